Background: an optimization exercise with open tools, aiming at small area, a short achievable clock period and few clock cycles. Do not read the settings as production practice. Function was checked by simulation only, so behaviour that the tests miss may differ from the original. Runs are listed by start time; runs that overlapped did not see each other's results, and the first one shown may already differ from the original design. Not every run is shown, and edits may drop behaviour that the tests do not exercise. Power is estimated from default activity; no workload was simulated.

--- design/flow/design.v ---
package noc_pkg;
  localparam logic [2:0] EAST  = 3'd0;
  localparam logic [2:0] WEST  = 3'd1;
  localparam logic [2:0] NORTH = 3'd2;
  localparam logic [2:0] SOUTH = 3'd3;
  localparam logic [2:0] LOCAL = 3'd4;
  localparam int NUM_PORTS   = 5;
  localparam int FLIT_WIDTH  = 16;
  localparam int COORD_WIDTH = 4;
  localparam int HDR_DST_Y_LSB = 0;
  localparam int HDR_DST_X_LSB = COORD_WIDTH;
  localparam int SIZE_COUNT_LSB = 0;
endpackage
`timescale 1ns/100ps
import noc_pkg::*;
module input_buffer
#(
  parameter int BUFFER_DEPTH = 4
) (
  input  logic  clock,
  input  logic  rst_i,
  input  logic [FLIT_WIDTH-1:0] data_i,
  input  logic  rx_i,
  output logic  credit_o,
  output logic [FLIT_WIDTH-1:0] head_o,
  output logic  empty_o,
  input  logic  pop_i
);
  localparam int PTR_W = (BUFFER_DEPTH > 1) ? $clog2(BUFFER_DEPTH) : 1;
  localparam int CNT_W = $clog2(BUFFER_DEPTH + 1);
  logic [FLIT_WIDTH-1:0]            mem [BUFFER_DEPTH];
  logic [PTR_W-1:0] wr_ptr;
  logic [PTR_W-1:0] rd_ptr;
  logic [CNT_W-1:0] count;
  logic             full;
  logic             push;
  logic             pull;
  logic [PTR_W-1:0] wr_next;
  logic [PTR_W-1:0] rd_next;
  assign wr_next = (wr_ptr == PTR_W'(BUFFER_DEPTH - 1)) ? PTR_W'(0) : wr_ptr + 1'b1;
  assign rd_next = (rd_ptr == PTR_W'(BUFFER_DEPTH - 1)) ? PTR_W'(0) : rd_ptr + 1'b1;
  assign full     = (count == CNT_W'(BUFFER_DEPTH));
  assign empty_o  = (count == '0);
  assign credit_o = !full;
  assign head_o   = mem[rd_ptr];
  assign push = rx_i && !full;
  assign pull = pop_i && !empty_o;
  always_ff @(posedge clock) begin
    if (push) begin
      mem[wr_ptr] <= data_i;
    end
  end
  always_ff @(posedge clock) begin
    if (rst_i) begin
      wr_ptr <= '0;
      rd_ptr <= '0;
      count  <= '0;
    end else begin
      if (push) begin
        wr_ptr <= wr_next;
      end
      if (pull) begin
        rd_ptr <= rd_next;
      end
      case ({push, pull})
        2'b10:   count <= count + 1'b1;
        2'b01:   count <= count - 1'b1;
        default: count <= count;
      endcase
    end
  end
endmodule
`timescale 1ns/100ps
import noc_pkg::*;
module packet_counter
(
  input  logic       clock,
  input  logic       rst_i,
  input  logic [FLIT_WIDTH-1:0]      head_i,
  input  logic       empty_i,
  input  logic       pop_i,
  output logic         req_o,
  output logic [2*COORD_WIDTH-1:0] dst_o,
  output logic         done_o,
  input  logic         grant_i
);
  localparam logic [1:0] P_HEADER  = 2'd0;
  localparam logic [1:0] P_SIZE    = 2'd1;
  localparam logic [1:0] P_PAYLOAD = 2'd2;
  logic [1:0] pos;
  logic       routed;
  logic [7:0] remaining;
  logic       last_flit;
  assign dst_o = head_i[2*COORD_WIDTH-1:0];
  assign req_o = (pos == P_HEADER) && !empty_i && !routed;
  always_comb begin
    last_flit = 1'b0;
    if (pos == P_SIZE) begin
      last_flit = (head_i[SIZE_COUNT_LSB+:8] == 8'd0);
    end else if (pos == P_PAYLOAD) begin
      last_flit = (remaining == 8'd1);
    end
  end
  assign done_o = pop_i && last_flit;
  always_ff @(posedge clock) begin
    if (rst_i) begin
      pos       <= P_HEADER;
      routed    <= 1'b0;
      remaining <= '0;
    end else begin
      if (grant_i) begin
        routed <= 1'b1;
      end else if (done_o) begin
        routed <= 1'b0;
      end
      if (pop_i) begin
        case (pos)
          P_HEADER: pos <= P_SIZE;
          P_SIZE: begin
            remaining <= head_i[SIZE_COUNT_LSB+:8];
            pos       <= (head_i[SIZE_COUNT_LSB+:8] == 8'd0) ? P_HEADER : P_PAYLOAD;
          end
          P_PAYLOAD: begin
            remaining <= remaining - 1'b1;
            if (remaining == 8'd1) begin
              pos <= P_HEADER;
            end
          end
          default: pos <= P_HEADER;
        endcase
      end
    end
  end
endmodule
`timescale 1ns/100ps
import noc_pkg::*;
module switch_control
#(
  parameter int ADDR_X = 0,
  parameter int ADDR_Y = 0
) (
  input  logic                       clock,
  input  logic                       rst_i,
  input  logic [NUM_PORTS-1:0]       req_i,
  input  logic [NUM_PORTS-1:0][2*COORD_WIDTH-1:0] dst_i,
  input  logic [NUM_PORTS-1:0]       done_i,
  output logic [NUM_PORTS-1:0]       grant_o,
  output logic [NUM_PORTS-1:0][2:0]  conn_sel_o,
  output logic [NUM_PORTS-1:0]       conn_valid_o
);
  localparam logic [COORD_WIDTH-1:0] MY_X = COORD_WIDTH'(ADDR_X);
  localparam logic [COORD_WIDTH-1:0] MY_Y = COORD_WIDTH'(ADDR_Y);
  localparam logic [1:0] S_IDLE      = 2'd0;
  localparam logic [1:0] S_ARBITRATE = 2'd1;
  localparam logic [1:0] S_ROUTE     = 2'd2;
  logic [1:0]           state;
  logic [2:0]           sel;
  logic [2:0]           last;
  logic [2:0]           next_sel;
  logic                 found;
  logic [NUM_PORTS-1:0] req_vec;
  logic [NUM_PORTS-1:0] done_vec;
  logic [2*COORD_WIDTH-1:0]         dst_arr [NUM_PORTS];
  logic [2*COORD_WIDTH-1:0]         dst_sel;
  logic [2:0]           out_port;
  logic                 route_ok;
  for (genvar i = 0; i < NUM_PORTS; i++) begin : g_port
    assign req_vec[i]  = req_i[i];
    assign done_vec[i] = done_i[i];
    assign dst_arr[i]  = dst_i[i];
    assign grant_o[i]  = (state == S_ROUTE) && route_ok && (sel == 3'(i));
  end
  always_comb begin
    int idx;
    found    = 1'b0;
    next_sel = last;
    for (int k = NUM_PORTS; k >= 1; k--) begin
      idx = (int'(last) + k) % NUM_PORTS;
      if (req_vec[idx]) begin
        found    = 1'b1;
        next_sel = 3'(idx);
      end
    end
  end
  always_comb begin
    dst_sel = dst_arr[sel];
    if (dst_sel[HDR_DST_X_LSB+:COORD_WIDTH] > MY_X) begin
      out_port = EAST;
    end else if (dst_sel[HDR_DST_X_LSB+:COORD_WIDTH] < MY_X) begin
      out_port = WEST;
    end else if (dst_sel[HDR_DST_Y_LSB+:COORD_WIDTH] > MY_Y) begin
      out_port = NORTH;
    end else if (dst_sel[HDR_DST_Y_LSB+:COORD_WIDTH] < MY_Y) begin
      out_port = SOUTH;
    end else begin
      out_port = LOCAL;
    end
    route_ok = !conn_valid_o[out_port];
  end
  always_ff @(posedge clock) begin
    if (rst_i) begin
      state        <= S_IDLE;
      sel          <= '0;
      last         <= 3'(NUM_PORTS - 1);
      conn_sel_o   <= '0;
      conn_valid_o <= '0;
    end else begin
      for (int o = 0; o < NUM_PORTS; o++) begin
        if (conn_valid_o[o] && done_vec[conn_sel_o[o]]) begin
          conn_valid_o[o] <= 1'b0;
        end
      end
      case (state)
        S_IDLE: begin
          if (|req_vec) begin
            state <= S_ARBITRATE;
          end
        end
        S_ARBITRATE: begin
          if (found) begin
            sel   <= next_sel;
            state <= S_ROUTE;
          end else begin
            state <= S_IDLE;
          end
        end
        S_ROUTE: begin
          last <= sel;
          if (route_ok) begin
            conn_valid_o[out_port] <= 1'b1;
            conn_sel_o[out_port]   <= sel;
          end
          state <= S_IDLE;
        end
        default: state <= S_IDLE;
      endcase
    end
  end
endmodule
`timescale 1ns/100ps
import noc_pkg::*;
module crossbar
(
  input  logic [NUM_PORTS-1:0][2:0] conn_sel_i,
  input  logic [NUM_PORTS-1:0]      conn_valid_i,
  input  logic [NUM_PORTS-1:0][FLIT_WIDTH-1:0]     head_i,
  input  logic [NUM_PORTS-1:0]      empty_i,
  input  logic [NUM_PORTS-1:0]      credit_i,
  output logic [NUM_PORTS-1:0][FLIT_WIDTH-1:0]     data_o,
  output logic [NUM_PORTS-1:0]      tx_o,
  output logic [NUM_PORTS-1:0]      pop_o
);
  always_comb begin
    logic [2:0] src;
    data_o = '0;
    tx_o   = '0;
    pop_o  = '0;
    for (int o = 0; o < NUM_PORTS; o++) begin
      src = conn_sel_i[o];
      if (conn_valid_i[o]) begin
        data_o[o] = head_i[src];
        if (!empty_i[src] && credit_i[o]) begin
          tx_o[o]    = 1'b1;
          pop_o[src] = 1'b1;
        end
      end
    end
  end
endmodule
`timescale 1ns/100ps
import noc_pkg::*;
module router
#(
  parameter int ADDR_X       = 0,
  parameter int ADDR_Y       = 0,
  parameter int BUFFER_DEPTH = 4
) (
  input  logic                  clock,
  input  logic                  rst_i,
  input  logic [NUM_PORTS-1:0][FLIT_WIDTH-1:0] data_i,
  input  logic [NUM_PORTS-1:0]  rx_i,
  output logic [NUM_PORTS-1:0]  credit_o,
  output logic [NUM_PORTS-1:0][FLIT_WIDTH-1:0] data_o,
  output logic [NUM_PORTS-1:0]  tx_o,
  input  logic [NUM_PORTS-1:0]  credit_i
);
  logic [NUM_PORTS-1:0][FLIT_WIDTH-1:0]      head;
  logic [NUM_PORTS-1:0]       empty;
  logic [NUM_PORTS-1:0]       pop;
  logic [NUM_PORTS-1:0][2:0]  conn_sel;
  logic [NUM_PORTS-1:0]       conn_valid;
  logic [NUM_PORTS-1:0]         rt_req;
  logic [NUM_PORTS-1:0][2*COORD_WIDTH-1:0] rt_dst;
  logic [NUM_PORTS-1:0]         rt_done;
  logic [NUM_PORTS-1:0]         rt_grant;
  for (genvar p = 0; p < NUM_PORTS; p++) begin : g_input
    input_buffer #(
      .BUFFER_DEPTH (BUFFER_DEPTH)
    ) u_buffer (
      .clock    (clock),
      .rst_i    (rst_i),
      .data_i   (data_i[p]),
      .rx_i     (rx_i[p]),
      .credit_o (credit_o[p]),
      .head_o   (head[p]),
      .empty_o  (empty[p]),
      .pop_i    (pop[p])
    );
    packet_counter u_counter (
      .clock   (clock),
      .rst_i   (rst_i),
      .head_i  (head[p]),
      .empty_i (empty[p]),
      .pop_i   (pop[p]),
      .req_o   (rt_req[p]),
      .dst_o   (rt_dst[p]),
      .done_o  (rt_done[p]),
      .grant_i (rt_grant[p])
    );
  end
  switch_control #(
    .ADDR_X (ADDR_X),
    .ADDR_Y (ADDR_Y)
  ) u_ctrl (
    .clock        (clock),
    .rst_i        (rst_i),
    .req_i        (rt_req),
    .dst_i        (rt_dst),
    .done_i       (rt_done),
    .grant_o      (rt_grant),
    .conn_sel_o   (conn_sel),
    .conn_valid_o (conn_valid)
  );
  crossbar u_xbar (
    .conn_sel_i   (conn_sel),
    .conn_valid_i (conn_valid),
    .head_i       (head),
    .empty_i      (empty),
    .credit_i     (credit_i),
    .data_o       (data_o),
    .tx_o         (tx_o),
    .pop_o        (pop)
  );
endmodule
`timescale 1ns/100ps
import noc_pkg::*;
module noc_mesh
#(
  parameter int  NOC_DIM_X    = 3,
  parameter int  NOC_DIM_Y    = 3,
  parameter int  BUFFER_DEPTH = 4,
  localparam int NODES        = NOC_DIM_X * NOC_DIM_Y
) (
  input  logic              clock,
  input  logic              rst_i,
  input  logic [NODES-1:0][FLIT_WIDTH-1:0] local_data_i,
  input  logic [NODES-1:0]  local_rx_i,
  output logic [NODES-1:0]  local_credit_o,
  output logic [NODES-1:0][FLIT_WIDTH-1:0] local_data_o,
  output logic [NODES-1:0]  local_tx_o,
  input  logic [NODES-1:0]  local_credit_i
);
  logic [NUM_PORTS-1:0][FLIT_WIDTH-1:0] data_in    [NODES];
  logic [NUM_PORTS-1:0][FLIT_WIDTH-1:0] data_out   [NODES];
  logic [NUM_PORTS-1:0]  rx_in      [NODES];
  logic [NUM_PORTS-1:0]  tx_out     [NODES];
  logic [NUM_PORTS-1:0]  credit_in  [NODES];
  logic [NUM_PORTS-1:0]  credit_out [NODES];
  for (genvar i = 0; i < NOC_DIM_X; i++) begin : node_x
    for (genvar j = 0; j < NOC_DIM_Y; j++) begin : node_y
      localparam int N = i * NOC_DIM_Y + j;
      router #(
        .ADDR_X       (i),
        .ADDR_Y       (j),
        .BUFFER_DEPTH (BUFFER_DEPTH)
      ) u_router (
        .clock    (clock),
        .rst_i    (rst_i),
        .data_i   (data_in[N]),
        .rx_i     (rx_in[N]),
        .credit_o (credit_out[N]),
        .data_o   (data_out[N]),
        .tx_o     (tx_out[N]),
        .credit_i (credit_in[N])
      );
      assign data_in[N][LOCAL]   = local_data_i[N];
      assign rx_in[N][LOCAL]     = local_rx_i[N];
      assign credit_in[N][LOCAL] = local_credit_i[N];
      assign local_data_o[N]     = data_out[N][LOCAL];
      assign local_tx_o[N]       = tx_out[N][LOCAL];
      assign local_credit_o[N]   = credit_out[N][LOCAL];
      if (i == 0) begin : g_west_ground
        assign data_in[N][WEST]   = '0;
        assign rx_in[N][WEST]     = 1'b0;
        assign credit_in[N][WEST] = 1'b0;
      end else begin : g_west_link
        assign data_in[N][WEST]              = data_out[N-NOC_DIM_Y][EAST];
        assign rx_in[N][WEST]                = tx_out[N-NOC_DIM_Y][EAST];
        assign credit_in[N][WEST]            = credit_out[N-NOC_DIM_Y][EAST];
        assign data_in[N-NOC_DIM_Y][EAST]    = data_out[N][WEST];
        assign rx_in[N-NOC_DIM_Y][EAST]      = tx_out[N][WEST];
        assign credit_in[N-NOC_DIM_Y][EAST]  = credit_out[N][WEST];
      end
      if (i == NOC_DIM_X - 1) begin : g_east_ground
        assign data_in[N][EAST]   = '0;
        assign rx_in[N][EAST]     = 1'b0;
        assign credit_in[N][EAST] = 1'b0;
      end
      if (j == 0) begin : g_south_ground
        assign data_in[N][SOUTH]   = '0;
        assign rx_in[N][SOUTH]     = 1'b0;
        assign credit_in[N][SOUTH] = 1'b0;
      end else begin : g_south_link
        assign data_in[N][SOUTH]     = data_out[N-1][NORTH];
        assign rx_in[N][SOUTH]       = tx_out[N-1][NORTH];
        assign credit_in[N][SOUTH]   = credit_out[N-1][NORTH];
        assign data_in[N-1][NORTH]   = data_out[N][SOUTH];
        assign rx_in[N-1][NORTH]     = tx_out[N][SOUTH];
        assign credit_in[N-1][NORTH] = credit_out[N][SOUTH];
      end
      if (j == NOC_DIM_Y - 1) begin : g_north_ground
        assign data_in[N][NORTH]   = '0;
        assign rx_in[N][NORTH]     = 1'b0;
        assign credit_in[N][NORTH] = 1'b0;
      end
    end
  end
endmodule
--- design/flow/run.sh ---
#!/bin/bash
# synth_recipe.tcl (not shown) runs the flow's synth.tcl, then flattens the netlist and writes it again
# the make line also repeats each setting of config.mk as NAME=value (left out here)
make -C /OpenROAD-flow-scripts/flow DESIGN_CONFIG=/design/flow/config.mk WORK_HOME=/design/flow/orfs CLKGATE_MAP_FILE= SYNTH_SCRIPT=/design/flow/synth_recipe.tcl finish
--- design/flow/config.mk ---
export PLATFORM = sky130hd
export DESIGN_NAME = noc_mesh
export DESIGN_NICKNAME = noc_mesh
export VERILOG_FILES = /design/flow/design.v
export SDC_FILE = /design/flow/constraint.sdc
export NUM_CORES = 4
export LEC_CHECK = 0
export CAP_MARGIN = 20
export CORE_MARGIN = 2
export CORE_UTILIZATION = 40
export PLACE_DENSITY = 0.6
export SLEW_MARGIN = 20
--- design/flow/constraint.sdc ---
create_clock -name core_clock -period 6.0 [get_ports {clock}]
set_input_delay 1.2000 -clock core_clock [delete_from_list [all_inputs] [get_ports {clock}]]
set_output_delay 1.2000 -clock core_clock [all_outputs]
set_load 0.01 [all_outputs]
==> run notes, run 1 <==
----------------------------------------------------
[Hold path]
  Hold/Removal Path Class ... reg2reg

[Worst setup path]
  Cell-by-cell listing of the critical path ... mux2i_1, nand2_1, o21ai_0, nor2_1, a21oi_1, o21ai_0, a21oi_1, nor2_1, clkdlybuf4s50_1
  Startpoint of the worst register-to-register path ... node_x[0].node_y[1].u_router.u_ctrl.last[1]$_SDFFE_PP0N_
  Worst path buffer plus inverter count ... 1
  Category of the critical setup timing path ... reg2out
  Critical path data required time ... 4.80 ns
  End point of the critical path ... local_data_o[77]
  Endpoint arrival time on the critical path ... 4.34 ns
  Peak fanout along the critical path ... 17
  Setup slack on the worst flop-to-flop path ... 0.55 ns
  Cell with the largest stage delay on the worst path ... dfxtp_1
  Worst path max stage delay ... slightly below 0.9 ns
  Critical R2R Capture ... node_x[0].node_y[1].u_router.u_ctrl.sel[2]$_SDFFE_PP0P_
  Crit path depth ... 9
  Critical path capture point type ... output port
  Dominant delay contributor by cell family on the critical path ... simple AND/OR/NAND/NOR gates
  Critical Path Source Type ... register
  R2R cell count ... 19

[Place]
  DP HPWL ... 359000 um
  GP Congestion ... approximately 0.95
  Total cell area at the placement stage ... 179000 sq um
  I/O Buffers ... 325
  Worst setup slack after placement ... 0.660 ns

[Yosys]
  Netlist cell types ... 122
  Number of enable flip-flop cells after synthesis ... ~2100
  Warnings, synthesis ... 31
  Sequential cell area fraction in the yosys report ... ~48%
  Share of Yosys cell area claimed by the top area cell type ... 37.3%
  Post-Synthesis Cells ... 16052
  Mapped Avg Cell Area ... 10.6 sq um
  Cells taking the most area after synthesis ... edfxtp_1, dfxtp_1, mux4_2, ha_1, a21oi_1
  Biggest area consumer among synthesized cells ... edfxtp_1
  Nets in the synthesized netlist ... 17005
  Netlist area before placement ... 170000 sq um
  Most instantiated flip-flop cell in the synthesis netlist ... edfxtp_1
  Fraction of registers with async set/reset ... 0%
  Number of storage elements in the synthesis netlist ... 3064
  Leading cell type by number of instances after synthesis ... edfxtp_1
  Top post-synthesis cells by count ... edfxtp_1, nor2_1, nand2_1

[Global route]
  Total global routing track utilization ... 22.6%
  Antenna violations before repair ... 28
  Global-route wire length before repair ... 762000 um
  Total overflow reported by the global router ... 0
  Global-route met1 utilization ... between 30% and 40%
  Grt met2 use ... 34.8%
  Busiest layer in global routing ... met2
  Vias in the first global route ... 120946
  Largest net degree at the start of global routing ... 148
  M3 GR Usage ... under 10%

[Job]
  Max_cap viols ... 0

[Layout]
  Fill count ... 39117
  Area growth from synthesis to layout ... 11.8%
  FF/Latch Area ... 82500 sq um
  Share of post-route cells with drive strength above 1 ... 10.1%
  Area of all placed cells without fillers ... 190000 sq um
  Nets ... 17033
  Total area of multi-input combinational cells ... 81100 sq um

[CTS]
  Clock transition at the register clock pins on the worst setup and hold paths after CTS ... ~0.06 ns
  Clk sinks ... 3064
  Number of buffers created by CTS ... 336
  CTS tree ... built
  Number of instances resized during post-cts repair ... 0
  Worst-Skew Late Latency ... roughly 0.96 ns
  Post-CTS repair timing setup buffer count ... 0
  Maximum buffer depth of the clock tree ... 4
  # H-tree levels ... 5
  CTS root buffer ... clkbuf_16
  Quantity of hold-fixing buffers added after cts ... 0

[Floorplan]
  Core region area ... approximately 420000 sq um
  Count of boundary I/O pins ... 326
  Site Rows ... approximately 240
  Initial Util ... 40.1%
  Floorplan die area ... 431000 sq um
  Vertical die dimension ... approximately 660 um
  Die X-Extent ... 656 um

[Power and ir drop]
  Max IR drop VDD ... 0.218 mV
  P per Cell Area ... 240 nW/um^2
  Internal ... 35.4 mW
  Part of the total power dissipated in combinational logic ... roughly 4.3%
  P_leak ... 63.1 nW
  Portion of total power attributed to the clock network ... 45.8%
  Sequential share of power ... between 40 and 50%
  Switching portion of total power ... between 20% and 30%
  Switching Power ... 10.3 mW

[Drt]
  Pre-Repair DR Iteration Count ... 6
  Post-route antenna net violation count ... 0
  Average vias per placed instance ... 5.92
  First DRT Iteration DRCs ... 15163
  Vias after detailed routing ... 130568
  Routed wire length per instance ... 23.1 um
  Detailed-route DRC error count ... 0
  Total detailed-routing wirelength ... 510000 um

[STA]
  Normalized max-slew margin ... between 10% and 20%
  Max Freq ... 180 MHz
  Fin worst setup slack ... roughly 0.46 ns
  Hold violation total from the final report ... 0
  Actual transition at the worst max-transition pin ... around 1.2 ns
  Minimum clock period after layout ... 5.54 ns
  Setup repair after global routing missed its margin ... no
  Max Clock Skew ... about 0.055 ns
  Final number of max-transition violations ... 0
  Total setup violations reported at the end of the flow ... 0
  Total negative slack for setup checks ... 0 ns
  Final cycle utilization of the critical path ... 92.4%

[Run status]
  Result of the run ... complete, no violations

----------------------------------------------------
[metal layers]
layer	vias up	share of wire (%)
met4	28	4.5
met3	1170	8.1
met1	63776	43
li1	60046	-
met2	5548	44
met5	-	0.039
[sequential cells by signal, summed over array words and instances, names as in the netlist, 40 cells and up, named ones only]
signal,flops
node_x.node_y.u_router.u_ctrl.conn_valid_o,40
node_x.node_y.u_router.g_input.u_buffer.count,135
node_x.node_y.u_router.g_input.u_buffer.wr_ptr,66
node_x.node_y.u_router.g_input.u_counter.routed,45
node_x.node_y.u_router.g_input.u_buffer.rd_ptr,66
node_x.node_y.u_router.g_input.u_buffer.mem,2112
node_x.node_y.u_router.u_ctrl.conn_sel_o,108
node_x.node_y.u_router.g_input.u_counter.pos,78
node_x.node_y.u_router.g_input.u_counter.remaining,264
[logic make-up (layout without fill, tap and decap cells)]
logic type               count (synthesis)  count (layout)  synth area share, %
other                                    0               4                    0
AND/OR/NAND/NOR                       5177            5177                 14.4
flip-flops                            3064            3064                 48.5
XOR/XNOR                               202             202                 1.06
AO/OA/AOI/OAI                         3982            3982                 14.9
buffers and inverters                 1707            2025                 3.90
adder cells (fa/ha/maj)                790             790                 5.96
multiplexers                          1130            1130                 11.2
[how the worst min path moves through the flow]
stage                                                               from                                                         to  cells past startpoint
4_1_cts        node_x[2].node_y[1].u_router.u_ctrl.state[0]$_SDFFE_PP0P_  node_x[2].node_y[1].u_router.u_ctrl.state[0]$_SDFFE_PP0P_                      1
6_report       node_x[2].node_y[2].u_router.u_ctrl.state[0]$_SDFFE_PP0P_  node_x[2].node_y[2].u_router.u_ctrl.state[0]$_SDFFE_PP0P_                      1
5_1_grt        node_x[2].node_y[1].u_router.u_ctrl.state[0]$_SDFFE_PP0P_  node_x[2].node_y[1].u_router.u_ctrl.state[0]$_SDFFE_PP0P_                      1
3_3_place_gp   node_x[0].node_y[1].u_router.u_ctrl.state[0]$_SDFFE_PP0P_  node_x[0].node_y[1].u_router.u_ctrl.state[0]$_SDFFE_PP0P_                      1
2_1_floorplan  node_x[0].node_y[1].u_router.u_ctrl.state[0]$_SDFFE_PP0P_  node_x[0].node_y[1].u_router.u_ctrl.state[0]$_SDFFE_PP0P_                      1
3_5_place_dp   node_x[0].node_y[2].u_router.u_ctrl.state[0]$_SDFFE_PP0P_  node_x[0].node_y[2].u_router.u_ctrl.state[0]$_SDFFE_PP0P_                      1
[power by group through the flow]
stage               Sequential (mW)  Combinational, mW  Clock [mW]
floorplan                      23.1               1.25           0
global placement               23.2               1.94           0
detailed placement             23.2               1.95           0
CTS                            22.8               1.96        21.3
global route                   22.8               2.14        22.1
finish                         22.8               1.98        20.9
[worst register-to-register path, delay by kind of cell, from the launching register on]
family	cells	cell delay (ns)
AOI/OAI and AO/OA	7	2.15
and+or+nand+nor	4	1.06
adders and majority gates	3	0.89
buffers and inverters	3	0.55
xor gates and xnor gates	2	0.38
DFF	1	0.31
[layout make-up]
type	count	share of cell area [%]
Antenna cell	4	0.00526
Clock buffer	454	4.82
Clock inverter	174	1.05
Inverter	805	1.59
Multi-Input combinational cell	11281	42.6
Sequential cell	3064	43.4
Tap cell	5663	3.73
Timing Repair Buffer	592	2.80
[stage by stage]
| step | util, % | hold slack (ns) | instances | power, mW |
|---|---|---|---|---|
| floorplan | - | 0.406 | 16052 | 24.4 |
| global placement | 42.2 | 0.420 | 21403 | 25.2 |
| detailed placement | 42.2 | 0.422 | 21404 | 25.2 |
| CTS | 44.9 | 0.433 | 22032 | 46.1 |
| global route | 44.9 | 0.450 | 22034 | 47.0 |
| finish | 44.9 | 0.430 | 22037 | 45.7 |
[layout by cell type (no fill, tap or decap), drive strengths merged, types with 88 or more instances in the layout]
| cell type | count |
|---|---|
| nor2 | 1575 |
| nand2 | 1568 |
| a21oi | 1301 |
| a211oi | 229 |
| a22oi | 284 |
| nor2b | 116 |
| nor3 | 358 |
| xnor2 | 98 |
| and2 | 286 |
| clkbuf | 455 |
| inv | 788 |
| o22ai | 170 |
| nand3 | 240 |
| nor3b | 112 |
| clkdlybuf4s50 | 324 |
| ha | 754 |
| mux4 | 607 |
| o211ai | 88 |
| clkinv | 143 |
| o221ai | 90 |
| xor2 | 104 |
| mux2 | 90 |
| nor4 | 97 |
| buf | 267 |
| o21ai | 847 |
| nand2b | 158 |
| or3 | 164 |
| mux2i | 433 |
| dfxtp | 952 |
| and3 | 100 |
| edfxtp | 2112 |
Testbench counts, summed over its fixed seeds: cycles 3,607.
==> inputs of run 2 (changes only) <==
==> design/flow/design.v (replaced) <==
package noc_pkg;
  localparam int NUM_NODES   = 9;
  localparam int DIM_Y       = 3;
  localparam int FLIT_WIDTH  = 16;
  localparam int COORD_WIDTH = 4;
  localparam int HDR_DST_Y_LSB = 0;
  localparam int HDR_DST_X_LSB = COORD_WIDTH;
  localparam int SIZE_COUNT_LSB = 0;
endpackage
`timescale 1ns/100ps
import noc_pkg::*;
module input_buffer
(
  input  logic                  clock,
  input  logic                  rst_i,
  input  logic [FLIT_WIDTH-1:0] data_i,
  input  logic                  rx_i,
  output logic                  credit_o,
  input  logic                  hdr_i,
  input  logic                  last_i,
  output logic [FLIT_WIDTH-1:0] head_o,
  output logic                  hdr_o,
  output logic                  last_o,
  output logic                  valid_o,
  output logic                  valid_next_o,
  input  logic [NUM_NODES-1:0]  own_i,     
  input  logic [NUM_NODES-1:0]  credit_i,  
  input  logic                  pop_i      
);
  credit_select u_credit (
    .valid_i  (valid_o),
    .own_i    (own_i),
    .credit_i (credit_i),
    .credit_o (credit_o)
  );
  always_ff @(posedge clock) begin
    if (rx_i) begin
      head_o <= data_i;
      hdr_o  <= hdr_i;
      last_o <= last_i;
    end
  end
  assign valid_next_o = rx_i || (valid_o && !pop_i);
  always_ff @(posedge clock) begin
    if (rst_i) begin
      valid_o <= 1'b0;
    end else begin
      valid_o <= valid_next_o;
    end
  end
endmodule
module credit_select
(
  input  logic                 valid_i,
  input  logic [NUM_NODES-1:0] own_i,
  input  logic [NUM_NODES-1:0] credit_i,
  output logic                 credit_o
);
  assign credit_o = !valid_i || |(own_i & credit_i);
endmodule
`timescale 1ns/100ps
import noc_pkg::*;
module packet_counter
(
  input  logic                  clock,
  input  logic                  rst_i,
  input  logic [FLIT_WIDTH-1:0] data_i,
  input  logic                  push_i,
  output logic                  hdr_o,
  output logic                  last_o
);
  localparam logic [1:0] P_HEADER  = 2'd0;
  localparam logic [1:0] P_SIZE    = 2'd1;
  localparam logic [1:0] P_PAYLOAD = 2'd2;
  logic [1:0] pos;
  logic [7:0] remaining;
  logic       size_zero;
  logic       rem_one;
  assign size_zero = (data_i[SIZE_COUNT_LSB+:8] == 8'd0);
  assign rem_one   = (remaining == 8'd1);
  assign hdr_o     = (pos == P_HEADER);
  assign last_o    = (pos == P_SIZE) ? size_zero : (pos == P_PAYLOAD) && rem_one;
  always_ff @(posedge clock) begin
    if (rst_i) begin
      pos       <= P_HEADER;
      remaining <= '0;
    end else if (push_i) begin
      case (pos)
        P_HEADER: pos <= P_SIZE;
        P_SIZE: begin
          remaining <= data_i[SIZE_COUNT_LSB+:8];
          pos       <= size_zero ? P_HEADER : P_PAYLOAD;
        end
        P_PAYLOAD: begin
          remaining <= remaining - 1'b1;
          if (rem_one) begin
            pos <= P_HEADER;
          end
        end
        default: pos <= P_HEADER;
      endcase
    end
  end
endmodule
`timescale 1ns/100ps
import noc_pkg::*;
module switch_control
(
  input  logic                 clock,
  input  logic                 rst_i,
  input  logic [NUM_NODES-1:0] req_i,
  input  logic                 last_pop_i,
  output logic [NUM_NODES-1:0] owner_o,   
  output logic                 busy_o,
  output logic                 keep_o,    
  output logic                 grant_o    
);
  logic [NUM_NODES-1:0] winner;
  logic [NUM_NODES-1:0] mask;
  logic [NUM_NODES-1:0] hi_req;
  logic [NUM_NODES-1:0] hi_win;
  logic [NUM_NODES-1:0] lo_win;
  always_comb begin
    mask = '0;
    for (int i = 1; i < NUM_NODES; i++) begin
      mask[i] = mask[i-1] | owner_o[i-1];
    end
  end
  assign hi_req = req_i & mask;
  always_comb begin
    logic seen_hi;
    logic seen_lo;
    seen_hi = 1'b0;
    seen_lo = 1'b0;
    for (int i = 0; i < NUM_NODES; i++) begin
      hi_win[i] = hi_req[i] && !seen_hi;
      lo_win[i] = req_i[i]  && !seen_lo;
      seen_hi   = seen_hi | hi_req[i];
      seen_lo   = seen_lo | req_i[i];
    end
  end
  assign winner = (|hi_req) ? hi_win : lo_win;
  assign keep_o  = busy_o && !last_pop_i;
  assign grant_o = |req_i;
  always_ff @(posedge clock) begin
    if (rst_i) begin
      owner_o <= '0;
      busy_o  <= 1'b0;
    end else if (!keep_o) begin
      busy_o  <= grant_o;
      owner_o <= winner;
    end
  end
endmodule
`timescale 1ns/100ps
import noc_pkg::*;
module crossbar
(
  input  logic                                 clock,
  input  logic                                 rst_i,
  input  logic [NUM_NODES-1:0]                 owner_i,
  input  logic [NUM_NODES-1:0][FLIT_WIDTH-1:0] head_i,
  input  logic [NUM_NODES-1:0]                 last_i,
  input  logic                                 credit_i,
  input  logic                                 keep_i,
  input  logic [NUM_NODES-1:0]                 valid_next_i,
  input  logic                                 granted_i,
  output logic [FLIT_WIDTH-1:0]                data_o,
  output logic                                 tx_o,
  output logic                                 last_pop_o
);
  logic avail;
  logic avail_next;
  logic is_last;
  always_comb begin
    data_o     = '0;
    is_last    = 1'b0;
    avail_next = 1'b0;
    for (int s = 0; s < NUM_NODES; s++) begin
      data_o     = data_o | ({FLIT_WIDTH{owner_i[s]}} & head_i[s]);
      is_last    = is_last | (owner_i[s] & last_i[s]);
      avail_next = avail_next | (owner_i[s] & valid_next_i[s]);
    end
    if (!keep_i) begin
      avail_next = granted_i;
    end
  end
  always_ff @(posedge clock) begin
    if (rst_i) begin
      avail <= 1'b0;
    end else begin
      avail <= avail_next;
    end
  end
  assign tx_o       = avail && credit_i;
  assign last_pop_o = tx_o && is_last;
endmodule
`timescale 1ns/100ps
import noc_pkg::*;
module router
(
  input  logic                                 clock,
  input  logic                                 rst_i,
  input  logic [NUM_NODES-1:0][FLIT_WIDTH-1:0] data_i,
  input  logic [NUM_NODES-1:0]                 rx_i,
  output logic [NUM_NODES-1:0]                 credit_o,
  output logic [NUM_NODES-1:0][FLIT_WIDTH-1:0] data_o,
  output logic [NUM_NODES-1:0]                 tx_o,
  input  logic [NUM_NODES-1:0]                 credit_i
);
  logic [NUM_NODES-1:0][FLIT_WIDTH-1:0] head;
  logic [NUM_NODES-1:0]                 valid;
  logic [NUM_NODES-1:0]                 valid_next;
  logic [NUM_NODES-1:0]                 hdr;
  logic [NUM_NODES-1:0]                 last;
  logic [NUM_NODES-1:0]                 in_hdr;
  logic [NUM_NODES-1:0]                 in_last;
  logic [NUM_NODES-1:0]                 pop;
  logic [NUM_NODES-1:0][NUM_NODES-1:0]  own;     
  logic [NUM_NODES-1:0][NUM_NODES-1:0]  req;     
  logic [NUM_NODES-1:0][NUM_NODES-1:0]  owner;   
  logic [NUM_NODES-1:0]                 busy;
  logic [NUM_NODES-1:0]                 keep;
  logic [NUM_NODES-1:0]                 grant;
  logic [NUM_NODES-1:0]                 last_pop;
  for (genvar s = 0; s < NUM_NODES; s++) begin : g_src
    packet_counter u_counter (
      .clock  (clock),
      .rst_i  (rst_i),
      .data_i (data_i[s]),
      .push_i (rx_i[s]),
      .hdr_o  (in_hdr[s]),
      .last_o (in_last[s])
    );
    input_buffer u_buffer (
      .clock        (clock),
      .rst_i        (rst_i),
      .data_i       (data_i[s]),
      .rx_i         (rx_i[s]),
      .credit_o     (credit_o[s]),
      .hdr_i        (in_hdr[s]),
      .last_i       (in_last[s]),
      .head_o       (head[s]),
      .hdr_o        (hdr[s]),
      .last_o       (last[s]),
      .valid_o      (valid[s]),
      .valid_next_o (valid_next[s]),
      .own_i        (own[s]),
      .credit_i     (credit_i),
      .pop_i        (pop[s])
    );
    always_comb begin
      pop[s] = 1'b0;
      for (int d = 0; d < NUM_NODES; d++) begin
        own[s][d] = owner[d][s];
        pop[s]    = pop[s] | (owner[d][s] & tx_o[d]);
      end
    end
  end
  for (genvar d = 0; d < NUM_NODES; d++) begin : g_dst
    localparam logic [1:0] DX = 2'(d / DIM_Y);
    localparam logic [1:0] DY = 2'(d % DIM_Y);
    for (genvar s = 0; s < NUM_NODES; s++) begin : g_req
      assign req[d][s] = (valid[s] && hdr[s] &&
                          (head[s][HDR_DST_X_LSB+:2] == DX) &&
                          (head[s][HDR_DST_Y_LSB+:2] == DY)) ||
                         (rx_i[s] && in_hdr[s] &&
                          (data_i[s][HDR_DST_X_LSB+:2] == DX) &&
                          (data_i[s][HDR_DST_Y_LSB+:2] == DY));
    end
    switch_control u_ctrl (
      .clock      (clock),
      .rst_i      (rst_i),
      .req_i      (req[d]),
      .last_pop_i (last_pop[d]),
      .owner_o    (owner[d]),
      .busy_o     (busy[d]),
      .keep_o     (keep[d]),
      .grant_o    (grant[d])
    );
    crossbar u_xbar (
      .clock        (clock),
      .rst_i        (rst_i),
      .owner_i      (owner[d]),
      .head_i       (head),
      .last_i       (last),
      .credit_i     (credit_i[d]),
      .keep_i       (keep[d]),
      .valid_next_i (valid_next),
      .granted_i    (grant[d]),
      .data_o       (data_o[d]),
      .tx_o         (tx_o[d]),
      .last_pop_o   (last_pop[d])
    );
  end
endmodule
`timescale 1ns/100ps
import noc_pkg::*;
module noc_mesh
#(
  parameter int  NOC_DIM_X    = 3,
  parameter int  NOC_DIM_Y    = 3,
  parameter int  BUFFER_DEPTH = 4,
  localparam int NODES        = NOC_DIM_X * NOC_DIM_Y
) (
  input  logic              clock,
  input  logic              rst_i,
  input  logic [NODES-1:0][FLIT_WIDTH-1:0] local_data_i,
  input  logic [NODES-1:0]  local_rx_i,
  output logic [NODES-1:0]  local_credit_o,
  output logic [NODES-1:0][FLIT_WIDTH-1:0] local_data_o,
  output logic [NODES-1:0]  local_tx_o,
  input  logic [NODES-1:0]  local_credit_i
);
  router u_router (
    .clock    (clock),
    .rst_i    (rst_i),
    .data_i   (local_data_i),
    .rx_i     (local_rx_i),
    .credit_o (local_credit_o),
    .data_o   (local_data_o),
    .tx_o     (local_tx_o),
    .credit_i (local_credit_i)
  );
endmodule
==> design/flow/flow/run.sh (new file) <==
#!/bin/bash
set -o pipefail
export BUFFER_PORTS_ARGS="-buffer_cell sky130_fd_sc_hd__buf_1"
export SYNTH_KEEP_MODULES="credit_select"
export FASTROUTE_TCL="$PWD/flow/fastroute.tcl"
bash standard.sh > standard.log 2>&1
==> design/flow/flow/fastroute.tcl (new file) <==
# Global routing resources: as the platform's fastroute.tcl, but with more
# of met1 and met2 held back, so that global routing spreads the crossbar's
# wiring onto met3-met5 and leaves the lower layers room for pin access.
set_global_routing_layer_adjustment met1-met5 0.2
set_global_routing_layer_adjustment met1 0.5
set_global_routing_layer_adjustment met2 0.4

set_routing_layers -clock $::env(MIN_CLK_ROUTING_LAYER)-$::env(MAX_ROUTING_LAYER)
set_routing_layers -signal $::env(MIN_ROUTING_LAYER)-$::env(MAX_ROUTING_LAYER)
==> design/flow/standard.sh (new file) <==
#!/bin/bash
# synth_recipe.tcl (not shown) runs the flow's synth.tcl, then flattens the netlist and writes it again
# the make line also repeats each setting of config.mk as NAME=value (left out here)
make -C /OpenROAD-flow-scripts/flow DESIGN_CONFIG=/design/flow/config.mk WORK_HOME=/design/flow/orfs CLKGATE_MAP_FILE= SYNTH_SCRIPT=/design/flow/synth_recipe.tcl "${@:-finish}"
--- a/design/flow/config.mk
+++ b/design/flow/config.mk
@@ -8,5 +8,8 @@
 export CAP_MARGIN = 20
+export CELL_PAD_IN_SITES_DETAIL_PLACEMENT = 1
 export CORE_MARGIN = 2
-export CORE_UTILIZATION = 40
-export PLACE_DENSITY = 0.6
+export CORE_UTILIZATION = 35
+export PLACE_DENSITY = 0.55
+export SETUP_SLACK_MARGIN = 2.9
 export SLEW_MARGIN = 20
+export TNS_END_PERCENT = 5
removed: design/flow/run.sh
==> run notes, run 2 <==
----------------------------------------------------
[Run status]
  Result of the run ... complete, no violations

[Worst setup path]
  Critical path capture point type ... output port
  R2R cell count ... 7 (-12)
  Startpoint of the worst register-to-register path ... u_router.g_src[1].u_buffer.valid_o$_SDFF_PP0_
  Peak fanout along the critical path ... 9 (-8)
  Critical path startpoint ... u_router.g_src[0].u_buffer.head_o[15]$_DFFE_PP_
  Critical path data required time ... 4.80 ns (about the same)
  Setup slack on the worst flop-to-flop path ... 2.57 ns (+2.02 ns)
  Endpoint arrival time on the critical path ... 2.50 ns (-1.84 ns)
  Critical R2R Capture ... u_router.g_dst[0].u_ctrl.owner_o[8]$_SDFFE_PP0N_
  Critical Path Source Type ... register
  End point of the critical path ... local_data_o[15]
  Category of the critical setup timing path ... reg2out

[Place]
  Total cell area at the placement stage ... 28400 sq um (-84%)
  Worst setup slack after placement ... 1.95 ns (+1.29 ns)
  GP Congestion ... 1.06 (+11%)
  I/O Buffers ... 325 (unchanged)
  DP HPWL ... 117000 um (-68%)

[Yosys]
  Leading cell type by number of instances after synthesis ... clkbuf_1
  Biggest area consumer among synthesized cells ... edfxtp_1
  Top post-synthesis cells by count ... clkbuf_1, a22oi_1, nor2_1
  Warnings, synthesis ... 5 (-84%)
  Cells taking the most area after synthesis ... edfxtp_1, dfxtp_1, a22oi_1, a22o_1, a222oi_1
  Most instantiated flip-flop cell in the synthesis netlist ... dfxtp_1
  Sequential cell area fraction in the yosys report ... 33.0% (-16 points)
  Nets in the synthesized netlist ... 3409 (-80%)
  Share of Yosys cell area claimed by the top area cell type ... 18.2% (-19 points)
  Mapped Avg Cell Area ... 8.37 sq um (-21%)
  Post-Synthesis Cells ... 3200 (-80%)
  Number of storage elements in the synthesis netlist ... 360 (-88%)
  Netlist area before placement ... 26800 sq um (-84%)
  Number of enable flip-flop cells after synthesis ... 162 (-92%)
  Netlist cell types ... 78 (-36%)
  Fraction of registers with async set/reset ... 0% (unchanged)

[Layout]
  Nets ... 3572 (-79%)
  Largest registers ... u_router.g_src.u_buffer.head_o (144), u_router.g_dst.u_ctrl.owner_o (81), u_router.g_src.u_counter.remaining (72)
  Number of flip-flops in the largest register ... 144 (-93%)
  Final core area utilization ... 41.8% (-3.1 points)
  Leading cell type in the layout, fill and taps excluded ... buf_1
  Leading cell types in the layout, fill and taps excluded ... buf_1, a22oi_1, nor2_1, nand3_1, nand2_1
  Largest reg by FF count ... u_router.g_src.u_buffer.head_o
  Area growth from synthesis to layout ... 18.3%
  Area of all placed cells without fillers ... 31700 sq um (-83%)
  Share of post-route cells with drive strength above 1 ... 12.1% (+2.0 points)

[Drt]
  Post-route antenna net violation count ... 0 (unchanged)
  Pre-Repair DR Iteration Count ... 13 (+7)
  First DRT Iteration DRCs ... 3572 (-76%)
  Vias after detailed routing ... 33038 (-75%)
  Total detailed-routing wirelength ... 180000 um (-65%)
  Routed wire length per instance ... 41.0 um (+77%)
  Detailed-route DRC error count ... 0 (unchanged)
  Average vias per placed instance ... 7.51 (+27%)

[STA]
  Minimum clock period after layout ... 3.70 ns (-1.84 ns)
  Final cycle utilization of the critical path ... 61.7% (-31 points)
  Hold violation total from the final report ... 0 (unchanged)
  Normalized max-slew margin ... 16.8% (-1.2 points)
  Total setup violations reported at the end of the flow ... 0 (unchanged)
  Max Freq ... 270 MHz (+50%)
  Fin worst setup slack ... 2.30 ns (+1.84 ns)
  Tightest hold margin ... 0.476 ns (+0.0456 ns)
  Final number of max-transition violations ... 0 (unchanged)
  Setup repair after global routing missed its margin ... yes
  Actual transition at the worst max-transition pin ... 1.25 ns (+0.0298 ns)
  Total negative slack for setup checks ... 0 ns (unchanged)
  Max Clock Skew ... 0.0288 ns (-0.0266 ns)

[CTS]
  Number of buffers created by CTS ... 46 (-86%)
  Worst-Skew Late Latency ... 0.66 ns (-0.30 ns)
  Clk sinks ... 360 (-88%)
  Maximum buffer depth of the clock tree ... 3 (-1)
  Clock transition at the register clock pins on the worst setup and hold paths after CTS ... 0.07 ns (about the same)
  # H-tree levels ... 2 (-3)
  CTS root buffer ... clkbuf_16
  CTS tree ... built

[Hold path]
  Worst Hold Launch ... u_router.g_src[8].u_counter.pos[1]$_SDFFE_PP0P_
  Depth of the worst hold-timing path ... 2 (+1)
  Hold/Removal Path Class ... reg2reg

[Floorplan]
  Initial Util ... 35.3% (-4.8 points)
  Core region area ... 75800 sq um (-82%)
  Floorplan die area ... 78700 sq um (-82%)
  Die X-Extent ... 281 um (-57%)
  Site Rows ... 101 (-58%)
  Vertical die dimension ... 281 um (-57%)
  Count of boundary I/O pins ... 326 (unchanged)

[Global route]
  Total overflow reported by the global router ... 0 (unchanged)
  Antenna violations before repair ... 19 (-32%)
  Total global routing track utilization ... 56.9% (+34 points)
  Global-route wire length before repair ... 257000 um (-66%)
  Vias in the first global route ... 34532 (-71%)
  Largest net degree at the start of global routing ... 55 (-63%)

[Job]
  Max_cap viols ... 0 (unchanged)

[Power and ir drop]
  Max IR drop VDD ... 0.206 mV (-5.6%)
  P_leak ... 10.8 nW (-83%)
  P per Cell Area ... 257 nW/um^2 (+7.0%)

----------------------------------------------------
run 2: changes by cell type after synthesis, moves of 406 or more:
cell	delta
dfxtp_1	-754
edfxtp_1	-1950
inv_1	-670
mux4_2	-590
ha_1	-709
nand2_1	-1368
nor2_1	-1345
o21ai_0	-765
a21oi_1	-1162
clkbuf_1	-406
mux2i_1	-411
run 2: metal layers:
layer | up-vias | wire, um | track usage (%)
met1 | 15651 | 57900 | 63.1
li1 | 13283 | - | -
met4 | 77 | 20600 | 47.2
met2 | 2889 | 64600 | 70.2
met5 | - | 2280 | 27.6
met3 | 1138 | 34800 | 47.6
run 2: modules after synthesis, one instance, submodules excluded:
module | copies in the design | area [sq um] | cells
noc_mesh | 1 | 26300 | 3146
credit_select | 9 | 57.6 | 6
run 2: final cells by class:
class,instances,area [sq um]
Timing Repair Buffer,517,3360
Tap cell,978,1220
Multi-Input combinational cell,2344,16200
Fill cell,8927,44200
Inverter,94,363
Clock inverter,33,394
Clock buffer,53,1210
Antenna cell,19,47.5
Sequential cell,360,8870
run 2: kinds of logic (layout without fill, tap and decap cells):
kind of cell    after synthesis  after routing  synth area share (%)
other cells                   0             19                     0
buf+inv                     496            697                  7.23
compound gates             1284           1284                  37.8
flops                       360            360                  33.0
simple gates                990            990                  18.9
mux                          25             25                 0.963
fa+ha+maj                    45             45                  2.10
run 2: report_power, final:
part,total [mW],switching (mW),internal [mW]
clock,3.04,1.28,1.76
sequential,3.18,0.429,2.75
combinational,1.92,1.30,0.621
run 2: timing repair:
item	4_1_cts	5_1_grt
setup endpoints to repair	209	254
setup buffers	4	71
pin swaps	5	18
resized for setup	33	97
hold buffers	0	0
gates cloned	0	1
endpoints found under the hold margin	0	0
run 2: worst min path at each step:
stage / endpoint / slack [ns]
after floorplan: u_router.g_src[1].u_counter.pos[1]$_SDFFE_PP0P_ / 0.45
after global placement: u_router.g_dst[8].u_ctrl.owner_o[8]$_SDFFE_PP0N_ / 0.44
after detailed placement: u_router.g_dst[8].u_ctrl.owner_o[8]$_SDFFE_PP0N_ / 0.45
after CTS: u_router.g_dst[8].u_ctrl.owner_o[8]$_SDFFE_PP0N_ / 0.47
after global routing: u_router.g_dst[8].u_ctrl.owner_o[8]$_SDFFE_PP0N_ / 0.50
final: u_router.g_src[8].u_counter.pos[1]$_SDFFE_PP0P_ / 0.48
run 2: metrics by stage:
step / power [mW] / instances
CTS: 7.79 / 4286
global placement: 4.75 / 4196
floorplan: 3.97 / 3200
global route: 8.37 / 4388
finish: 8.14 / 4398
detailed placement: 4.76 / 4196
run 2: worst max-delay path: stages (launching register included):
cell and delay [ns]:
edfxtp_1 1.17, a22oi_1 0.22, nand3_1 0.22, buf_1 0.22
Testbench counts for the RTL of run 2, summed over its fixed seeds: cycles 2,366.
==> inputs of run 3 (changes only) <==
==> design/flow/flow/fastroute.tcl (replaced) <==
# Global routing resources: as the platform's fastroute.tcl, but with most
# of met1 and more of met2 held back, so that global routing spreads the
# crossbar's wiring onto met3-met5 and leaves the lower layers room for pin
# access.
set_global_routing_layer_adjustment met1-met5 0.2
set_global_routing_layer_adjustment met1 0.7
set_global_routing_layer_adjustment met2 0.5

set_routing_layers -clock $::env(MIN_CLK_ROUTING_LAYER)-$::env(MAX_ROUTING_LAYER)
set_routing_layers -signal $::env(MIN_ROUTING_LAYER)-$::env(MAX_ROUTING_LAYER)
==> run notes, run 3 <==
----------------------------------------------------
[CTS]
  # H-tree levels ... 2 (unchanged)
  Clk sinks ... 360 (unchanged)
  Number of buffers created by CTS ... 46 (unchanged)
  Maximum buffer depth of the clock tree ... 3 (unchanged)
  CTS root buffer ... clkbuf_16
  Quantity of hold-fixing buffers added after cts ... 0 (unchanged)

[Global route]
  Total global routing track utilization ... 70.7%
  Total overflow reported by the global router ... 1
  Largest net degree at the start of global routing ... 123

[Yosys]
  Nets in the synthesized netlist ... 3409 (unchanged)
  Post-Synthesis Cells ... 3200 (unchanged)
  Sequential cell area fraction in the yosys report ... 33.0% (unchanged)
  Number of storage elements in the synthesis netlist ... 360 (unchanged)
  Share of synthesized area spent on multiplexers ... 0.963% (unchanged)
  Share of Yosys cell area claimed by the top area cell type ... 18.2% (unchanged)
  Netlist cell types ... 78 (unchanged)
  Netlist area before placement ... 26800 sq um (unchanged)
  Biggest area consumer among synthesized cells ... edfxtp_1
  Adder and majority cell fraction of the synthesized area ... 2.10% (unchanged)
  Cells taking the most area after synthesis ... edfxtp_1, dfxtp_1, a22oi_1, a22o_1, a222oi_1
  Share of the synthesized area in compound gates (AO/OA/AOI/OAI) ... 37.8% (unchanged)
  Most instantiated flip-flop cell in the synthesis netlist ... dfxtp_1
  Mapped Avg Cell Area ... 8.37 sq um (unchanged)
  Combinational family with the most area after synthesis ... compound AO/OA/AOI/OAI gates
  Warnings, synthesis ... 5 (unchanged)
  Leading cell type by number of instances after synthesis ... clkbuf_1
  Simple-gate area share of the yosys netlist ... 18.9% (unchanged)
  Fraction of registers with async set/reset ... 0% (unchanged)
  Xor and xnor area share after synthesis ... 0% (unchanged)
  Top post-synthesis cells by count ... clkbuf_1, a22oi_1, nor2_1
  Number of enable flip-flop cells after synthesis ... 162 (unchanged)

[Place]
  GP Congestion ... 1.11 (+5.0%)
  DP HPWL ... 119000 um (+2.3%)
  I/O Buffers ... 325 (unchanged)
  Placed cell count ... 4192 (-0.095%)

[Run status]
  Result of the run ... stopped before the end
  Last flow stage reached ... 5_1_grt
  Tool error message ... [ERROR GRT-0232] Routing congestion too high. Check the congestion heatmap in the GUI.

[Floorplan]
  Vertical die dimension ... 281 um (unchanged)
  Initial Util ... 35.3% (unchanged)
  Count of boundary I/O pins ... 326 (unchanged)
  Site Rows ... 101 (unchanged)
  Die X-Extent ... 281 um (unchanged)

----------------------------------------------------
run 3: cell counts after synthesis:
No cell type changed its count.
run 3: per-stage QoR:
step | cell area, sq um | setup slack [ns] | utilization, % | hold slack, ns | total power [mW]
after floorplan | 26800 | 2.91 | - | 0.449 | 3.97
after global placement | 28400 | 1.98 | 37.4 | 0.440 | 4.76
after detailed placement | 28400 | 1.91 | 37.4 | 0.452 | 4.78
after CTS | 30000 | 2.39 | 39.6 | 0.460 | 7.67
run 3: worst min-delay path by stage:
stage / startpoint / end / slack [ns] / cells after the start
after CTS: u_router.g_dst[8].u_ctrl.owner_o[8]$_SDFFE_PP0N_ / u_router.g_dst[8].u_ctrl.owner_o[8]$_SDFFE_PP0N_ / 0.46 / 2
after detailed placement: u_router.g_dst[8].u_ctrl.owner_o[8]$_SDFFE_PP0N_ / u_router.g_dst[8].u_ctrl.owner_o[8]$_SDFFE_PP0N_ / 0.45 / 2
after floorplan: u_router.g_src[1].u_counter.pos[1]$_SDFFE_PP0P_ / u_router.g_src[1].u_counter.pos[1]$_SDFFE_PP0P_ / 0.45 / 2
after global placement: u_router.g_dst[8].u_ctrl.owner_o[8]$_SDFFE_PP0N_ / u_router.g_dst[8].u_ctrl.owner_o[8]$_SDFFE_PP0N_ / 0.44 / 2
run 3: cells by family after synthesis:
logic type | count (synthesis)
AOI/OAI and AO/OA | 1284
and+or+nand+nor | 990
buffers and inverters | 496
DFF | 360
muxes | 25
adders and majority gates | 45
run 3: metal layers:
layer,track usage [%],GRT overflow
met1,77.8,0
met3,64.6,0
met5,52.8,0
met2,80.8,1
met4,64.7,0
run 3: Yosys stat by module, one instance, submodules excluded:
module	flip-flops and latches	cells	cell area, sq um	times used
credit_select	0	6	57.6	9
noc_mesh	360	3146	26300	1
run 3: timing repair:
item / in CTS
pin swaps: 4
setup buffers: 3
gates resized for setup: 29
endpoints found under the hold margin: 0
endpoints found under the setup margin: 223
run 3: power by group through the flow:
stage / registers (mW) / clock network (mW) / logic, mW
CTS: 3.23 / 2.92 / 1.52
detailed placement: 3.27 / 0 / 1.51
global placement: 3.28 / 0 / 1.49
floorplan: 2.88 / 0 / 1.09
==> inputs of run 4 (changes only) <==
--- a/design/flow/design.v
+++ b/design/flow/design.v
@@ -18,7 +18,3 @@
   output logic                  credit_o,
-  input  logic                  hdr_i,
-  input  logic                  last_i,
   output logic [FLIT_WIDTH-1:0] head_o,
-  output logic                  hdr_o,
-  output logic                  last_o,
   output logic                  valid_o,
@@ -38,4 +34,2 @@
       head_o <= data_i;
-      hdr_o  <= hdr_i;
-      last_o <= last_i;
     end
@@ -68,4 +62,5 @@
   input  logic                  push_i,
-  output logic                  hdr_o,
-  output logic                  last_o
+  output logic                  hdr_o,       
+  output logic                  head_hdr_o,  
+  output logic                  head_last_o  
 );
@@ -78,6 +73,7 @@
   logic       rem_one;
-  assign size_zero = (data_i[SIZE_COUNT_LSB+:8] == 8'd0);
-  assign rem_one   = (remaining == 8'd1);
-  assign hdr_o     = (pos == P_HEADER);
-  assign last_o    = (pos == P_SIZE) ? size_zero : (pos == P_PAYLOAD) && rem_one;
+  assign size_zero   = (data_i[SIZE_COUNT_LSB+:8] == 8'd0);
+  assign rem_one     = (remaining == 8'd1);
+  assign hdr_o       = (pos == P_HEADER);
+  assign head_hdr_o  = (pos == P_SIZE);
+  assign head_last_o = (pos == P_HEADER);
   always_ff @(posedge clock) begin
@@ -216,3 +212,2 @@
   logic [NUM_NODES-1:0]                 in_hdr;
-  logic [NUM_NODES-1:0]                 in_last;
   logic [NUM_NODES-1:0]                 pop;
@@ -231,4 +226,5 @@
       .push_i (rx_i[s]),
-      .hdr_o  (in_hdr[s]),
-      .last_o (in_last[s])
+      .hdr_o       (in_hdr[s]),
+      .head_hdr_o  (hdr[s]),
+      .head_last_o (last[s])
     );
@@ -240,7 +236,3 @@
       .credit_o     (credit_o[s]),
-      .hdr_i        (in_hdr[s]),
-      .last_i       (in_last[s]),
       .head_o       (head[s]),
-      .hdr_o        (hdr[s]),
-      .last_o       (last[s]),
       .valid_o      (valid[s]),
==> design/flow/flow/fastroute.tcl (replaced) <==
# Global routing resources: as the platform's fastroute.tcl, but with more
# of met1 and met2 held back, so that global routing spreads the crossbar's
# wiring onto met3-met5 and leaves the lower layers room for pin access.
set_global_routing_layer_adjustment met1-met5 0.2
set_global_routing_layer_adjustment met1 0.5
set_global_routing_layer_adjustment met2 0.4

set_routing_layers -clock $::env(MIN_CLK_ROUTING_LAYER)-$::env(MAX_ROUTING_LAYER)
set_routing_layers -signal $::env(MIN_ROUTING_LAYER)-$::env(MAX_ROUTING_LAYER)
==> run notes, run 4 <==
----------------------------------------------------
[STA]
  Final cycle utilization of the critical path ... between 60% and 70%
  Hold violation total from the final report ... 0
  Actual transition at the worst max-transition pin ... 1.41 ns
  Total setup violations reported at the end of the flow ... 0
  Setup repair after global routing missed its margin ... yes
  Final number of max-transition violations ... 0
  Minimum clock period after layout ... about 3.8 ns
  Max Clock Skew ... 0.0346 ns
  Normalized max-slew margin ... 5.73%
  Max Freq ... 263 MHz
  Tightest hold margin ... 0.466 ns
  Total negative slack for setup checks ... 0 ns

[Layout]
  Share of post-route cells with drive strength above 1 ... a little over an eighth
  Area growth from synthesis to layout ... 18.8%
  Largest reg by FF count ... u_router.g_src.u_buffer.head_o
  Number of flip-flops in the largest register ... 144
  Leading cell types in the layout, fill and taps excluded ... buf_1, nor2_1, nand3_1, a22oi_1, a22o_1
  Nets ... 3567
  Final core area utilization ... 42.2%
  Leading cell type in the layout, fill and taps excluded ... buf_1
  Largest registers ... u_router.g_src.u_buffer.head_o (144), u_router.g_dst.u_ctrl.owner_o (81), u_router.g_src.u_counter.remaining (72)

[Floorplan]
  Initial Util ... 35.5% (+0.18 points)
  Floorplan die area ... just under 80000 sq um
  Count of boundary I/O pins ... 326 (unchanged)
  Site Rows ... 100 (-0.99%)
  Die X-Extent ... 279 um (-0.41%)
  Core region area ... 74800 sq um
  Vertical die dimension ... 279 um (-0.41%)

[Drt]
  Detailed-route DRC error count ... 0
  Total detailed-routing wirelength ... 165000 um
  First DRT Iteration DRCs ... 3827
  Post-route antenna net violation count ... 0
  Vias after detailed routing ... ~33000
  Pre-Repair DR Iteration Count ... 12
  Routed wire length per instance ... approximately 38 um
  Average vias per placed instance ... about 7.5

[Yosys]
  Share of Yosys cell area claimed by the top area cell type ... 16.3% (-1.9 points)
  Mapped Avg Cell Area ... 8.26 sq um (-1.3%)
  Fraction of registers with async set/reset ... 0% (unchanged)
  Top post-synthesis cells by count ... clkbuf_1, nor2_1, nand3_1
  Number of enable flip-flop cells after synthesis ... 144 (-11%)
  Netlist area before placement ... 26600 sq um (-0.82%)
  Post-Synthesis Cells ... 3215 (+0.47%)
  Biggest area consumer among synthesized cells ... edfxtp_1
  Number of storage elements in the synthesis netlist ... 342 (-5.0%)
  Netlist cell types ... 96 (+23%)
  Leading cell type by number of instances after synthesis ... clkbuf_1
  Sequential cell area fraction in the yosys report ... 31.2% (-1.8 points)
  Most instantiated flip-flop cell in the synthesis netlist ... dfxtp_1
  Nets in the synthesized netlist ... 3424 (+0.44%)
  Cells taking the most area after synthesis ... edfxtp_1, dfxtp_1, a22o_1, a222oi_1, a221oi_1
  Warnings, synthesis ... 5 (unchanged)

[Global route]
  Antenna violations before repair ... 18
  Vias in the first global route ... 34856
  Largest net degree at the start of global routing ... a little under 90
  Global-route wire length before repair ... 241000 um
  Total overflow reported by the global router ... 0
  Total global routing track utilization ... a little over half

[CTS]
  # H-tree levels ... 2 (unchanged)
  CTS root buffer ... clkbuf_16
  Number of buffers created by CTS ... 45 (-2.2%)
  CTS tree ... built
  Clk sinks ... 342 (-5.0%)
  Clock transition at the register clock pins on the worst setup and hold paths after CTS ... 0.06 ns
  Worst-Skew Late Latency ... 0.62 ns
  Quantity of hold-fixing buffers added after cts ... 0 (unchanged)
  Maximum buffer depth of the clock tree ... 3 (unchanged)

[Run status]
  Result of the run ... complete, no violations

[Worst setup path]
  Peak fanout along the critical path ... 9
  Critical path capture point type ... output port
  Endpoint arrival time on the critical path ... 2.61 ns
  Critical path data required time ... 4.80 ns
  Category of the critical setup timing path ... reg2out
  Critical Path Source Type ... register

[Place]
  I/O Buffers ... 325 (unchanged)
  DP HPWL ... 113000 um (-5.5%)
  GP Congestion ... 1.07 (-3.7%)

[Job]
  Max_cap viols ... 0

[Hold path]
  Hold/Removal Path Class ... reg2reg

[Power and ir drop]
  P per Cell Area ... 244 nW/um^2
  Max IR drop VDD ... 0.288 mV
  P_leak ... 10.7 nW

----------------------------------------------------
## run 4: path summary, 6_finish.rpt
path | cells after the start | start | slack [ns] | endpoint
worst max-delay path | 3 | u_router.g_src[1].u_buffer.head_o[3]$_DFFE_PP_ | 2.19 | local_data_o[19]
worst min-delay path | 2 | u_router.g_dst[7].u_ctrl.owner_o[5]$_SDFFE_PP0N_ | 0.47 | u_router.g_dst[7].u_ctrl.owner_o[5]$_SDFFE_PP0N_
worst max register to register | 9 | u_router.g_src[5].u_buffer.head_o[0]$_DFFE_PP_ | 2.68 | u_router.g_dst[5].u_ctrl.owner_o[5]$_SDFFE_PP0N_
worst min register to register | 2 | u_router.g_dst[7].u_ctrl.owner_o[5]$_SDFFE_PP0N_ | 0.47 | u_router.g_dst[7].u_ctrl.owner_o[5]$_SDFFE_PP0N_
## run 4: metal layers
metal / wire, um / GRT usage, %
met5: 1640 / 20.2
met4: 17500 / 41.6
met3: 31300 / 40.9
met2: 61500 / 67.8
met1: 53300 / 59.5
## run 4: final cells by class
cell class	instances	area [sq um]
fill	8848	43300
timing repair buffer	507	3320
sequential	342	8340
tap	969	1210
clock inverter	29	293
multi-input combinational	2364	16700
clock buffer	55	1230
antenna	16	40.0
inverter	98	375
## run 4: repair_timing
item | CTS | global route
gates cloned | 1 | 0
setup buffers | 50 | 35
pin swaps | 26 | 14
setup endpoints to repair | 239 | 255
resized for setup | 110 | 82
## run 4: kinds of logic (layout without fill, tap and decap cells)
group           after synthesis  in the layout  synth area share (%)
other cells                   0             16                     0
buf+inv                     509            689                  7.53
flops                       342            342                  31.2
fa+ha+maj                    45             45                  2.12
compound gates             1265           1265                  37.6
simple gates               1028           1028                  20.5
mux                          26             26                 0.990
## run 4: critical path, cell delays in order (launching register included)
cell	delay, ns
edfxtp_1	1.29
a221oi_1	0.24
nand3_1	0.26
buf_1	0.20
## run 4: per-module statistics from Yosys (local to each module, per instance)
module / cells inside / times used / flip-flops and latches / cell area [sq um]
credit_select: 6 / 9 / 0 / 57.6
noc_mesh: 3161 / 1 / 342 / 26000
## run 4: where the power goes
group / switching (mW) / internal, mW
Clock: 1.21 / 1.67
Combinational: 1.23 / 0.601
Sequential: 0.376 / 2.60
Total: 2.81 / 4.87
## run 4: metrics by stage
stage / power [mW] / setup slack [ns] / instance area, sq um / instances
floorplan: 3.78 / 3.00 / 26600 / 3215
global placement: 4.48 / 1.91 / 28000 / 4186
detailed placement: 4.49 / 1.84 / 28000 / 4186
CTS: 7.44 / 2.67 / 30500 / 4321
global route: 7.90 / 2.33 / 31500 / 4375
finish: 7.68 / 2.19 / 31500 / 4380
Testbench counts for the RTL of run 4, summed over its fixed seeds: cycles 2,366.
==> inputs of run 5 (changes only) <==
--- a/design/flow/design.v
+++ b/design/flow/design.v
@@ -52,3 +52,19 @@
 );
-  assign credit_o = !valid_i || |(own_i & credit_i);
+  logic [2:0] stuck_n;
+  for (genvar g = 0; g < 3; g++) begin : g_group
+    credit_group u_group (
+      .own_i    (own_i[3*g+:3]),
+      .credit_i (credit_i[3*g+:3]),
+      .none_o   (stuck_n[g])
+    );
+  end
+  assign credit_o = !(valid_i && &stuck_n);
+endmodule
+module credit_group
+(
+  input  logic [2:0] own_i,
+  input  logic [2:0] credit_i,
+  output logic       none_o
+);
+  assign none_o = !(|(own_i & credit_i));
 endmodule
==> design/flow/flow/run.sh (replaced) <==
#!/bin/bash
set -o pipefail
export BUFFER_PORTS_ARGS="-buffer_cell sky130_fd_sc_hd__buf_1"
export SYNTH_KEEP_MODULES="credit_select credit_group"
export FASTROUTE_TCL="$PWD/flow/fastroute.tcl"
bash standard.sh > standard.log 2>&1
==> run notes, run 5 <==
----------------------------------------------------
[Place]
  I/O Buffers ... 325 (unchanged)
  Worst setup slack after placement ... 2.02 ns (+0.173 ns)
  Placed cell count ... 4169 (-0.41%)
  Total cell area at the placement stage ... 27900 sq um (-0.60%)
  DP HPWL ... 114000 um (+1.2%)
  GP Congestion ... 1.06 (-1.3%)

[Yosys]
  Mapped Avg Cell Area ... 8.25 sq um (-0.16%)
  Top post-synthesis cells by count ... clkbuf_1, nor2_1, nand3_1
  Leading cell type by number of instances after synthesis ... clkbuf_1
  Number of storage elements in the synthesis netlist ... 342 (unchanged)
  Share of Yosys cell area claimed by the top area cell type ... 16.4% (+0.12 points)
  Cells taking the most area after synthesis ... edfxtp_1, dfxtp_1, a222oi_1, a221oi_1, a22o_1
  Nets in the synthesized netlist ... 3406 (-0.53%)
  Biggest area consumer among synthesized cells ... edfxtp_1
  Fraction of registers with async set/reset ... 0% (unchanged)
  Post-Synthesis Cells ... 3197 (-0.56%)
  Most instantiated flip-flop cell in the synthesis netlist ... dfxtp_1
  Netlist cell types ... 95 (-1.0%)
  Number of enable flip-flop cells after synthesis ... 144 (unchanged)
  Netlist area before placement ... 26400 sq um (-0.72%)
  Warnings, synthesis ... 5 (unchanged)
  Sequential cell area fraction in the yosys report ... 31.4% (+0.23 points)

[Layout]
  Largest registers ... u_router.g_src.u_buffer.head_o (144), u_router.g_dst.u_ctrl.owner_o (81), u_router.g_src.u_counter.remaining (72)
  Area growth from synthesis to layout ... 17.9%
  Final core area utilization ... 41.7% (-0.42 points)
  Leading cell types in the layout, fill and taps excluded ... buf_1, nor2_1, nand3_1, a22oi_1, a222oi_1
  Area of all placed cells without fillers ... 31100 sq um (-1.5%)
  Number of flip-flops in the largest register ... 144 (unchanged)
  Leading cell type in the layout, fill and taps excluded ... buf_1
  Total area of multi-input combinational cells ... 16400 sq um (-1.9%)
  Fill count ... 8792 (-0.63%)
  Post-route insts no fill ... 4377 (-0.068%)
  Nets ... 3561 (-0.17%)
  Share of post-route cells with drive strength above 1 ... 12.2% (-1.1 points)
  Largest reg by FF count ... u_router.g_src.u_buffer.head_o
  FF/Latch Area ... 8330 sq um (about the same)

[CTS]
  CTS tree ... built
  # H-tree levels ... 2 (unchanged)
  CTS root buffer ... clkbuf_16
  Maximum buffer depth of the clock tree ... 3 (unchanged)
  Clock transition at the register clock pins on the worst setup and hold paths after CTS ... 0.06 ns (about the same)
  Number of buffers created by CTS ... 45 (unchanged)
  Clk sinks ... 342 (unchanged)
  Worst-Skew Late Latency ... 0.66 ns (+0.04 ns)
  Quantity of hold-fixing buffers added after cts ... 0 (unchanged)

[STA]
  Minimum clock period after layout ... 3.93 ns (+0.120 ns)
  Total setup violations reported at the end of the flow ... 0 (unchanged)
  Max Clock Skew ... 0.0424 ns (+0.00772 ns)
  Normalized max-slew margin ... 8.31% (+2.6 points)
  Max Freq ... 255 MHz (-3.1%)
  Actual transition at the worst max-transition pin ... 1.38 ns (-0.0388 ns)
  Total negative slack for setup checks ... 0 ns (unchanged)
  Final cycle utilization of the critical path ... 65.5% (+2.0 points)
  Final number of max-transition violations ... 0 (unchanged)
  Hold violation total from the final report ... 0 (unchanged)
  Fin worst setup slack ... 2.07 ns (-0.120 ns)
  Setup repair after global routing missed its margin ... yes

[Global route]
  Vias in the first global route ... 34721 (-0.39%)
  Largest net degree at the start of global routing ... 93 (+6.9%)
  Total overflow reported by the global router ... 0 (unchanged)
  Total global routing track utilization ... 54.0% (+1.6 points)
  Antenna violations before repair ... 27 (+9)
  Global-route wire length before repair ... 245000 um (+1.9%)

[Worst setup path]
  Endpoint arrival time on the critical path ... 2.73 ns (+0.12 ns)
  Category of the critical setup timing path ... reg2out
  Critical Path Source Type ... register
  Worst path max stage delay ... 1.27 ns (-0.02 ns)
  Critical path data required time ... 4.80 ns (about the same)
  Worst path buffer plus inverter count ... 1 (unchanged)
  Cell-by-cell listing of the critical path ... a222oi_1, nand3_1, buf_1
  Critical path capture point type ... output port
  Cell with the largest stage delay on the worst path ... edfxtp_1
  Startpoint of the worst register-to-register path ... u_router.g_src[7].u_counter.pos[1]$_SDFFE_PP0P_
  Peak fanout along the critical path ... 9 (unchanged)
  Critical path startpoint ... u_router.g_src[2].u_buffer.head_o[15]$_DFFE_PP_
  Dominant delay contributor by cell family on the critical path ... flip-flops

[Drt]
  Average vias per placed instance ... 7.48 (-0.20%)
  First DRT Iteration DRCs ... 4059 (+6.1%)
  Pre-Repair DR Iteration Count ... 12 (unchanged)
  Vias after detailed routing ... 32753 (-0.27%)
  Total detailed-routing wirelength ... 168000 um (+1.6%)
  Detailed-route DRC error count ... 0 (unchanged)
  Post-route antenna net violation count ... 0 (unchanged)
  Routed wire length per instance ... 38.3 um (+1.6%)

[Hold path]
  Worst Hold Launch ... u_router.g_src[3].u_counter.pos[1]$_SDFFE_PP0P_
  Hold/Removal Path Class ... reg2reg

[Floorplan]
  Vertical die dimension ... 278 um (-0.36%)
  Die X-Extent ... 278 um (-0.36%)
  Site Rows ... 100 (unchanged)
  Initial Util ... 35.4% (-0.078 points)
  Count of boundary I/O pins ... 326 (unchanged)
  Core region area ... 74400 sq um (-0.50%)
  Floorplan die area ... 77500 sq um (-0.71%)

[Power and ir drop]
  P_leak ... 10.5 nW (-2.0%)
  Max IR drop VDD ... 0.191 mV (-34%)
  P per Cell Area ... 241 nW/um^2 (-1.0%)

[Run status]
  Result of the run ... complete, no violations

[Job]
  Max_cap viols ... 0 (unchanged)

----------------------------------------------------
## run 5: what timing repair did
action,in CTS,in global routing
gates cloned,1,0
pin swaps,18,7
setup endpoints to repair,224,257
setup buffers,58,38
gates resized for setup,86,61
## run 5: final cells by class
cell class | count | area share (%)
diodes | 19 | 0.153
clock buffers | 60 | 3.97
repair buffers | 519 | 10.5
flip-flops and latches | 342 | 26.8
clock inverters | 24 | 0.536
multi-input cells | 2346 | 52.9
inverters | 98 | 1.18
well taps | 969 | 3.90
## run 5: final timing paths
check	slack, ns	cells after the start	to
worst max-delay path	2.07	3	local_data_o[111]
worst min-delay path	0.48	2	u_router.g_src[3].u_counter.pos[1]$_SDFFE_PP0P_
worst max register to register	2.69	9	u_router.g_dst[5].u_ctrl.owner_o[4]$_SDFFE_PP0N_
worst min register to register	0.48	2	u_router.g_src[3].u_counter.pos[1]$_SDFFE_PP0P_
## run 5: worst reg2reg max path: stages, from the launching register on
cell and delay, ns:
dfxtp_1 0.33, inv_1 0.08, ha_1 0.54, nand4b_1 0.27, o22ai_1 0.87, nor2_1 0.15, o21ai_1 0.32, o41ai_2 0.12
a222oi_1 0.39, nor4_1 0.11
## run 5: per-layer routing
| layer | routed length, um | global-route usage [%] |
|---|---|---|
| met3 | 30500 | 41.0 |
| met5 | 1450 | 16.1 |
| met2 | 62700 | 69.6 |
| met4 | 18700 | 45.0 |
| met1 | 54500 | 62.2 |
## run 5: per-stage QoR
step | total power, mW | hold slack (ns)
after floorplan | 3.77 | 0.449
after global placement | 4.49 | 0.458
after detailed placement | 4.50 | 0.464
after CTS | 7.24 | 0.478
after global routing | 7.73 | 0.489
final | 7.49 | 0.482
## run 5: cells by family after synthesis
logic type               count (synthesis)  share of synthesized area [%]
AO/OA/AOI/OAI                         1256                           37.3
adder cells (fa/ha/maj)                 45                           2.14
buffers and inverters                  509                           7.58
flip-flops                             342                           31.4
multiplexers                            26                          0.997
AND/OR/NAND/NOR                       1019                           20.5
## run 5: modules after synthesis, one instance, submodules excluded
module | area (sq um) | cells inside
credit_group | 10.0 | 1
credit_select | 6.26 | 1
noc_mesh | 26000 | 3161
## run 5: power breakdown
part | internal [mW] | switching, mW
clock | 1.46 | 1.23
combinational | 0.589 | 1.22
sequential | 2.60 | 0.398
Testbench counts for the RTL of run 5, summed over its fixed seeds: cycles 2,366.
==> inputs of run 6 (changes only) <==
--- a/design/flow/design.v
+++ b/design/flow/design.v
@@ -180,3 +180,4 @@
   output logic [FLIT_WIDTH-1:0]                data_o,
-  output logic                                 tx_o,
+  output logic                                 tx_o,        
+  output logic                                 tx_int_o,    
   output logic                                 last_pop_o
@@ -206,4 +207,21 @@
   end
-  assign tx_o       = avail && credit_i;
-  assign last_pop_o = tx_o && is_last;
+  tx_gate u_tx_port (
+    .avail_i  (avail),
+    .credit_i (credit_i),
+    .tx_o     (tx_o)
+  );
+  tx_gate u_tx_int (
+    .avail_i  (avail),
+    .credit_i (credit_i),
+    .tx_o     (tx_int_o)
+  );
+  assign last_pop_o = tx_int_o && is_last;
+endmodule
+module tx_gate
+(
+  input  logic avail_i,
+  input  logic credit_i,
+  output logic tx_o
+);
+  assign tx_o = avail_i && credit_i;
 endmodule
@@ -236,2 +254,3 @@
   logic [NUM_NODES-1:0]                 last_pop;
+  logic [NUM_NODES-1:0]                 tx_int;
   for (genvar s = 0; s < NUM_NODES; s++) begin : g_src
@@ -263,3 +282,3 @@
         own[s][d] = owner[d][s];
-        pop[s]    = pop[s] | (owner[d][s] & tx_o[d]);
+        pop[s]    = pop[s] | (owner[d][s] & tx_int[d]);
       end
@@ -300,2 +319,3 @@
       .tx_o         (tx_o[d]),
+      .tx_int_o     (tx_int[d]),
       .last_pop_o   (last_pop[d])
==> design/flow/flow/run.sh (replaced) <==
#!/bin/bash
set -o pipefail
export BUFFER_PORTS_ARGS="-buffer_cell sky130_fd_sc_hd__buf_1"
export SYNTH_KEEP_MODULES="credit_select credit_group tx_gate"
export FASTROUTE_TCL="$PWD/flow/fastroute.tcl"
bash standard.sh > standard.log 2>&1
--- a/design/flow/config.mk
+++ b/design/flow/config.mk
@@ -7,3 +7,3 @@
 export LEC_CHECK = 0
-export CAP_MARGIN = 20
+export CAP_MARGIN = 35
 export CELL_PAD_IN_SITES_DETAIL_PLACEMENT = 1
@@ -13,3 +13,3 @@
 export SETUP_SLACK_MARGIN = 2.9
-export SLEW_MARGIN = 20
+export SLEW_MARGIN = 35
 export TNS_END_PERCENT = 5
==> run notes, run 6 <==
----------------------------------------------------
[Drt]
  First DRT Iteration DRCs ... 3553 (-12%)
  Average vias per placed instance ... 7.51 (+0.37%)
  Routed wire length per instance ... 38.8 um (+1.2%)
  Total detailed-routing wirelength ... 167000 um (-0.45%)
  Vias after detailed routing ... 32342 (-1.3%)
  Detailed-route DRC error count ... 0 (unchanged)
  Pre-Repair DR Iteration Count ... 14 (+2)
  Post-route antenna net violation count ... 0 (unchanged)

[Worst setup path]
  R2R cell count ... 7 (-2)
  Endpoint arrival time on the critical path ... 4.46 ns (+1.73 ns)
  Critical path startpoint ... local_rx_i[1]
  Peak fanout along the critical path ... 7 (-2)
  Crit path depth ... 8 (+5)
  Cell with the largest stage delay on the worst path ... o22ai_2
  Dominant delay contributor by cell family on the critical path ... compound AO/OA/AOI/OAI gates
  Cell-by-cell listing of the critical path ... buf_1, or4b_1, o22ai_2, o2bb2ai_1, o211ai_2, nor3_2, a221o_1, a32o_1
  Worst path buffer plus inverter count ... 1 (unchanged)
  Critical path data required time ... 6.50 ns (+1.70 ns)
  Critical path capture point type ... register
  Worst path max stage delay ... 0.95 ns (-0.32 ns)
  Setup slack on the worst flop-to-flop path ... 2.29 ns (-0.40 ns)
  Startpoint of the worst register-to-register path ... u_router.g_src[1].u_buffer.head_o[4]$_DFFE_PP_
  Category of the critical setup timing path ... in2reg
  Critical Path Source Type ... input port

[Layout]
  Leading cell type in the layout, fill and taps excluded ... buf_1
  Area growth from synthesis to layout ... 17.5%
  Largest registers ... u_router.g_src.u_buffer.head_o (144), u_router.g_dst.u_ctrl.owner_o (81), u_router.g_src.u_counter.remaining (72)
  Share of post-route cells with drive strength above 1 ... 11.6% (-0.58 points)
  Final core area utilization ... 41.5% (-0.28 points)
  Leading cell types in the layout, fill and taps excluded ... buf_1, nor2_1, a22oi_1, nand3_1, a22o_1
  Nets ... 3499 (-1.7%)
  Post-route insts no fill ... 4306 (-1.6%)
  Number of flip-flops in the largest register ... 144 (unchanged)
  Largest reg by FF count ... u_router.g_src.u_buffer.head_o

[Place]
  I/O Buffers ... 325 (unchanged)
  DP HPWL ... 113000 um (-0.83%)
  Worst setup slack after placement ... 1.82 ns (-0.193 ns)
  Placed cell count ... 4134 (-0.84%)
  GP Congestion ... 1.05 (-0.68%)

[Floorplan]
  Vertical die dimension ... 278 um (-0.16%)
  Floorplan die area ... 77300 sq um (-0.31%)
  Site Rows ... 100 (unchanged)
  Die X-Extent ... 278 um (-0.16%)
  Initial Util ... 35.3% (-0.11 points)
  Core region area ... 74400 sq um (unchanged)
  Count of boundary I/O pins ... 326 (unchanged)

[STA]
  Final cycle utilization of the critical path ... 66.0% (+0.56 points)
  Setup repair after global routing missed its margin ... yes
  Total negative slack for setup checks ... 0 ns (unchanged)
  Max Freq ... 252 MHz (-0.85%)
  Fin worst setup slack ... 2.04 ns (-0.0338 ns)
  Total setup violations reported at the end of the flow ... 0 (unchanged)
  Actual transition at the worst max-transition pin ... 1.27 ns (-0.109 ns)
  Max Clock Skew ... 0.0286 ns (-0.0137 ns)
  Hold violation total from the final report ... 0 (unchanged)
  Normalized max-slew margin ... 15.5% (+7.2 points)
  Minimum clock period after layout ... 3.96 ns (+0.0338 ns)
  Final number of max-transition violations ... 0 (unchanged)

[Yosys]
  Post-Synthesis Cells ... 3163 (-1.1%)
  Leading cell type by number of instances after synthesis ... clkbuf_1
  Fraction of registers with async set/reset ... 0% (unchanged)
  Warnings, synthesis ... 5 (unchanged)
  Most instantiated flip-flop cell in the synthesis netlist ... dfxtp_1
  Netlist cell types ... 95 (unchanged)
  Sequential cell area fraction in the yosys report ... 31.5% (+0.10 points)
  Cells taking the most area after synthesis ... edfxtp_1, dfxtp_1, a222oi_1, a22o_1, a22oi_1
  Number of enable flip-flop cells after synthesis ... 144 (unchanged)
  Netlist area before placement ... 26300 sq um (-0.32%)
  Biggest area consumer among synthesized cells ... edfxtp_1
  Share of Yosys cell area claimed by the top area cell type ... 16.5% (+0.052 points)
  Nets in the synthesized netlist ... 3372 (-1.0%)
  Number of storage elements in the synthesis netlist ... 342 (unchanged)
  Top post-synthesis cells by count ... clkbuf_1, nor2_1, a22oi_1
  Mapped Avg Cell Area ... 8.31 sq um (+0.75%)

[Power and ir drop]
  Switching Power ... 2.88 mW (+1.3%)
  Max IR drop VDD ... 0.176 mV (-7.7%)
  Sequential share of power ... 38.0% (-2.0 points)
  Part of the total power dissipated in combinational logic ... 24.8% (+0.7 points)
  Portion of total power attributed to the clock network ... 37.2% (+1.3 points)
  P per Cell Area ... 256 nW/um^2 (+6.0%)
  Switching portion of total power ... 36.5% (-1.4 points)
  P_leak ... 10.5 nW (+0.16%)
  Internal ... 5.01 mW (+7.8%)

[Run status]
  Result of the run ... complete, no violations

[CTS]
  Number of buffers created by CTS ... 44 (-2.2%)
  Worst-Skew Late Latency ... 0.63 ns (-0.03 ns)
  Maximum buffer depth of the clock tree ... 3 (unchanged)
  Clk sinks ... 342 (unchanged)
  CTS root buffer ... clkbuf_16
  # H-tree levels ... 2 (unchanged)
  CTS tree ... built
  Quantity of hold-fixing buffers added after cts ... 0 (unchanged)
  Clock transition at the register clock pins on the worst setup and hold paths after CTS ... 0.06 ns (about the same)

[Global route]
  Vias in the first global route ... 33971 (-2.2%)
  Total global routing track utilization ... 53.6% (-0.36 points)
  Antenna violations before repair ... 17 (-37%)
  Global-route wire length before repair ... 242000 um (-1.1%)
  Total overflow reported by the global router ... 0 (unchanged)
  Largest net degree at the start of global routing ... 140 (+51%)

[Job]
  Max_cap viols ... 0 (unchanged)

[Hold path]
  Depth of the worst hold-timing path ... 2 (unchanged)
  Worst Hold Launch ... u_router.g_src[8].u_counter.pos[1]$_SDFFE_PP0P_
  Hold/Removal Path Class ... reg2reg

----------------------------------------------------
==> run 6: cell type report <==
type                            instances  area [sq um]
Antenna cell                           11          27.5
Clock buffer                           62          1220
Clock inverter                         20           323
Fill cell                            8660         43600
Inverter                               85           319
Multi-Input combinational cell       2324         16400
Sequential cell                       342          8320
Tap cell                              969          1210
Timing Repair Buffer                  493          3040
==> run 6: per-module statistics from Yosys (local to each module, per instance) <==
module | flops+latches | area (sq um) | cells | times used
noc_mesh | 342 | 25800 | 3109 | 1
credit_group | 0 | 10.0 | 1 | 27
credit_select | 0 | 6.26 | 1 | 9
tx_gate | 0 | 6.26 | 1 | 18
==> run 6: through the flow <==
stage / instance area, sq um / hold slack, ns / power (mW)
2_1_floorplan: 26300 / 0.449 / 3.87
3_3_place_gp: 27700 / 0.470 / 4.65
3_5_place_dp: 27800 / 0.478 / 4.66
4_1_cts: 30000 / 0.485 / 7.66
5_1_grt: 30800 / 0.512 / 8.14
6_report: 30900 / 0.492 / 7.89
==> run 6: cells by family (layout without fill, tap and decap cells) <==
logic type | Yosys count | count (layout) | share of synthesized area [%]
compound gates | 1262 | 1262 | 37.9
simple gates | 989 | 989 | 19.8
buf+inv | 497 | 660 | 7.56
flops | 342 | 342 | 31.5
fa+ha+maj | 45 | 45 | 2.14
mux | 28 | 28 | 1.08
other cells | 0 | 11 | 0
==> run 6: power groups by stage <==
| stage | Combinational [mW] | Sequential [mW] | Clock, mW |
|---|---|---|---|
| after floorplan | 1.14 | 2.73 | 0 |
| after global placement | 1.55 | 3.10 | 0 |
| after detailed placement | 1.57 | 3.10 | 0 |
| after CTS | 1.69 | 2.99 | 2.97 |
| after global routing | 2.08 | 3.00 | 3.05 |
| final | 1.96 | 2.99 | 2.94 |
==> run 6: what timing repair did <==
action                     in CTS  in global routing
setup endpoints to repair     228                249
gates cloned                    1                  0
setup buffers                  33                 32
pin swaps                      15                 13
resized for setup              59                 68
==> run 6: path summary, 6_finish.rpt <==
path / to
worst min register to register: u_router.g_src[8].u_counter.pos[1]$_SDFFE_PP0P_
worst max-delay path: u_router.g_dst[2].u_ctrl.owner_o[6]$_SDFFE_PP0N_
worst max register to register: u_router.g_dst[2].u_ctrl.owner_o[6]$_SDFFE_PP0N_
worst min-delay path: u_router.g_src[8].u_counter.pos[1]$_SDFFE_PP0P_
==> run 6: per-layer routing <==
metal | share of wire, % | track usage [%] | vias to the layer above
li1 | - | - | 13078
met1 | 33 | 62.9 | 15326
met2 | 37 | 67.9 | 2731
met3 | 18 | 39.8 | 1159
met4 | 11 | 45.2 | 48
met5 | 0.76 | 21.3 | -
==> run 6: worst register-to-register path, cell delays in order, from the launching register on <==
cell and delay [ns]:
edfxtp_1 0.71, or2_2 0.49, o22ai_2 0.98, o2bb2ai_1 0.42
o211ai_2 0.24, nor3_2 0.17, a221o_1 0.34, a32o_1 0.25
Testbench counts for the RTL of run 6, summed over its fixed seeds: cycles 2,366.
==> inputs of run 7 (changes only) <==
--- a/design/flow/design.v
+++ b/design/flow/design.v
@@ -180,4 +180,3 @@
   output logic [FLIT_WIDTH-1:0]                data_o,
-  output logic                                 tx_o,        
-  output logic                                 tx_int_o,    
+  output logic                                 tx_o,
   output logic                                 last_pop_o
@@ -207,21 +206,4 @@
   end
-  tx_gate u_tx_port (
-    .avail_i  (avail),
-    .credit_i (credit_i),
-    .tx_o     (tx_o)
-  );
-  tx_gate u_tx_int (
-    .avail_i  (avail),
-    .credit_i (credit_i),
-    .tx_o     (tx_int_o)
-  );
-  assign last_pop_o = tx_int_o && is_last;
-endmodule
-module tx_gate
-(
-  input  logic avail_i,
-  input  logic credit_i,
-  output logic tx_o
-);
-  assign tx_o = avail_i && credit_i;
+  assign tx_o       = avail && credit_i;
+  assign last_pop_o = tx_o && is_last;
 endmodule
@@ -254,3 +236,2 @@
   logic [NUM_NODES-1:0]                 last_pop;
-  logic [NUM_NODES-1:0]                 tx_int;
   for (genvar s = 0; s < NUM_NODES; s++) begin : g_src
@@ -282,3 +263,3 @@
         own[s][d] = owner[d][s];
-        pop[s]    = pop[s] | (owner[d][s] & tx_int[d]);
+        pop[s]    = pop[s] | (owner[d][s] & tx_o[d]);
       end
@@ -319,3 +300,2 @@
       .tx_o         (tx_o[d]),
-      .tx_int_o     (tx_int[d]),
       .last_pop_o   (last_pop[d])
==> design/flow/flow/run.sh (replaced) <==
#!/bin/bash
set -o pipefail
export BUFFER_PORTS_ARGS="-buffer_cell sky130_fd_sc_hd__buf_1"
export SYNTH_KEEP_MODULES="credit_select credit_group"
export FASTROUTE_TCL="$PWD/flow/fastroute.tcl"
bash standard.sh > standard.log 2>&1
==> run notes, run 7 <==
----------------------------------------------------
[STA]
  Tightest hold margin ... 0.478 ns (-0.0147 ns)
  Minimum clock period after layout ... 3.60 ns (-0.362 ns)
  Setup repair after global routing missed its margin ... yes
  Final cycle utilization of the critical path ... 60.0% (-6.0 points)
  Max Clock Skew ... 0.0380 ns (+0.00936 ns)
  Total negative slack for setup checks ... 0 ns (unchanged)
  Max Freq ... 278 MHz (+10%)
  Actual transition at the worst max-transition pin ... 1.06 ns (-0.211 ns)
  Total setup violations reported at the end of the flow ... 0 (unchanged)
  Final number of max-transition violations ... 0 (unchanged)
  Normalized max-slew margin ... 29.6% (+14 points)
  Hold violation total from the final report ... 0 (unchanged)

[Yosys]
  Sequential cell area fraction in the yosys report ... 31.4% (-0.10 points)
  Mapped Avg Cell Area ... 8.25 sq um (-0.75%)
  Netlist area before placement ... 26400 sq um (+0.32%)
  Share of Yosys cell area claimed by the top area cell type ... 16.4% (-0.052 points)
  Netlist cell types ... 95 (unchanged)
  Biggest area consumer among synthesized cells ... edfxtp_1
  Number of storage elements in the synthesis netlist ... 342 (unchanged)
  Fraction of registers with async set/reset ... 0% (unchanged)
  Top post-synthesis cells by count ... clkbuf_1, nor2_1, nand3_1
  Leading cell type by number of instances after synthesis ... clkbuf_1
  Number of enable flip-flop cells after synthesis ... 144 (unchanged)
  Most instantiated flip-flop cell in the synthesis netlist ... dfxtp_1
  Cells taking the most area after synthesis ... edfxtp_1, dfxtp_1, a222oi_1, a221oi_1, a22o_1
  Warnings, synthesis ... 5 (unchanged)
  Nets in the synthesized netlist ... 3406 (+1.0%)
  Post-Synthesis Cells ... 3197 (+1.1%)

[Hold path]
  Hold worst-path end ... u_router.g_dst[5].u_ctrl.owner_o[8]$_SDFFE_PP0N_
  Hold/Removal Path Class ... reg2reg
  Worst Hold Launch ... u_router.g_dst[5].u_ctrl.owner_o[8]$_SDFFE_PP0N_
  Depth of the worst hold-timing path ... 1 (-1)

[Worst setup path]
  R2R cell count ... 8 (+1)
  Cell-by-cell listing of the critical path ... a221oi_1, nand3_1, buf_1
  Endpoint arrival time on the critical path ... 2.40 ns (-2.06 ns)
  Peak fanout along the critical path ... 9 (+2)
  Critical Path Source Type ... register
  Worst path max stage delay ... 0.81 ns (-0.14 ns)
  Startpoint of the worst register-to-register path ... u_router.g_src[0].u_counter.pos[1]$_SDFFE_PP0P_
  Category of the critical setup timing path ... reg2out
  Dominant delay contributor by cell family on the critical path ... flip-flops
  Critical path data required time ... 4.80 ns (-1.70 ns)
  Critical R2R Capture ... u_router.g_dst[5].u_xbar.avail$_SDFF_PP0_
  Critical path capture point type ... output port
  Worst path buffer plus inverter count ... 1 (unchanged)
  Cell with the largest stage delay on the worst path ... edfxtp_1
  Setup slack on the worst flop-to-flop path ... 2.54 ns (+0.25 ns)

[Global route]
  Largest net degree at the start of global routing ... 93 (-34%)
  Vias in the first global route ... 34788 (+2.4%)
  Total overflow reported by the global router ... 0 (unchanged)
  Global-route wire length before repair ... 248000 um (+2.2%)
  Total global routing track utilization ... 54.7% (+1.1 points)
  Antenna violations before repair ... 23 (+6)

[Floorplan]
  Site Rows ... 100 (unchanged)
  Core region area ... 74400 sq um (unchanged)
  Vertical die dimension ... 278 um (+0.16%)
  Die X-Extent ... 278 um (+0.16%)
  Initial Util ... 35.4% (+0.11 points)
  Count of boundary I/O pins ... 326 (unchanged)
  Floorplan die area ... 77500 sq um (+0.31%)

[CTS]
  Quantity of hold-fixing buffers added after cts ... 0 (unchanged)
  Maximum buffer depth of the clock tree ... 3 (unchanged)
  # H-tree levels ... 2 (unchanged)
  Worst-Skew Late Latency ... 0.65 ns (+0.02 ns)
  Clk sinks ... 342 (unchanged)
  CTS tree ... built
  Clock transition at the register clock pins on the worst setup and hold paths after CTS ... 0.06 ns (about the same)
  CTS root buffer ... clkbuf_16
  Number of buffers created by CTS ... 46 (+4.5%)

[Place]
  GP Congestion ... 1.06 (+0.68%)
  Placed cell count ... 4169 (+0.85%)
  I/O Buffers ... 325 (unchanged)
  DP HPWL ... 114000 um (+0.83%)
  Total cell area at the placement stage ... 27900 sq um (+0.50%)

[Drt]
  First DRT Iteration DRCs ... 4074 (+15%)
  Routed wire length per instance ... 38.3 um (-1.4%)
  Post-route antenna net violation count ... 0 (unchanged)
  Detailed-route DRC error count ... 0 (unchanged)
  Average vias per placed instance ... 7.47 (-0.61%)
  Vias after detailed routing ... 32758 (+1.3%)
  Pre-Repair DR Iteration Count ... 14 (unchanged)
  Total detailed-routing wirelength ... 168000 um (+0.46%)

[Power and ir drop]
  Max IR drop VDD ... 0.191 mV (+8.5%)
  Portion of total power attributed to the clock network ... 37.4% (+0.2 points)
  Post-layout total power ... 7.71 mW (-2.2%)
  P per Cell Area ... 246 nW/um^2 (-3.6%)
  P_leak ... 10.6 nW (+1.4%)
  Switching portion of total power ... 37.0% (+0.45 points)
  Internal ... 4.86 mW (-2.9%)
  Switching Power ... 2.85 mW (-1.0%)
  Sequential share of power ... 38.4% (+0.4 points)
  Part of the total power dissipated in combinational logic ... 24.2% (-0.6 points)

[Layout]
  Area growth from synthesis to layout ... 18.8%
  Largest reg by FF count ... u_router.g_src.u_buffer.head_o
  Leading cell types in the layout, fill and taps excluded ... buf_1, nor2_1, nand3_1, a22oi_1, a222oi_1
  Share of post-route cells with drive strength above 1 ... 12.4% (+0.83 points)
  Nets ... 3574 (+2.1%)
  Leading cell type in the layout, fill and taps excluded ... buf_1
  Number of flip-flops in the largest register ... 144 (unchanged)
  Area of all placed cells without fillers ... 31300 sq um (+1.4%)
  Post-route insts no fill ... 4388 (+1.9%)
  Largest registers ... u_router.g_src.u_buffer.head_o (144), u_router.g_dst.u_ctrl.owner_o (81), u_router.g_src.u_counter.remaining (72)

[Job]
  Max_cap viols ... 0 (unchanged)

[Run status]
  Result of the run ... complete, no violations

----------------------------------------------------
run 7: what timing repair did:
action / in CTS / in global routing
pin swaps: 13 / 13
resized for setup: 67 / 67
setup endpoints to repair: 213 / 246
hold endpoints to repair: 0 / 0
cloned: 1 / 0
setup buffers: 54 / 40
run 7: per-layer routing:
layer / vias up / GRT usage (%) / wire length (um)
li1: 13291 / - / -
met1: 15440 / 62.3 / 54700
met3: 1163 / 42.4 / 29300
met5: - / 21.3 / 2200
met2: 2796 / 70.9 / 63400
met4: 68 / 44.1 / 18200
run 7: area by class of cell:
type | count | area (sq um)
Sequential cell | 342 | 8330
Fill cell | 8804 | 43100
Tap cell | 969 | 1210
Multi-Input combinational cell | 2346 | 16400
Clock inverter | 24 | 233
Antenna cell | 17 | 42.5
Inverter | 98 | 368
Clock buffer | 61 | 1290
Timing Repair Buffer | 531 | 3450
run 7: worst max-delay path by stage:
| stage | from | endpoint | slack, ns | depth (start not counted) |
|---|---|---|---|---|
| floorplan | local_rx_i[0] | u_router.g_dst[3].u_xbar.avail$_SDFF_PP0_ | 3.00 | 7 |
| global placement | local_rx_i[1] | u_router.g_dst[2].u_ctrl.owner_o[2]$_SDFFE_PP0N_ | 1.97 | 9 |
| detailed placement | local_rx_i[1] | u_router.g_dst[5].u_ctrl.owner_o[4]$_SDFFE_PP0N_ | 2.00 | 9 |
| CTS | local_credit_i[3] | local_credit_o[1] | 2.61 | 4 |
| global route | u_router.g_src[4].u_buffer.head_o[15]$_DFFE_PP_ | local_data_o[111] | 2.40 | 3 |
| finish | u_router.g_src[4].u_buffer.head_o[15]$_DFFE_PP_ | local_data_o[111] | 2.40 | 3 |
run 7: per-module statistics from Yosys, one instance, submodules excluded:
module | cells inside | times used | flops+latches | area, sq um
noc_mesh | 3161 | 1 | 342 | 26000
credit_select | 1 | 9 | 0 | 6.26
credit_group | 1 | 27 | 0 | 10.0
run 7: logic make-up after synthesis:
logic type               synth area share (%)
AO/OA/AOI/OAI                            37.3
adder cells (fa/ha/maj)                  2.14
buffers and inverters                    7.58
flip-flops                               31.4
multiplexers                            0.997
AND/OR/NAND/NOR                          20.5
run 7: power by group through the flow:
stage	clock network, mW	logic (mW)	registers [mW]
CTS	2.90	1.55	2.99
floorplan	0	1.05	2.72
global placement	0	1.39	3.10
detailed placement	0	1.41	3.10
finish	2.88	1.87	2.96
global route	3.01	1.98	2.96
run 7: metrics by stage:
step	worst slack (ns)	utilization, %
after floorplan	3.00	-
after global placement	1.97	37.4
after detailed placement	2.00	37.5
after CTS	2.61	40.6
after global routing	2.40	42.0
final	2.40	42.1
Testbench counts for the RTL of run 7, summed over its fixed seeds: cycles 2,366.

-- port drivers added, routing unchanged --
Ports are ideal in the flow. The routed layouts listed here were re-timed in OpenROAD.
Step 1, drivers: a clkbuf_16 drives clock and a buf_2 each remaining input, both assumed.
Step 2 moves the port delays by t, midway between the first and last clock arrival at a register: inputs arrive t later, outputs are due t later. That takes back most of the time a late clock gives input paths.
Three values: ideal, step 1, step 2; two values: the first two.
run	t (ns)	slack for setup (ns)	clock arrival spread, ns	worst slew at a driven data input, ns	pins driven straight from the clock port
run 1	1.040	0.457 / 0.342 / 0.553	0.063 / 0.063	0.21	1
run 2	0.710	2.299 / 2.229 / 1.885	0.032 / 0.032	0.25	1
run 4	0.669	2.192 / 2.129 / 1.980	0.034 / 0.035	0.22	1
run 5	0.714	2.071 / 1.999 / 1.934	0.042 / 0.042	0.16	1
run 6	0.688	2.038 / 2.031 / 1.343	0.029 / 0.030	0.14	1
run 7	0.709	2.400 / 2.326 / 1.945	0.038 / 0.038	0.10	1
After both steps every run listed still meets setup and hold. The setup slack of run 6, which loses most, moves by -0.007 ns with the drivers and by -0.695 ns with both steps.
